This design comes from an exercise in tuning for small area, a short achievable clock period and few clock cycles per item on the open sky130 flow, not from production work.
The RTL was checked by simulation tests, not by an equivalence proof against the original design.
Runs are listed by start time; runs that overlapped did not see each other's results, and the first one shown may already differ from the original design.
Some runs may be left out. An edit can pass the tests and still lose a function that they never use.
Power and IR drop assume default switching activity.

==> design/flow/design.v <==
`default_nettype none
module ysyx_22050243_mdu_ctrl #(
    parameter int XLEN = 64
) (
    input  logic            clk,
    input  logic            rst,
    input  logic            flush,
    input  logic            in_valid,
    output logic            in_ready,
    input  logic [2:0]      mdu_op,
    input  logic            is_w,
    input  logic [XLEN-1:0] src1,
    input  logic [XLEN-1:0] src2,
    output logic            out_valid,
    input  logic            out_ready,
    output logic [XLEN-1:0] result
);
    localparam int HALF = XLEN / 2;
    localparam int CW   = $clog2(XLEN);
    localparam logic [CW-1:0]   c_last_w   = CW'(HALF - 1);
    localparam logic [CW-1:0]   c_last_x   = CW'(XLEN - 1);
    localparam logic [XLEN-1:0] c_min_x    = {1'b1, {(XLEN-1){1'b0}}};
    localparam logic [XLEN-1:0] c_min_w    = {{(HALF+1){1'b1}}, {(HALF-1){1'b0}}};
    localparam logic [XLEN-1:0] c_ones     = {XLEN{1'b1}};
    typedef enum logic [1:0] {
        S_IDLE = 2'd0,
        S_CALC = 2'd1,
        S_DONE = 2'd2
    } state_t;
    function automatic logic [XLEN-1:0] sext_half(input logic [HALF-1:0] v);
        sext_half = {{HALF{v[HALF-1]}}, v};
    endfunction
    state_t              r_state;
    state_t              w_next;
    logic [CW-1:0]       r_cnt;
    logic [2*XLEN-1:0]   r_acc;
    logic [XLEN-1:0]     r_b;
    logic [2:0]          r_op;
    logic                r_is_w;
    logic                r_neg;       
    logic                r_s1neg;     
    logic [XLEN-1:0]     r_result;
    logic            w_is_w, w_is_div, w_s1_signed, w_s2_signed;
    logic [XLEN-1:0] w_op1, w_op2, w_mag1, w_mag2;
    logic            w_s1neg, w_s2neg, w_div0, w_ovf, w_special;
    logic [XLEN-1:0] w_spec_res;
    assign w_is_w      = is_w && !(mdu_op == 3'd1 || mdu_op == 3'd2 || mdu_op == 3'd3);
    assign w_is_div    = mdu_op[2];
    assign w_s1_signed = !(mdu_op == 3'd3 || mdu_op == 3'd5 || mdu_op == 3'd7);
    assign w_s2_signed = (mdu_op == 3'd0 || mdu_op == 3'd1 || mdu_op == 3'd4 || mdu_op == 3'd6);
    assign w_op1 = !w_is_w      ? src1 :
                   w_s1_signed  ? sext_half(src1[HALF-1:0]) : {{HALF{1'b0}}, src1[HALF-1:0]};
    assign w_op2 = !w_is_w      ? src2 :
                   w_s2_signed  ? sext_half(src2[HALF-1:0]) : {{HALF{1'b0}}, src2[HALF-1:0]};
    assign w_s1neg = w_s1_signed && w_op1[XLEN-1];
    assign w_s2neg = w_s2_signed && w_op2[XLEN-1];
    assign w_mag1  = w_s1neg ? -w_op1 : w_op1;
    assign w_mag2  = w_s2neg ? -w_op2 : w_op2;
    assign w_div0    = w_is_div && (w_op2 == '0);
    assign w_ovf     = w_is_div && w_s1_signed && (w_op2 == c_ones) &&
                       (w_op1 == (w_is_w ? c_min_w : c_min_x));
    assign w_special = w_div0 || w_ovf;
    always_comb begin
        w_spec_res = '0;
        if (w_div0) begin
            if (!mdu_op[1]) w_spec_res = c_ones;
            else            w_spec_res = w_is_w ? sext_half(src1[HALF-1:0]) : src1;
        end else if (!mdu_op[1]) begin
            w_spec_res = w_op1;           
        end
    end
    logic [XLEN:0]     w_madd;
    logic [XLEN:0]     w_rsh;
    logic              w_ge;
    logic [XLEN-1:0]   w_rsub;
    logic [2*XLEN-1:0] w_acc_next;
    assign w_madd = {1'b0, r_acc[2*XLEN-1:XLEN]} + (r_acc[0] ? {1'b0, r_b} : {(XLEN+1){1'b0}});
    assign w_rsh  = {r_acc[2*XLEN-1:XLEN], r_acc[XLEN-1]};
    assign w_ge   = (w_rsh >= {1'b0, r_b});
    assign w_rsub = w_rsh[XLEN-1:0] - r_b;    
    assign w_acc_next = r_op[2] ?
        {(w_ge ? w_rsub : w_rsh[XLEN-1:0]), r_acc[XLEN-2:0], w_ge} :
        {w_madd, r_acc[XLEN-1:1]};
    logic [2*XLEN-1:0] w_prod_al, w_prod;
    logic [XLEN-1:0]   w_mul_res, w_dval, w_dres, w_div_res, w_final;
    logic              w_dneg;
    logic              w_last;
    assign w_prod_al = r_is_w ? (w_acc_next >> HALF) : w_acc_next;
    assign w_prod    = r_neg ? -w_prod_al : w_prod_al;
    assign w_mul_res = (r_op == 3'd0) ?
                       (r_is_w ? sext_half(w_prod[HALF-1:0]) : w_prod[XLEN-1:0]) :
                       w_prod[2*XLEN-1:XLEN];
    assign w_dval    = r_op[1] ? w_acc_next[2*XLEN-1:XLEN] : w_acc_next[XLEN-1:0];
    assign w_dneg    = r_op[1] ? r_s1neg : r_neg;
    assign w_dres    = w_dneg ? -w_dval : w_dval;
    assign w_div_res = r_is_w ? sext_half(w_dres[HALF-1:0]) : w_dres;
    assign w_final = r_op[2] ? w_div_res : w_mul_res;
    assign w_last  = (r_cnt == (r_is_w ? c_last_w : c_last_x));
    always_ff @(posedge clk or posedge rst) begin
        if (rst) r_state <= S_IDLE;
        else     r_state <= w_next;
    end
    always_comb begin
        w_next = r_state;
        if (flush) begin
            w_next = S_IDLE;
        end else begin
            case (r_state)
                S_IDLE:  if (in_valid) w_next = w_special ? S_DONE : S_CALC;
                S_CALC:  if (w_last)   w_next = S_DONE;
                S_DONE:  if (out_ready) w_next = S_IDLE;
                default: w_next = S_IDLE;
            endcase
        end
    end
    always_ff @(posedge clk or posedge rst) begin
        if (rst) begin
            r_cnt    <= '0;
            r_acc    <= '0;
            r_b      <= '0;
            r_op     <= '0;
            r_is_w   <= 1'b0;
            r_neg    <= 1'b0;
            r_s1neg  <= 1'b0;
            r_result <= '0;
        end else if (flush) begin
            r_cnt <= '0;
        end else begin
            case (r_state)
                S_IDLE: begin
                    if (in_valid) begin
                        r_cnt   <= '0;
                        r_op    <= mdu_op;
                        r_is_w  <= w_is_w;
                        r_neg   <= w_s1neg ^ w_s2neg;
                        r_s1neg <= w_s1neg;
                        r_b     <= w_mag2;
                        if (w_is_div && w_is_w)
                            r_acc <= {{XLEN{1'b0}}, w_mag1[HALF-1:0], {HALF{1'b0}}};
                        else
                            r_acc <= {{XLEN{1'b0}}, w_mag1};
                        if (w_special) r_result <= w_spec_res;
                    end
                end
                S_CALC: begin
                    r_acc <= w_acc_next;
                    if (w_last) begin
                        r_cnt    <= '0;
                        r_result <= w_final;
                    end else begin
                        r_cnt <= r_cnt + 1'b1;
                    end
                end
                default: ;
            endcase
        end
    end
    assign in_ready  = (r_state == S_IDLE);
    assign out_valid = (r_state == S_DONE);
    assign result    = r_result;
endmodule
`default_nettype wire
==> design/flow/run.sh <==
#!/bin/bash
# synth_recipe.tcl (not shown) runs the flow's synth.tcl, then flattens the netlist and writes it again
# the make line also repeats each setting of config.mk as NAME=value (left out here)
make -C /OpenROAD-flow-scripts/flow DESIGN_CONFIG=/design/flow/config.mk WORK_HOME=/design/flow/orfs CLKGATE_MAP_FILE= SYNTH_SCRIPT=/design/flow/synth_recipe.tcl finish
==> design/flow/config.mk <==
export PLATFORM = sky130hd
export DESIGN_NAME = ysyx_22050243_mdu_ctrl
export DESIGN_NICKNAME = ysyx_22050243_mdu_ctrl
export VERILOG_FILES = /design/flow/design.v
export SDC_FILE = /design/flow/constraint.sdc
export NUM_CORES = 4
export LEC_CHECK = 0
export CAP_MARGIN = 20
export CORE_MARGIN = 2
export CORE_UTILIZATION = 30
export SLEW_MARGIN = 20
==> design/flow/constraint.sdc <==
create_clock -name core_clock -period 10.0 [get_ports {clk}]
set_input_delay 2.0000 -clock core_clock [delete_from_list [all_inputs] [get_ports {clk}]]
set_output_delay 2.0000 -clock core_clock [all_outputs]
set_load 0.01 [all_outputs]
==> results.py, run 1 <==
metrics = {
    "cts": {
        "clock_path_buffers": 3,
        "htreeDepth": 2,
        "ctsRootBufferMaster": "clkbuf_16",
        "cts_tree": "done",
        "clkLatencyLatePin_ns": 0.62,
        "numCtsBuffers": 40,
        "clk_pin_slew_ns": 0.06,
        "post_cts_resized": 0,
        "clock-sinks": 270,
        "cts_hold_buf": 0,
        "post_cts_buffers": 0,
    },
    "worst_setup_path": {
        "crit_start": "r_acc[0]$_DFFE_PP0P_",
        "reg2reg_slack_ns": 1.60,
        "rr_worst_depth": 18,
        "rr_startpoint": "r_acc[0]$_DFFE_PP0P_",
        "path_class": "reg2reg",
        "rr_endpoint": "r_result[56]$_DFFE_PP0P_",
        "cp.required_ns": 10.49,
        "crit_path_end_kind": "flop",
        "arrival_ns": 8.89,
        "crit_fanout": 64,
        "cp-start-kind": "flop",
    },
    "timing": {
        "skew_ns": 0.0197,
        "hold_ws_ns": 0.485,
        "fmax_ghz": 0.119,
        "drv_slew": 0,
        "period_minus_slack_ns": 8.40,
        "setup-violations-final": 0,
        "fin_crit_sh": 0.840,
        "setup_tns_ns": 0,
        "worst_pin_slew_ns": 1.26,
        "relSlewSlack": 0.161,
        "timing.final.hold_violations": 0,
        "rsz0062_at_grt": "no",
    },
    "cells_and_area": {
        "final_cell_mix": "nand2_1 (727), o21ai_0 (582), nor2_1 (532), a21oi_1 (524), dfrtp_1 (266)",
        "area_growth_pct": 14.5,
        "drive_gt1_frac": 0.0855,
        "nets": 5822,
        "mostFrequentLayoutCell": "nand2_1",
    },
    "floorplanning": {
        "die_h_um": 359,
        "core-area_um2": 125000,
        "row_count": 130,
        "initial_core_util": 0.301,
        "io_pins": 203,
        "die_w_um": 359,
        "die_area_um2": 129000,
    },
    "power": {
        "p_leak_nw": 16.4,
        "p_switching_w": 0.0104,
        "intPower_w": 0.00600,
        "power_frac_comb": 0.782,
        "max-vdd-ir-drop_mv": 0.189,
        "pwr-share-seq": 0.129,
        "cellPowerDensity_nw_per_um2": 379,
        "clkPwrFrac": 0.089,
        "switching_share": 0.634,
    },
    "worst_hold_path": {
        "holdPathStages": 2,
        "hp-class": "reg2reg",
        "whs_endpoint": "r_result[33]$_DFFE_PP0P_",
        "hold_start": "r_result[33]$_DFFE_PP0P_",
    },
    "placement": {
        "gp_congestion": 1.12,
        "dpl.hpwl_um": 203000,
        "port-buffer-count": 202,
    },
    "global_routing": {
        "antenna_found_initial": 25,
        "grt_pass1_wl_um": 347000,
        "grt_pass1_vias": 43600,
        "overflow": 0,
        "grt_max_degree": 154,
        "track_usage": 0.379,
    },
    "yosys": {
        "synth_edf_count": 0,
        "ys_seq_area_frac": 0.179,
        "syn_area_per_cell_um2": 6.90,
        "async_flop_share": 1.00,
        "netlist_instances": 5468,
        "ys_types": 124,
        "syn_area_um2": 37800,
        "ys.flop_type": "dfrtp_1",
        "yosys_warnings": 1,
        "syn_nets": 5741,
        "yosys_register_bits": 270,
    },
    "detailed_routing": {
        "drtIter0Drc": 8125,
        "vias_per_cell": 6.66,
        "wl_per_cell_um": 34.9,
        "routed_wl_um": 252000,
        "first_pass_iters": 7,
        "via_count": 48100,
        "drc": 0,
        "antenna_left": 0,
    },
    "job": {
        "max_cap_viol_count": 0,
    },
    "outcome": {
        "outcome": "finished clean",
    },
}
==> cells by family (layout without fill, tap and decap cells) <==
group           count (synthesis)  in the layout  share of synthesized area
simple gates                 2087           2087                      0.263
xor+xnor                      314            314                     0.0728
flops                         270            270                      0.179
compound gates               1999           1999                      0.334
buf+inv                       487            596                     0.0544
fa+ha+maj                     165            165                     0.0535
other cells                     0              6                          0
mux                           146            146                     0.0436
==> cell usage after synthesis (19+ instances only) <==
| library cell | n | share of area |
|---|---|---|
| o21ai_1 | 39 | 0.0052 |
| or4_1 | 22 | 0.0044 |
| o21ai_0 | 587 | 0.078 |
| inv_1 | 121 | 0.012 |
| mux2i_1 | 78 | 0.021 |
| nand4_1 | 100 | 0.017 |
| o2111ai_1 | 24 | 0.0056 |
| xor2_1 | 141 | 0.033 |
| nand2_1 | 727 | 0.072 |
| o31ai_1 | 71 | 0.014 |
| or3_1 | 48 | 0.0080 |
| a31oi_1 | 107 | 0.018 |
| nand2b_1 | 36 | 0.0060 |
| a22oi_1 | 24 | 0.0048 |
| xnor2_1 | 173 | 0.040 |
| nor2_1 | 537 | 0.053 |
| ha_1 | 134 | 0.044 |
| o22ai_1 | 60 | 0.0099 |
| nor2b_1 | 20 | 0.0033 |
| clkbuf_1 | 241 | 0.024 |
| o21a_1 | 34 | 0.0068 |
| a211oi_1 | 57 | 0.011 |
| buf_1 | 32 | 0.0032 |
| and3_1 | 35 | 0.0058 |
| a211o_1 | 21 | 0.0049 |
| dfrtp_1 | 270 | 0.18 |
| a21o_1 | 51 | 0.010 |
| and2_1 | 107 | 0.018 |
| o41ai_1 | 19 | 0.0044 |
| mux2_2 | 59 | 0.018 |
| a21oi_1 | 524 | 0.069 |
| nor4_1 | 67 | 0.011 |
| a221oi_1 | 37 | 0.0086 |
| a22o_1 | 21 | 0.0049 |
| o221ai_1 | 22 | 0.0051 |
| nand3_1 | 121 | 0.016 |
| a21boi_0 | 20 | 0.0040 |
| buf_2 | 65 | 0.0086 |
| or2_2 | 20 | 0.0033 |
| o211ai_1 | 64 | 0.013 |
| nor3_1 | 150 | 0.020 |
==> power by group through the flow <==
stage               combinational, W  sequential [W]  clock (W)
floorplan                    0.00661         0.00182          0
global placement              0.0121         0.00209          0
detailed placement            0.0120         0.00210          0
CTS                           0.0120         0.00208    0.00146
global route                  0.0130         0.00213    0.00149
finish                        0.0128         0.00212    0.00145
==> registers in the layout (all words and copies together), names as in the netlist, 2 cells and up <==
name,count
r_acc,128
r_b,64
r_cnt,6
r_op,3
r_result,64
r_state,2
==> area by class of cell <==
type	count	area (um^2)
Clock inverter	11	96.3
Fill cell	13600	82000
Inverter	123	472
Multi-Input combinational cell	4711	29100
Timing Repair Buffer	403	3590
Antenna cell	6	15.0
Tap cell	1650	2060
Sequential cell	270	6770
Clock buffer	59	1150
==> how the worst max path moves through the flow <==
stage / to / cells past startpoint
final: r_result[56]$_DFFE_PP0P_ / 18
after floorplan: r_acc[0]$_DFFE_PP0P_ / 1
after global placement: r_result[21]$_DFFE_PP0P_ / 15
after CTS: r_result[55]$_DFFE_PP0P_ / 14
after detailed placement: r_result[54]$_DFFE_PP0P_ / 16
after global routing: r_result[15]$_DFFE_PP0P_ / 24
==> routing by layer <==
metal	vias to the layer above	wire length [um]	global-route usage
met1	23500	102000	0.509
li1	20500	-	-
met2	3477	98800	0.521
met4	16	18200	0.224
met5	-	106	0
met3	693	32600	0.125
==> worst max-delay path, cell delays in order (launching register included) <==
cell      delay [ns]
dfrtp_1         0.36
buf_4           0.54
and2_1          0.29
ha_1            0.34
a21oi_1         0.36
o21ai_0         0.27
a221oi_1        0.88
o41ai_2         0.39
a221oi_1        0.58
xnor2_1         0.26
o21ai_1         0.95
a21oi_1         0.62
and4bb_2        0.58
nand2_1         0.31
nor4b_4         0.45
a31oi_1         0.15
xnor2_1         0.25
o21ai_1         0.20
a221o_1         0.40
==> metrics by stage <==
stage                      util  instances  setup WS, ns  power (W)  instance area [um^2]
after floorplan               -       5468         0.561    0.00844                 37800
after global placement    0.335       7156          1.52     0.0142                 42000
after detailed placement  0.335       7157          1.41     0.0141                 42000
after CTS                 0.345       7227          2.01     0.0156                 43200
after global routing      0.345       7228          1.61     0.0166                 43200
final                     0.345       7233          1.60     0.0164                 43200
Testbench counts, summed over its fixed seeds: cycles 133,728, ops 2,400.
==> run 2: changes to the inputs <==
==> design/flow/design.v (replaced) <==
`default_nettype none
module ysyx_22050243_mdu_ctrl #(
    parameter int XLEN = 64
) (
    input  logic            clk,
    input  logic            rst,
    input  logic            flush,
    input  logic            in_valid,
    output logic            in_ready,
    input  logic [2:0]      mdu_op,
    input  logic            is_w,
    input  logic [XLEN-1:0] src1,
    input  logic [XLEN-1:0] src2,
    output logic            out_valid,
    input  logic            out_ready,
    output logic [XLEN-1:0] result
);
    typedef enum logic [3:0] {
        S_IDLE  = 4'd0,
        S_OUT   = 4'd1,    
        S_OUTP  = 4'd2,    
        S_MUL   = 4'd3,
        S_MFIN  = 4'd4,
        S_MADD2 = 4'd5,
        S_MADDX = 4'd6,
        S_D1    = 4'd7,
        S_D2    = 4'd8,
        S_DIV   = 4'd9,
        S_DFIN  = 4'd10
    } state_t;
    state_t       r_st, w_nst;
    logic         r_inrdy, r_outv;
    logic [2:0]   r_op;
    logic         r_w;
    logic [65:0]  X;       
    logic [63:0]  Y;       
    logic [65:0]  H;       
    logic [65:0]  C;       
    logic [1:0]   r_cy;    
    logic         r_yprev;
    logic         r_first;
    logic         r_corr;  
    logic [6:0]   r_cnt;
    logic [7:0]   r_d;
    logic         r_sa, r_sb, r_div0;
    function automatic logic [6:0] bitlen65(input logic [64:0] v);
        logic [3:0] gl [0:8];
        logic [6:0] bl;
        bl = '0;
        for (int g = 0; g < 8; g++) begin
            gl[g] = '0;
            for (int i = 0; i < 8; i++)
                if (v[8*g+i]) gl[g] = 4'(i + 1);
        end
        for (int g = 0; g < 8; g++)
            if (|v[8*g +: 8]) bl = 7'(8*g) + 7'(gl[g]);
        if (v[64]) bl = 7'd65;
        bitlen65 = bl;
    endfunction
    wire w_weff = r_w & (r_op == 3'd0 | r_op[2]);
    wire w_acc  = in_valid & r_inrdy;
    wire        w_mext = (r_op[2:1] == 2'b00) ? X[63] : 1'b0;
    wire [64:0] w_M    = {w_mext, X[63:0]};
    wire [8:0]  w_yb   = {Y[7:0], r_yprev};
    logic [65:0] w_U   [0:3];
    logic [3:0]  w_neg;
    always_comb begin
        for (int j = 0; j < 4; j++) begin
            logic yp, y0, y1, one, two;
            logic [65:0] mag, pp;
            yp = w_yb[2*j];
            y0 = w_yb[2*j+1];
            y1 = w_yb[2*j+2];
            one = y0 ^ yp;
            two = (y1 & ~y0 & ~yp) | (~y1 & y0 & yp);
            w_neg[j] = y1 & ~(y0 & yp);
            mag = ({66{one}} & {w_M[64], w_M}) | ({66{two}} & {w_M, 1'b0});
            pp  = mag ^ {66{w_neg[j]}};
            w_U[j] = {~pp[65], pp[64:0]};
        end
    end
    function automatic logic [147:0] csa(input logic [73:0] a, input logic [73:0] b,
                                         input logic [73:0] c);
        logic [73:0] s, m;
        s = a ^ b ^ c;
        m = (a & b) | (a & c) | (b & c);
        csa = {s, m[72:0], 1'b0};
    endfunction
    logic [73:0] w_sin, w_cin, w_u0, w_u1, w_u2, w_u3;
    logic [73:0] w_sA, w_cA, w_sB, w_cB, w_sC, w_cC, w_s4, w_c4;
    logic [9:0]  w_low;
    always_comb begin
        w_sin = r_first ? (74'd1 << 65) : {8'd0, H};
        w_cin = {8'd0, C};
        w_u0  = {1'b0, 7'b1010101, w_U[0]};
        w_u1  = {6'd0, w_U[1], r_cy[1], w_neg[0]};
        w_u2  = {4'd0, w_U[2], 1'b0, w_neg[1], 2'b00};
        w_u3  = {2'd0, w_U[3], 1'b0, w_neg[2], 4'b0000};
        {w_sA, w_cA} = csa(w_sin, w_cin, w_u0);
        w_cA[0] = r_cy[0];
        {w_sB, w_cB} = csa(w_u1, w_u2, w_u3);
        {w_sC, w_cC} = csa(w_sA, w_cA, w_sB);
        {w_s4, w_c4} = csa(w_sC, w_cC, w_cB);
        w_low = {2'b00, w_s4[7:0]} + {2'b00, w_c4[7:0]} + {3'b000, w_neg[3], 6'd0};
    end
    wire w_mlast = (r_cnt[2:0] == (w_weff ? 3'd3 : 3'd7));
    wire        w_sgn  = ~r_op[0];
    wire [63:0] w_aext = !w_weff ? Y : {{32{w_sgn & Y[31]}}, Y[31:0]};
    wire [63:0] w_bext = !w_weff ? X[63:0] : {{32{w_sgn & X[31]}}, X[31:0]};
    wire        w_sa   = w_sgn & w_aext[63];
    wire        w_sb   = w_sgn & w_bext[63];
    wire [6:0]  w_ubA  = bitlen65(w_sa ? {~w_aext, 1'b1} : {1'b0, w_aext});
    wire [6:0]  w_lbB  = bitlen65({1'b0, w_sb ? ~w_bext : w_bext});
    wire [7:0]  w_dnew = {1'b0, w_ubA} - {1'b0, w_lbB};
    wire        w_bz   = (w_bext == 64'd0);
    logic [65:0] w_pa, w_pb;
    logic        w_pci;
    logic        w_fmtw;
    always_comb begin
        w_pa   = '0;
        w_pb   = '0;
        w_pci  = 1'b0;
        w_fmtw = 1'b0;
        case (r_st)
            S_D1: begin
                w_pb  = {{2{w_sa}}, w_aext} ^ {66{w_sa}};
                w_pci = w_sa;
            end
            S_DIV: begin
                w_pa  = H;
                w_pb  = X ^ {66{~r_sb}};
                w_pci = ~r_sb;
            end
            S_DFIN: begin
                logic ng;
                ng     = r_op[1] ? r_sa : (r_sa ^ r_sb) & ~r_div0;
                w_pb   = {2'b00, r_op[1] ? H[63:0] : Y} ^ {66{ng}};
                w_pci  = ng;
                w_fmtw = w_weff;
            end
            S_MFIN: begin
                if (r_op[1:0] == 2'd0) begin
                    w_pb   = {2'b00, w_weff ? {32'd0, Y[63:32]} : Y};
                    w_fmtw = w_weff;
                end else begin
                    w_pa  = H;
                    w_pb  = C;
                    w_pci = r_cy[0];
                end
            end
            S_MADD2: begin
                w_pa  = H;
                w_pb  = 66'd1;
                w_pci = 1'b1;
            end
            S_MADDX: begin
                w_pa = H;
                w_pb = {2'b00, X[63:0]};
            end
            default: ;
        endcase
    end
    wire [65:0] w_psum = w_pa + w_pb + {65'd0, w_pci};
    wire [63:0] w_pres = w_fmtw ? {{32{w_psum[31]}}, w_psum[31:0]} : w_psum[63:0];
    wire        w_q    = ~w_psum[65];
    always_comb begin
        w_nst = r_st;
        case (r_st)
            S_IDLE:  if (in_valid) w_nst = mdu_op[2] ? S_D1 : S_MUL;
            S_OUT: begin
                if (out_ready) w_nst = in_valid ? (mdu_op[2] ? S_D1 : S_MUL) : S_IDLE;
                else if (in_valid) w_nst = S_OUTP;
            end
            S_OUTP:  if (out_ready) w_nst = r_op[2] ? S_D1 : S_MUL;
            S_MUL:   if (w_mlast) w_nst = S_MFIN;
            S_MFIN: begin
                if (r_op[1:0] == 2'd0) w_nst = S_OUT;
                else if (r_cy[1])      w_nst = S_MADD2;
                else if (r_corr)       w_nst = S_MADDX;
                else                   w_nst = S_OUT;
            end
            S_MADD2: w_nst = r_corr ? S_MADDX : S_OUT;
            S_MADDX: w_nst = S_OUT;
            S_D1:    w_nst = S_D2;
            S_D2:    w_nst = (r_d[7] | r_div0) ? S_DFIN : S_DIV;
            S_DIV:   if (r_cnt == 7'd0) w_nst = S_DFIN;
            S_DFIN:  w_nst = S_OUT;
            default: w_nst = S_IDLE;
        endcase
        if (flush) w_nst = S_IDLE;
    end
    always_ff @(posedge clk or posedge rst) begin
        if (rst) begin
            r_st    <= S_IDLE;
            r_inrdy <= 1'b1;
            r_outv  <= 1'b0;
        end else begin
            r_st    <= w_nst;
            r_inrdy <= (w_nst == S_IDLE) | (w_nst == S_OUT);
            r_outv  <= (w_nst == S_OUT) | (w_nst == S_OUTP);
        end
    end
    always_ff @(posedge clk) begin
        r_first <= (w_nst == S_MUL) & (r_st != S_MUL);
        r_yprev <= (r_st == S_MUL) ? Y[7] : 1'b0;
        r_cy    <= (r_st == S_MUL) ? w_low[9:8] : 2'b00;
        C       <= (r_st == S_MUL) ? w_c4[73:8] : 66'd0;
        if (r_inrdy) begin
            X[63:0] <= src2;
            Y       <= src1;
            r_op    <= mdu_op;
            r_w     <= is_w;
        end
        case (r_st)
            S_MUL: begin
                H     <= w_s4[73:8];
                Y     <= {w_low[7:0], Y[63:8]};
                r_cnt <= r_cnt + 7'd1;
                if (r_first) r_corr <= (r_op == 3'd3) & Y[63];
            end
            S_D1: begin
                H      <= {2'b00, w_pres};
                X      <= {{2{w_sb}}, w_bext};
                r_sa   <= w_sa;
                r_sb   <= w_sb;
                r_div0 <= w_bz;
                r_d    <= w_dnew;
            end
            S_D2: begin
                X     <= X << r_d[6:0];
                Y     <= {64{r_div0}};
                r_cnt <= r_d[6:0];
            end
            S_DIV: begin
                if (w_q) H <= {2'b00, w_pres};
                Y     <= {Y[62:0], w_q};
                X     <= {X[65], X[65:1]};
                r_cnt <= r_cnt - 7'd1;
            end
            S_DFIN, S_MFIN, S_MADD2, S_MADDX: H <= {2'b00, w_pres};
            default: ;
        endcase
        if (r_st != S_MUL) begin
            if (w_nst == S_MUL) r_cnt <= '0;
        end
    end
    assign in_ready  = r_inrdy;
    assign out_valid = r_outv;
    assign result    = H[63:0];
endmodule
`default_nettype wire
==> results.py, run 2 <==
metrics = {
    "timing": {
        "drv_slew": 0,
        "setup-violations-final": 0,
        "rsz0062_at_grt": "no",
        "period_minus_slack_ns": 7.32,
        "timing.final.hold_violations": 0,
        "fin_crit_sh": 0.732,
        "setup_tns_ns": 0,
        "worst_pin_slew_ns": 1.20,
        "hold_ws_ns": 0.539,
        "fmax_ghz": 0.137,
        "skew_ns": 0.0321,
        "relSlewSlack": 0.191,
    },
    "yosys": {
        "syn_area_per_cell_um2": 7.99,
        "syn_area_um2": 41900,
        "netlist_instances": 5241,
        "ys.flop_type": "edfxtp_1",
        "synth_top_area_cell": "edfxtp_1",
        "synth_most_common_cell": "nand2_1",
        "ys_seq_area_frac": 0.191,
        "synth_common_cells": "nand2_1 (431), clkbuf_1 (428), a21oi_1 (424)",
        "yosys-top-cells-area": "edfxtp_1 (15%), fa_1 (13%), a22oi_1 (6.1%)",
        "yosys_register_bits": 293,
        "async_flop_share": 0.0205,
        "yosys.area.top_type_share": 0.151,
        "yosys_warnings": 4,
        "synth_edf_count": 211,
        "syn_nets": 5744,
        "ys_types": 103,
    },
    "cells_and_area": {
        "fin_cells": 6952,
        "largest_register": "X",
        "area_growth_pct": 10.7,
        "drive_gt1_frac": 0.0692,
        "nets": 5545,
        "largest_reg_flops": 66,
        "fin_area_um2": 46400,
        "final_cell_mix": "nand2_1 (429), a21oi_1 (422), inv_1 (387), o21ai_0 (377), nor2_1 (374)",
        "mostFrequentLayoutCell": "nand2_1",
        "nFillCells": 14600,
        "top_regs": "X (66), C (65), H (65)",
    },
    "global_routing": {
        "grt_pass1_vias": 39800,
        "antenna_found_initial": 7,
        "track_usage": 0.268,
        "overflow": 0,
        "grt_max_degree": 77,
        "grt_pass1_wl_um": 283000,
    },
    "detailed_routing": {
        "first_pass_iters": 8,
        "vias_per_cell": 6.01,
        "routed_wl_um": 196000,
        "antenna_left": 0,
        "drc": 0,
        "via_count": 41800,
        "wl_per_cell_um": 28.2,
        "drtIter0Drc": 6537,
    },
    "floorplanning": {
        "io_pins": 203,
        "core-area_um2": 139000,
        "die_h_um": 378,
        "die_area_um2": 143000,
        "die_w_um": 378,
        "row_count": 137,
        "initial_core_util": 0.301,
    },
    "worst_setup_path": {
        "reg2reg_slack_ns": 2.68,
        "arrival_ns": 7.61,
        "worst_path_max_delay_cell": "or2_4",
        "crit_fanout": 50,
        "cpPeakStageDelay_ns": 0.65,
        "crit_chain": "nand2b_1 > and3_4 > o21ai_4 > buf_4 > inv_4 > xnor2_1 > a221oi_1 > o21ai_0 > ha_1 > and2_1 > a21boi_0 > o211ai_1 > a21oi_1 > o21ai_0 > o21ai_1 > a22oi_1 > a21oi_1 > mux2i_1 > or2_4 > buf_4",
        "path_class": "reg2reg",
        "cp-start-kind": "flop",
        "cp.required_ns": 10.29,
        "crit_path_end_kind": "flop",
    },
    "placement": {
        "dpl.hpwl_um": 142000,
        "port-buffer-count": 202,
        "gp_congestion": 1.02,
        "place_inst": 6874,
        "place_area_um2": 45000,
    },
    "cts": {
        "cts_hold_buf": 0,
        "numCtsBuffers": 42,
        "htreeDepth": 2,
        "clock-sinks": 293,
        "clk_pin_slew_ns": 0.07,
        "cts_tree": "done",
        "post_cts_buffers": 0,
        "clkLatencyLatePin_ns": 0.65,
        "ctsRootBufferMaster": "clkbuf_16",
        "post_cts_resized": 0,
        "clock_path_buffers": 3,
    },
    "worst_hold_path": {
        "hp-class": "reg2reg",
    },
    "job": {
        "max_cap_viol_count": 0,
    },
    "outcome": {
        "outcome": "finished clean",
    },
}
==> run 2: cell count changes in the layout (fill, tap and decap cells not counted), sizes merged, moves of 90 or more <==
cell and delta:
o21ai -234, edfxtp +211, nand2 -298, dfrtp -265
fa +262, a21oi -108, xor2 +135, inv +274
a22oi +315, nor3 -98, mux2i +90, nor2 -161
==> run 2: layer usage <==
layer | up-vias | routed length (um) | global-route usage
met5 | - | 26 | 0
met2 | 3106 | 83800 | 0.404
met1 | 20100 | 73600 | 0.339
met3 | 670 | 24200 | 0.0726
met4 | 4 | 14300 | 0.164
li1 | 17900 | - | -
==> run 2: critical path: cells and delay by family (launching register included) <==
kind	cells	cell delay (ns)
compound gates	10	2.41
xor+xnor	1	0.24
fa+ha+maj	1	0.48
buf+inv	3	1.41
flops	1	0.58
mux	1	0.20
simple gates	4	1.49
==> run 2: through the flow <==
stage / setup WS, ns / util
3_5_place_dp: 2.91 / 0.324
4_1_cts: 2.84 / 0.333
3_3_place_gp: 3.05 / 0.324
5_1_grt: 2.30 / 0.333
6_report: 2.68 / 0.333
2_1_floorplan: 4.39 / -
==> run 2: cell families (layout without fill, tap and decap cells) <==
family                   after synthesis  count (layout)  share of synthesized area
adder cells (fa/ha/maj)              366             366                      0.157
AO/OA/AOI/OAI                       1594            1594                      0.244
flip-flops                           293             293                      0.191
buffers and inverters                994             827                     0.0971
XOR/XNOR                             426             426                     0.0891
multiplexers                         234             234                     0.0706
other                                  0               2                          0
AND/OR/NAND/NOR                     1334            1334                      0.151
==> run 2: final cells by class <==
cell class | count | area (um^2) | share of cell area
Sequential cell | 293 | 8010 | 0.173
Timing Repair Buffer | 356 | 3180 | 0.0686
Clock inverter | 12 | 97.6 | 0.00211
Tap cell | 1876 | 2350 | 0.0506
Clock buffer | 64 | 1250 | 0.0269
Multi-Input combinational cell | 3954 | 30000 | 0.647
Antenna cell | 2 | 5.00 | 0.000108
Inverter | 395 | 1490 | 0.0321
==> run 2: final timing paths <==
kind,from,endpoint,cells after the start
min in group asynchronous,rst,r_outv$_DFF_PP0_,2
max in group asynchronous,rst,r_inrdy$_DFF_PP1_,2
min,r_cnt[6]$_DFF_P_,r_cnt[6]$_DFF_P_,2
min reg2reg,r_cnt[6]$_DFF_P_,r_cnt[6]$_DFF_P_,2
max reg2reg,r_op[1]$_DFFE_PP_,H[8]$_DFFE_PP_,20
max,r_op[1]$_DFFE_PP_,H[8]$_DFFE_PP_,20
Testbench counts for the RTL of run 2, summed over its fixed seeds: cycles 24,859, ops 2,400.
Power of run 2 is not shown: default switching activity piles up to over one toggle a cycle in this logic, so the estimate is an artifact.
==> run 3: changes to the inputs <==
==> design/flow/design.v (replaced) <==
`default_nettype none
module ysyx_22050243_mdu_ctrl #(
    parameter int XLEN = 64
) (
    input  logic            clk,
    input  logic            rst,
    input  logic            flush,
    input  logic            in_valid,
    output logic            in_ready,
    input  logic [2:0]      mdu_op,
    input  logic            is_w,
    input  logic [XLEN-1:0] src1,
    input  logic [XLEN-1:0] src2,
    output logic            out_valid,
    input  logic            out_ready,
    output logic [XLEN-1:0] result
);
    typedef enum logic [3:0] {
        S_IDLE  = 4'd0,
        S_OUT   = 4'd1,    
        S_OUTP  = 4'd2,    
        S_MUL   = 4'd3,
        S_MFIN  = 4'd4,
        S_MADD2 = 4'd5,
        S_MADDX = 4'd6,
        S_D1    = 4'd7,
        S_D2    = 4'd8,
        S_DIV   = 4'd9,
        S_DFIN  = 4'd10
    } state_t;
    state_t       r_st, w_nst;
    logic         r_inrdy, r_outv;
    logic [2:0]   r_op;
    logic         r_weff;   
    logic [65:0]  X;        
    logic [63:0]  Y;        
    logic [65:0]  H;        
    logic [65:0]  C;        
    logic [7:0]   r_ls, r_lc;   
    logic         r_ln;         
    logic [3:0]   r_one, r_two, r_neg;   
    logic         r_first;
    logic         r_corr;   
    logic [6:0]   r_cnt;
    logic [6:0]   r_ubA, r_lbB;   
    logic         r_sa, r_sb, r_div0;
    logic         f_mul, f_d1, f_d2, f_div;
    logic         c_aH, c_bY, c_bX, c_bH, c_bC, c_bML, c_bMW, c_bK, c_inv, c_ci, c_ciCy, c_fmtw;
    logic [63:0]  w_mlo;
    logic         c_hld;    
    function automatic logic [6:0] bitlen65(input logic [64:0] v);
        logic [3:0] gl [0:8];
        logic [6:0] bl;
        bl = '0;
        for (int g = 0; g < 8; g++) begin
            gl[g] = '0;
            for (int i = 0; i < 8; i++)
                if (v[8*g+i]) gl[g] = 4'(i + 1);
        end
        for (int g = 0; g < 8; g++)
            if (|v[8*g +: 8]) bl = 7'(8*g) + 7'(gl[g]);
        if (v[64]) bl = 7'd65;
        bitlen65 = bl;
    endfunction
    wire        w_mext = (r_op[2:1] == 2'b00) ? X[63] : 1'b0;
    wire [64:0] w_M    = {w_mext, X[63:0]};
    logic [65:0] w_U   [0:3];
    always_comb begin
        for (int j = 0; j < 4; j++) begin
            logic [65:0] mag, pp;
            mag = ({66{r_one[j]}} & {w_M[64], w_M}) | ({66{r_two[j]}} & {w_M, 1'b0});
            pp  = mag ^ {66{r_neg[j]}};
            w_U[j] = {~pp[65], pp[64:0]};
        end
    end
    function automatic logic [147:0] csa(input logic [73:0] a, input logic [73:0] b,
                                         input logic [73:0] c);
        logic [73:0] s, m;
        s = a ^ b ^ c;
        m = (a & b) | (a & c) | (b & c);
        csa = {s, m[72:0], 1'b0};
    endfunction
    wire [9:0] w_low = {2'b00, r_ls} + {2'b00, r_lc} + {3'b000, r_ln, 6'd0};
    logic [73:0] w_sin, w_cin, w_u0, w_u1, w_u2, w_u3;
    logic [73:0] w_sA, w_cA, w_sB, w_cB, w_sC, w_cC, w_s4, w_c4;
    always_comb begin
        w_sin = r_first ? (74'd1 << 65) : {8'd0, H};
        w_cin = {8'd0, C};
        w_u0  = {1'b0, 7'b1010101, w_U[0]};
        w_u1  = {6'd0, w_U[1], w_low[9], r_neg[0]};
        w_u2  = {4'd0, w_U[2], 1'b0, r_neg[1], 2'b00};
        w_u3  = {2'd0, w_U[3], 1'b0, r_neg[2], 4'b0000};
        {w_sA, w_cA} = csa(w_sin, w_cin, w_u0);
        w_cA[0] = w_low[8];
        {w_sB, w_cB} = csa(w_u1, w_u2, w_u3);
        {w_sC, w_cC} = csa(w_sA, w_cA, w_sB);
        {w_s4, w_c4} = csa(w_sC, w_cC, w_cB);
    end
    wire w_mlast = (r_cnt[2:0] == (r_weff ? 3'd3 : 3'd7));
    logic [8:0] w_nb;
    logic [3:0] w_none, w_ntwo, w_nneg;
    always_comb begin
        if (r_st == S_MUL)  w_nb = {Y[15:8], Y[7]};
        else if (r_inrdy)   w_nb = {src1[7:0], 1'b0};
        else                w_nb = {Y[7:0], 1'b0};
        for (int j = 0; j < 4; j++) begin
            logic yp, y0, y1;
            yp = w_nb[2*j];
            y0 = w_nb[2*j+1];
            y1 = w_nb[2*j+2];
            w_none[j] = y0 ^ yp;
            w_ntwo[j] = (y1 & ~y0 & ~yp) | (~y1 & y0 & yp);
            w_nneg[j] = y1 & ~(y0 & yp);
        end
    end
    wire        w_sgn  = ~r_op[0];
    wire [63:0] w_aext = !r_weff ? Y : {{32{w_sgn & Y[31]}}, Y[31:0]};
    wire [63:0] w_bext = !r_weff ? X[63:0] : {{32{w_sgn & X[31]}}, X[31:0]};
    wire        w_sa   = w_sgn & (r_weff ? Y[31] : Y[63]);
    wire        w_sb   = w_sgn & (r_weff ? X[31] : X[63]);
    wire [6:0]  w_ubA  = bitlen65(w_sa ? {~w_aext, 1'b1} : {1'b0, w_aext});
    wire [6:0]  w_lbB  = bitlen65({1'b0, w_sb ? ~w_bext : w_bext});
    wire [7:0]  w_d    = {1'b0, r_ubA} - {1'b0, r_lbB};
    wire        w_bz   = (w_bext == 64'd0);
    function automatic logic [65:0] add66(input logic [65:0] a, input logic [65:0] b,
                                          input logic ci);
        logic [65:0] g, p, gg, pp, gn, pn;
        g  = a & b;
        p  = a ^ b;
        gg = g;
        pp = p;
        for (int k = 1; k < 66; k = k * 2) begin
            gn = gg;
            pn = pp;
            for (int i = k; i < 66; i++) begin
                gn[i] = gg[i] | (pp[i] & gg[i-k]);
                pn[i] = pp[i] & pp[i-k];
            end
            gg = gn;
            pp = pn;
        end
        add66[0] = p[0] ^ ci;
        for (int i = 1; i < 66; i++)
            add66[i] = p[i] ^ (gg[i-1] | (pp[i-1] & ci));
    endfunction
    logic [65:0] w_pa, w_pb;
    always_comb begin
        w_pa = {66{c_aH}} & H;
        w_pb = ({66{c_bY}} & {2'b00, Y})
             | ({66{c_bX}} & X)
             | ({66{c_bH}} & {2'b00, H[63:0]})
             | ({66{c_bC}} & C)
             | {65'd0, c_bK};
        w_pb = w_pb ^ {66{c_inv}};
    end
    wire        w_pci  = c_ci | (c_ciCy & w_low[8]);
    wire [65:0] w_psum = add66(w_pa, w_pb, w_pci);
    wire [63:0] w_pres = c_fmtw ? {{32{w_psum[31]}}, w_psum[31:0]} : w_psum[63:0];
    wire        w_q    = ~w_psum[65];
    assign w_mlo = c_bMW ? {{32{w_low[7]}}, w_low[7:0], Y[63:40]} : {w_low[7:0], Y[63:8]};
    always_comb begin
        w_nst = r_st;
        case (r_st)
            S_IDLE:  if (in_valid) w_nst = mdu_op[2] ? S_D1 : S_MUL;
            S_OUT: begin
                if (out_ready) w_nst = in_valid ? (mdu_op[2] ? S_D1 : S_MUL) : S_IDLE;
                else if (in_valid) w_nst = S_OUTP;
            end
            S_OUTP:  if (out_ready) w_nst = r_op[2] ? S_D1 : S_MUL;
            S_MUL:   if (w_mlast) w_nst = S_MFIN;
            S_MFIN: begin
                if (r_op[1:0] == 2'd0) w_nst = S_OUT;
                else if (w_low[9])     w_nst = S_MADD2;
                else if (r_corr)       w_nst = S_MADDX;
                else                   w_nst = S_OUT;
            end
            S_MADD2: w_nst = r_corr ? S_MADDX : S_OUT;
            S_MADDX: w_nst = S_OUT;
            S_D1:    w_nst = S_D2;
            S_D2:    w_nst = (w_d[7] | r_div0) ? S_DFIN : S_DIV;
            S_DIV:   if (r_cnt == 7'd0) w_nst = S_DFIN;
            S_DFIN:  w_nst = S_OUT;
            default: w_nst = S_IDLE;
        endcase
        if (flush) w_nst = S_IDLE;
    end
    always_ff @(posedge clk or posedge rst) begin
        if (rst) begin
            r_st    <= S_IDLE;
            r_inrdy <= 1'b1;
            r_outv  <= 1'b0;
        end else begin
            r_st    <= w_nst;
            r_inrdy <= (w_nst == S_IDLE) | (w_nst == S_OUT);
            r_outv  <= (w_nst == S_OUT) | (w_nst == S_OUTP);
        end
    end
    always_ff @(posedge clk) begin
        logic ng;
        f_mul <= (w_nst == S_MUL);
        f_d1  <= (w_nst == S_D1);
        f_d2  <= (w_nst == S_D2);
        f_div <= (w_nst == S_DIV);
        ng = r_op[1] ? r_sa : (r_sa ^ r_sb) & ~r_div0;
        c_aH   <= (w_nst == S_DIV) | (w_nst == S_MADD2) | (w_nst == S_MADDX) |
                  ((w_nst == S_MFIN) & (r_op[1:0] != 2'd0));
        c_bY   <= (w_nst == S_D2) | ((w_nst == S_DFIN) & ~r_op[1]);
        c_bX   <= (w_nst == S_DIV) | (w_nst == S_MADDX);
        c_bH   <= (w_nst == S_DFIN) & r_op[1];
        c_bC   <= (w_nst == S_MFIN) & (r_op[1:0] != 2'd0);
        c_bML  <= (w_nst == S_MFIN) & (r_op[1:0] == 2'd0) & ~r_weff;
        c_bMW  <= (w_nst == S_MFIN) & (r_op[1:0] == 2'd0) & r_weff;
        c_bK   <= (w_nst == S_MADD2);
        c_inv  <= ((w_nst == S_D2) & w_sa) | ((w_nst == S_DFIN) & ng);
        c_ci   <= ((w_nst == S_D2) & w_sa) | ((w_nst == S_DFIN) & ng) |
                  ((w_nst == S_DIV) & ((r_st == S_D2) ? ~r_sb : ~r_sb)) | (w_nst == S_MADD2);
        c_ciCy <= (w_nst == S_MFIN) & (r_op[1:0] != 2'd0);
        c_fmtw <= (w_nst == S_DFIN) & r_weff;
        c_hld  <= (w_nst == S_D2) | (w_nst == S_DFIN) | ((w_nst == S_MFIN) & (r_op[1:0] != 2'd0)) |
                  (w_nst == S_MADD2) | (w_nst == S_MADDX);
    end
    always_ff @(posedge clk) begin
        r_first <= (w_nst == S_MUL) & (r_st != S_MUL);
        r_one   <= w_none;
        r_two   <= w_ntwo;
        r_neg   <= w_nneg;
        C       <= f_mul ? w_c4[73:8] : 66'd0;
        r_ls    <= f_mul ? w_s4[7:0] : 8'd0;
        r_lc    <= f_mul ? w_c4[7:0] : 8'd0;
        r_ln    <= f_mul & r_neg[3];
        if (r_inrdy) begin
            X[63:0] <= src2;
            Y       <= src1;
            r_op    <= mdu_op;
            r_weff  <= is_w & (mdu_op == 3'd0 | mdu_op[2]);
        end
        if (f_mul) begin
            H     <= w_s4[73:8];
            Y     <= {w_low[7:0], Y[63:8]};
            r_cnt <= r_cnt + 7'd1;
            if (r_first) r_corr <= (r_op == 3'd3) & Y[63];
        end
        if (f_d1) begin
            X      <= {{2{w_sb}}, w_bext};
            Y      <= w_aext;
            r_sa   <= w_sa;
            r_sb   <= w_sb;
            r_div0 <= w_bz;
            r_ubA  <= w_ubA;
            r_lbB  <= w_lbB;
        end
        if (f_d2) begin
            X     <= (X << w_d[6:0]) ^ {66{~r_sb}};
            Y     <= {64{r_div0}};
            r_cnt <= w_d[6:0];
        end
        if (f_div) begin
            Y     <= {Y[62:0], w_q};
            X     <= {X[65], X[65:1]};
            r_cnt <= r_cnt - 7'd1;
        end
        if (c_hld | (f_div & w_q)) H <= {2'b00, w_pres};
        if (c_bML | c_bMW) H <= {2'b00, w_mlo};
        if ((r_st != S_MUL) & (w_nst == S_MUL)) r_cnt <= '0;
    end
    assign in_ready  = r_inrdy;
    assign out_valid = r_outv;
    assign result    = H[63:0];
endmodule
`default_nettype wire
--- a/design/flow/config.mk
+++ b/design/flow/config.mk
@@ -7,5 +7,6 @@
 export LEC_CHECK = 0
 export CAP_MARGIN = 20
 export CORE_MARGIN = 2
-export CORE_UTILIZATION = 30
+export CORE_UTILIZATION = 45
+export SETUP_SLACK_MARGIN = 5
 export SLEW_MARGIN = 20
==> results.py, run 3 <==
metrics = {
    "outcome": {
        "outcome": "finished clean",
    },
    "cts": {
        "clkLatencyLatePin_ns": 0.68,
        "clock_path_buffers": 3,
        "htreeDepth": 2,
        "clk_pin_slew_ns": 0.07,
        "ctsRootBufferMaster": "clkbuf_16",
        "clock-sinks": 339,
        "numCtsBuffers": 47,
        "cts_tree": "done",
    },
    "detailed_routing": {
        "vias_per_cell": 6.67,
        "wl_per_cell_um": 30.4,
        "top_layer": "met5",
        "via_count": 43000,
        "wl_met3_um": 24000,
        "dr_wl_met2_um": 82200,
        "met1_length_um": 79400,
        "routed_wl_um": 196000,
        "drc": 0,
        "first_pass_iters": 8,
        "antenna_left": 0,
        "drtIter0Drc": 6426,
    },
    "yosys": {
        "ys_seq_area_frac": 0.206,
        "netlist_instances": 5298,
        "ys.flop_type": "edfxtp_1",
        "synth_most_common_cell": "inv_1",
        "yosys.area.top_type_share": 0.149,
        "syn_nets": 5798,
        "syn_area_per_cell_um2": 8.22,
        "async_flop_share": 0.0177,
        "syn_area_um2": 43500,
        "synth_edf_count": 216,
        "synth_common_cells": "inv_1 (478), clkbuf_1 (414), nand2_1 (406)",
        "yosys_register_bits": 339,
        "yosys_warnings": 4,
        "synth_top_area_cell": "edfxtp_1",
        "ys_types": 91,
        "yosys-top-cells-area": "edfxtp_1 (15%), fa_1 (12%), dfxtp_1 (5.4%)",
    },
    "worst_setup_path": {
        "crit_fanout": 48,
        "crit_chain": "buf_4 > inv_1 > buf_4 > nor3_2 > a21oi_1 > a21oi_1 > nand2_1 > nor4_1 > nand2_1 > a31oi_1 > o22ai_1 > a21oi_1",
        "cpLargestDelayFamily": "compound AO/OA/AOI/OAI gates",
        "worst_path_max_delay_cell": "a31oi_1",
        "cp-start-kind": "flop",
        "cp.required_ns": 10.48,
        "rr_endpoint": "r_ubA[4]$_SDFFCE_PP0P_",
        "rr_startpoint": "r_weff$_DFFE_PP_",
        "cp.buffers_inverters": 3,
        "path_class": "reg2reg",
        "cpPeakStageDelay_ns": 0.69,
        "cp_common_cell": "a21oi_1",
        "reg2reg_slack_ns": 5.05,
        "rr_worst_depth": 12,
        "arrival_ns": 5.43,
        "crit_path_end_kind": "flop",
    },
    "global_routing": {
        "grt_pass1_wl_um": 281000,
        "antenna_found_initial": 14,
        "track_usage": 0.383,
        "grt_max_degree": 148,
        "overflow": 0,
        "grt_pass1_vias": 40000,
    },
    "floorplanning": {
        "io_pins": 203,
        "die_w_um": 315,
        "core-area_um2": 96300,
        "die_h_um": 315,
        "row_count": 114,
        "die_area_um2": 99200,
        "initial_core_util": 0.452,
    },
    "cells_and_area": {
        "area_growth_pct": 10.3,
        "top_regs": "X (66), C (65), H (65)",
        "nets": 5623,
        "multi_input_area_um2": 30500,
        "fin_area_um2": 48000,
        "largest_reg_flops": 66,
        "nFillCells": 9342,
        "final_cell_mix": "inv_1 (478), nand2_1 (405), a21oi_1 (350), o21ai_0 (285), a22oi_1 (271)",
        "regArea_um2": 9030,
        "largest_register": "X",
        "drive_gt1_frac": 0.0860,
        "mostFrequentLayoutCell": "inv_1",
    },
    "job": {
        "max_cap_viol_count": 0,
    },
    "worst_hold_path": {
        "holdPathStages": 2,
        "whs_endpoint": "r_cnt[6]$_SDFFE_PP0P_",
        "hold_start": "r_cnt[6]$_SDFFE_PP0P_",
        "hp-class": "reg2reg",
    },
    "timing": {
        "setup_tns_ns": 0,
        "worst_pin_slew_ns": 1.19,
        "timing.final.hold_violations": 0,
        "relSlewSlack": 0.207,
        "setup-violations-final": 0,
        "fmax_ghz": 0.202,
        "period_minus_slack_ns": 4.95,
        "worst_slack_ns": 5.05,
        "rsz0062_at_grt": "no",
        "drv_slew": 0,
        "skew_ns": 0.0525,
        "fin_crit_sh": 0.495,
    },
    "placement": {
        "dpl_worst_slack_ns": 3.69,
        "dpl.hpwl_um": 143000,
        "gp_congestion": 1.03,
        "port-buffer-count": 202,
        "place_area_um2": 46000,
    },
}
## run 3: cell count changes in the layout (fill, tap and decap cells not counted), moves of 30 or more
cell / change
o21ai_0: -92
nor2_1: -118
xor2_1: -60
nor3_1: +35
mux2_2: +51
a22o_1: +63
inv_1: +91
xnor2_1: +104
a221oi_1: +66
a21oi_1: -72
a22oi_1: -69
a211oi_1: +32
mux2i_1: -37
o221ai_1: +30
## run 3: how the worst max path moves through the flow
| stage | startpoint | end | slack [ns] | depth (start not counted) |
|---|---|---|---|---|
| after floorplan | c_inv$_DFF_P_ | H[0]$_DFFE_PP_ | 5.06 | 15 |
| after global placement | c_bY$_DFF_P_ | H[63]$_DFFE_PP_ | 3.84 | 16 |
| after detailed placement | c_bC$_DFF_P_ | H[63]$_DFFE_PP_ | 3.69 | 17 |
| after CTS | c_bH$_DFF_P_ | H[53]$_DFFE_PP_ | 5.01 | 18 |
| after global routing | c_bC$_DFF_P_ | H[47]$_DFFE_PP_ | 4.98 | 18 |
| final | r_weff$_DFFE_PP_ | r_ubA[4]$_SDFFCE_PP0P_ | 5.05 | 12 |
## run 3: worst register-to-register path: stages (launching register included)
cell,delay [ns]
edfxtp_1,0.34
buf_4,0.47
inv_1,0.56
buf_4,0.35
nor3_2,0.51
a21oi_1,0.08
a21oi_1,0.29
nand2_1,0.12
nor4_1,0.51
nand2_1,0.35
a31oi_1,0.70
o22ai_1,0.20
a21oi_1,0.31
## run 3: metrics by stage
| step | util | hold WS [ns] | std cells |
|---|---|---|---|
| 2_1_floorplan | - | 0.447 | 5298 |
| 3_3_place_gp | 0.477 | 0.487 | 6329 |
| 3_5_place_dp | 0.477 | 0.503 | 6330 |
| 4_1_cts | 0.496 | 0.512 | 6428 |
| 5_1_grt | 0.498 | 0.549 | 6438 |
| 6_report | 0.498 | 0.514 | 6444 |
## run 3: per-layer routing
layer,global-route usage,vias up
met5,0,-
met4,0.167,6
met3,0.0948,499
met2,0.562,3016
met1,0.531,21100
li1,-,18300
## run 3: cell type report
class                   instances  area share
multi-input cells            3888       0.636
flip-flops and latches        339       0.188
repair buffers                364      0.0709
inverters                     483      0.0378
well taps                    1276      0.0333
clock buffers                  73      0.0291
clock inverters                14     0.00415
diodes                          7    0.000365
## run 3: cell families after synthesis
| family | count (synthesis) | synth area share |
|---|---|---|
| buffers and inverters | 1073 | 0.0990 |
| AOI/OAI and AO/OA | 1543 | 0.239 |
| and+or+nand+nor | 1261 | 0.140 |
| muxes | 242 | 0.0694 |
| DFF | 339 | 0.206 |
| adders and majority gates | 363 | 0.150 |
| xor gates and xnor gates | 477 | 0.0960 |
## run 3: what timing repair did
item | in CTS | in global routing
endpoints found under the setup margin | 131 | 133
pin swaps | 4 | 3
gates cloned | 1 | 1
gates resized for setup | 19 | 31
setup buffers | 10 | 7
hold buffers | 0 | 0
Testbench counts for the RTL of run 3, summed over its fixed seeds: cycles 24,859, ops 2,400.
Power of run 3 is not shown: the default activity estimate is doubtful for this run.
==> run 4: changes to the inputs <==
==> design/flow/design.v (replaced) <==
`default_nettype none
module ysyx_22050243_mdu_ctrl #(
    parameter int XLEN = 64
) (
    input  logic            clk,
    input  logic            rst,
    input  logic            flush,
    input  logic            in_valid,
    output logic            in_ready,
    input  logic [2:0]      mdu_op,
    input  logic            is_w,
    input  logic [XLEN-1:0] src1,
    input  logic [XLEN-1:0] src2,
    output logic            out_valid,
    input  logic            out_ready,
    output logic [XLEN-1:0] result
);
    localparam int ND = 4;              
    localparam int SH = 2 * ND;         
    localparam int FW = 66 + SH;        
    localparam int NM = 64 / SH;        
    localparam int NW = 32 / SH;        
    localparam logic [2:0] E_IDLE  = 3'd0;
    localparam logic [2:0] E_MUL   = 3'd1;
    localparam logic [2:0] E_MFIN  = 3'd2;
    localparam logic [2:0] E_MADD2 = 3'd3;
    localparam logic [2:0] E_MADDX = 3'd4;
    localparam logic [2:0] E_DP    = 3'd5;
    localparam logic [2:0] E_DIV   = 3'd6;
    localparam logic [2:0] E_DFIN  = 3'd7;
    logic [2:0]   r_st, w_nst;
    logic         r_inrdy, r_outv;
    logic [2:0]   r_op;
    logic         r_weff;   
    logic [65:0]  X;        
    logic [63:0]  Y;        
    logic [65:0]  H;        
    logic [65:0]  C;        
    logic [1:0]   r_cy;     
    logic [ND-1:0] r_one, r_two, r_neg;   
    logic         r_first;
    logic         r_corr;   
    logic [6:0]   r_cnt;
    logic [6:0]   r_ubA, r_lbB;   
    logic         r_sa, r_sb, r_skip;
    logic         f_mul, f_dp, f_div;
    logic         c_aH, c_bY, c_bX, c_bH, c_bC, c_bK, c_inv, c_ci, c_ciCy, c_fmtw, c_hld;
    function automatic logic [5:0] bitlen32(input logic [31:0] v);
        logic [3:0] gl [0:3];
        logic [5:0] bl;
        bl = '0;
        for (int g = 0; g < 4; g++) begin
            gl[g] = '0;
            for (int i = 0; i < 8; i++)
                if (v[8*g+i]) gl[g] = 4'(i + 1);
        end
        for (int g = 0; g < 4; g++)
            if (|v[8*g +: 8]) bl = 6'(8*g) + 6'(gl[g]);
        bitlen32 = bl;
    endfunction
    function automatic logic [6:0] sbitlen(input logic [63:0] x, input logic sg, input logic w);
        logic [63:0] v;
        logic [5:0]  hi, lo;
        v = x ^ {sg & x[63], x[63:1]};
        v[31] = w ? (x[31] & ~sg) : (x[31] ^ x[32]);
        hi = bitlen32(v[63:32]);
        lo = bitlen32(v[31:0]);
        sbitlen = (!w && |v[63:32]) ? 7'd32 + 7'(hi) : 7'(lo);
    endfunction
    function automatic logic [2*FW-1:0] csa(input logic [FW-1:0] a, input logic [FW-1:0] b,
                                            input logic [FW-1:0] c);
        logic [FW-1:0] s, m;
        s = a ^ b ^ c;
        m = (a & b) | (a & c) | (b & c);
        csa = {s, m[FW-2:0], 1'b0};
    endfunction
    function automatic logic [65:0] add66(input logic [65:0] a, input logic [65:0] b,
                                          input logic ci);
        logic [65:0] g, p, gg, pp, gn, pn;
        g  = a & b;
        p  = a ^ b;
        gg = g;
        pp = p;
        for (int k = 1; k < 66; k = k * 2) begin
            gn = gg;
            pn = pp;
            for (int i = k; i < 66; i++) begin
                gn[i] = gg[i] | (pp[i] & gg[i-k]);
                pn[i] = pp[i] & pp[i-k];
            end
            gg = gn;
            pp = pn;
        end
        add66[0] = p[0] ^ ci;
        for (int i = 1; i < 66; i++)
            add66[i] = p[i] ^ (gg[i-1] | (pp[i-1] & ci));
    endfunction
    localparam logic [FW-1:0] K_ROW = FW'((((1 << SH) - 1) - ((1 << SH) - 1) / 3)) << 65;
    localparam logic [FW-1:0] K_ONE = FW'(1) << 65;
    wire        w_mext = (r_op[2:1] == 2'b00) ? X[63] : 1'b0;
    wire [64:0] w_M    = {w_mext, X[63:0]};
    logic [FW-1:0] w_row [0:ND-1];
    always_comb begin
        for (int j = 0; j < ND; j++) begin
            logic [65:0] mag, pp;
            mag = ({66{r_one[j]}} & {w_M[64], w_M}) | ({66{r_two[j]}} & {w_M, 1'b0});
            pp  = mag ^ {66{r_neg[j]}};
            w_row[j] = FW'({~pp[65], pp[64:0]}) << (2 * j);
            if (j > 0) w_row[j][2*j-2] = r_neg[j-1];
        end
        w_row[0] = w_row[0] | K_ROW;
        w_row[1][1] = r_cy[1];
        if (ND > 2) w_row[2][0] = r_cy[0];
    end
    logic [FW-1:0] w_s, w_c, w_sin, w_cin;
    assign w_sin = r_first ? K_ONE : FW'(H);
    assign w_cin = FW'(C);
    generate
        if (ND == 4) begin : g_tree4
            logic [FW-1:0] a0, a1, a2, a3, b0, b1;
            always_comb begin
                {a0, a1} = csa(w_row[0], w_row[1], w_row[2]);
                {a2, a3} = csa(w_row[3], w_sin, w_cin);
                {b0, b1} = csa(a0, a1, a2);
                {w_s, w_c} = csa(b0, b1, a3);
            end
        end else begin : g_tree8
            logic [FW-1:0] a0, a1, a2, a3, a4, a5, b0, b1, b2, b3, c0, c1, d0, d1;
            always_comb begin
                {a0, a1} = csa(w_row[0], w_row[1], w_row[2]);
                {a2, a3} = csa(w_row[3], w_row[4], w_row[5]);
                {a4, a5} = csa(w_row[6], w_row[7], w_sin);
                {b0, b1} = csa(a0, a1, a2);
                {b2, b3} = csa(a3, a4, a5);
                {c0, c1} = csa(b0, b1, b2);
                {d0, d1} = csa(c0, c1, b3);
                {w_s, w_c} = csa(d0, d1, w_cin);
            end
        end
    endgenerate
    wire [SH+1:0] w_low = {2'b00, w_s[SH-1:0]} + {2'b00, w_c[SH-1:0]} +
                          ((SH+2)'(r_neg[ND-1]) << (SH - 2));
    wire       w_mlast  = (r_cnt[2:0] == (r_weff ? 3'(NW - 1) : 3'(NM - 1)));
    wire       w_mlast1 = (r_cnt[2:0] == (r_weff ? 3'(NW - 2) : 3'(NM - 2)));
    wire       w_op0    = (r_op == 3'd0);
    wire [63:0] w_mlo   = r_weff ? {{32{w_low[SH-1]}}, w_low[SH-1:0], Y[63:32+SH]}
                                 : {w_low[SH-1:0], Y[63:SH]};
    wire        w_isgn = ~mdu_op[0];
    wire        w_iw   = is_w & (mdu_op == 3'd0 | mdu_op[2]);
    wire        w_sgn  = ~r_op[0];
    wire [63:0] w_aext = !r_weff ? Y : {{32{w_sgn & Y[31]}}, Y[31:0]};
    wire [63:0] w_bext = !r_weff ? X[63:0] : {{32{w_sgn & X[31]}}, X[31:0]};
    wire [63:0] w_afmt = !r_weff ? Y : {{32{Y[31]}}, Y[31:0]};    
    wire        w_sa   = w_sgn & (r_weff ? Y[31] : Y[63]);
    wire        w_sb   = w_sgn & (r_weff ? X[31] : X[63]);
    wire [7:0]  w_d    = {1'b0, r_ubA} + {7'd0, w_sa} - {1'b0, r_lbB};
    wire        w_bz   = (w_bext == 64'd0);
    wire        w_dfin = w_bz | w_d[7];        
    wire        w_ng   = r_op[1] ? w_sa : (w_sa ^ w_sb);
    wire        w_skip = ~w_ng & (~r_weff | r_op[1:0] == 2'd2);   
    logic [65:0] w_pa, w_pb;
    always_comb begin
        w_pa = {66{c_aH}} & H;
        w_pb = ({66{f_dp}} & ({{2{w_sa}}, w_aext} ^ {66{w_sa}}))
             | ({66{c_bY}} & {2'b00, Y})
             | ({66{c_bX}} & X)
             | ({66{c_bH}} & {2'b00, H[63:0]})
             | ({66{c_bC}} & C)
             | {65'd0, c_bK};
        w_pb = w_pb ^ {66{c_inv}};
    end
    wire        w_pci  = c_ci | (c_ciCy & r_cy[0]) | (f_dp & w_sa);
    wire [65:0] w_psum = add66(w_pa, w_pb, w_pci);
    wire [63:0] w_pres = c_fmtw ? {{32{w_psum[31]}}, w_psum[31:0]} : w_psum[63:0];
    wire        w_q    = ~w_psum[65];
    wire    w_go   = ~r_outv | out_ready;               
    wire    w_acc  = in_valid & r_inrdy;
    logic [2:0] w_new;
    assign  w_new  = mdu_op[2] ? E_DP : E_MUL;
    wire    w_firstc = (r_st == E_DP) | ((r_st == E_MUL) & r_first);
    wire    w_stall  = w_firstc & ~w_go;
    logic w_final;    
    always_comb begin
        w_nst   = r_st;
        w_final = 1'b0;
        case (r_st)
            E_IDLE:  if (w_acc) w_nst = w_new;
            E_MUL: begin
                if (w_stall) ;
                else if (w_mlast) begin
                    if (w_op0) begin
                        w_final = 1'b1;
                        w_nst   = w_acc ? w_new : E_IDLE;
                    end else w_nst = E_MFIN;
                end
            end
            E_MFIN: begin
                if (r_cy[1])     w_nst = E_MADD2;
                else if (r_corr) w_nst = E_MADDX;
                else begin
                    w_final = 1'b1;
                    w_nst   = w_acc ? w_new : E_IDLE;
                end
            end
            E_MADD2: begin
                if (r_corr) w_nst = E_MADDX;
                else begin
                    w_final = 1'b1;
                    w_nst   = w_acc ? w_new : E_IDLE;
                end
            end
            E_MADDX: begin
                w_final = 1'b1;
                w_nst   = w_acc ? w_new : E_IDLE;
            end
            E_DP: begin
                if (w_stall) ;
                else if (w_dfin) begin
                    w_final = 1'b1;
                    w_nst   = E_IDLE;
                end else w_nst = E_DIV;
            end
            E_DIV: begin
                if (r_cnt == 7'd0) begin
                    if (r_skip) begin
                        w_final = 1'b1;
                        w_nst   = w_acc ? w_new : E_IDLE;
                    end else w_nst = E_DFIN;
                end
            end
            E_DFIN: begin
                w_final = 1'b1;
                w_nst   = w_acc ? w_new : E_IDLE;
            end
            default: w_nst = E_IDLE;
        endcase
        if (flush) w_nst = E_IDLE;
    end
    logic w_nrdy;
    always_comb begin
        case (w_nst)
            E_IDLE:  w_nrdy = 1'b1;
            E_MUL:   w_nrdy = (r_st == E_MUL) & ~w_stall & w_op0 & w_mlast1;
            E_MFIN:  w_nrdy = ~w_low[SH+1] & ~r_corr;
            E_MADD2: w_nrdy = ~r_corr;
            E_MADDX: w_nrdy = 1'b1;
            E_DIV:   w_nrdy = (r_st == E_DP) ? (w_d[6:0] == 7'd0) & w_skip
                                             : (r_cnt == 7'd1) & r_skip;
            E_DFIN:  w_nrdy = 1'b1;
            default: w_nrdy = 1'b0;
        endcase
        if (flush) w_nrdy = 1'b1;
    end
    always_ff @(posedge clk or posedge rst) begin
        if (rst) begin
            r_st    <= E_IDLE;
            r_inrdy <= 1'b1;
            r_outv  <= 1'b0;
        end else begin
            r_st    <= w_nst;
            r_inrdy <= w_nrdy;
            r_outv  <= ~flush & ((r_outv & ~out_ready) | w_final);
        end
    end
    always_ff @(posedge clk) begin
        logic ng;
        f_mul <= (w_nst == E_MUL);
        f_dp  <= (w_nst == E_DP);
        f_div <= (w_nst == E_DIV);
        ng = r_op[1] ? r_sa : (r_sa ^ r_sb);
        c_aH   <= (w_nst == E_DIV) | (w_nst == E_MADD2) | (w_nst == E_MADDX) | (w_nst == E_MFIN);
        c_bY   <= (w_nst == E_DFIN) & ~r_op[1];
        c_bX   <= (w_nst == E_DIV) | (w_nst == E_MADDX);
        c_bH   <= (w_nst == E_DFIN) & r_op[1];
        c_bC   <= (w_nst == E_MFIN);
        c_bK   <= (w_nst == E_MADD2);
        c_inv  <= (w_nst == E_DFIN) & ng;
        c_ci   <= ((w_nst == E_DFIN) & ng) | ((w_nst == E_DIV) & ((r_st == E_DP) ? ~w_sb : ~r_sb)) |
                  (w_nst == E_MADD2);
        c_ciCy <= (w_nst == E_MFIN);
        c_fmtw <= (w_nst == E_DFIN) & r_weff;
        c_hld  <= (w_nst == E_DFIN) | (w_nst == E_MFIN) | (w_nst == E_MADD2) | (w_nst == E_MADDX);
    end
    logic [SH:0]   w_nb;
    logic [ND-1:0] w_none, w_ntwo, w_nneg;
    always_comb begin
        if (r_inrdy)                           w_nb = {src1[SH-1:0], 1'b0};
        else if ((r_st == E_MUL) & ~w_stall)   w_nb = {Y[2*SH-1:SH], Y[SH-1]};
        else                                   w_nb = {Y[SH-1:0], 1'b0};
        for (int j = 0; j < ND; j++) begin
            logic yp, y0, y1;
            yp = w_nb[2*j];
            y0 = w_nb[2*j+1];
            y1 = w_nb[2*j+2];
            w_none[j] = y0 ^ yp;
            w_ntwo[j] = (y1 & ~y0 & ~yp) | (~y1 & y0 & yp);
            w_nneg[j] = y1 & ~(y0 & yp);
        end
    end
    wire w_mstep = f_mul & ~w_stall;    
    always_ff @(posedge clk) begin
        r_first <= (w_nst == E_MUL) & ((r_st != E_MUL) | w_stall | w_final);
        r_one   <= w_none;
        r_two   <= w_ntwo;
        r_neg   <= w_nneg;
        C       <= (w_mstep & ~(w_mlast & w_op0)) ? w_c[FW-1:SH] : 66'd0;
        r_cy    <= (w_mstep & ~(w_mlast & w_op0)) ? w_low[SH+1:SH] : 2'b00;
        if (w_mstep) begin
            H     <= w_mlast & w_op0 ? {2'b00, w_mlo} : w_s[FW-1:SH];
            Y     <= {w_low[SH-1:0], Y[63:SH]};
            r_cnt <= r_cnt + 7'd1;
            if (r_first) r_corr <= (r_op == 3'd3) & Y[63];
        end
        if (f_dp & ~w_stall) begin
            X      <= ({{2{w_sb}}, w_bext} << w_d[6:0]) ^ {66{~w_sb}};
            Y      <= '0;
            r_cnt  <= w_d[6:0];
            r_sa   <= w_sa;
            r_sb   <= w_sb;
            r_skip <= w_skip;
            if (w_bz)        H <= r_op[1] ? {2'b00, w_afmt} : {66{1'b1}};
            else if (w_d[7]) H <= r_op[1] ? {2'b00, w_afmt} : 66'd0;
            else             H <= {2'b00, w_psum[63:0]};
        end
        if (f_div) begin
            Y     <= {Y[62:0], w_q};
            X     <= {X[65], X[65:1]};
            r_cnt <= r_cnt - 7'd1;
        end
        if (c_hld | (f_div & w_q)) H <= {2'b00, w_pres};
        if (f_div & r_skip & (r_cnt == 7'd0) & ~r_op[1]) H <= {2'b00, Y[62:0], w_q};
        if ((w_nst == E_MUL) & ((r_st != E_MUL) | w_stall | w_final)) r_cnt <= '0;
        if (r_inrdy) begin
            X[63:0] <= src2;
            Y       <= src1;
            r_op    <= mdu_op;
            r_weff  <= w_iw;
            r_ubA   <= sbitlen(src1, w_isgn, w_iw);
            r_lbB   <= sbitlen(src2, w_isgn, w_iw);
        end
    end
    assign in_ready  = r_inrdy;
    assign out_valid = r_outv;
    assign result    = H[63:0];
endmodule
`default_nettype wire
==> results.py, run 4 <==
metrics = {
    "worst_setup_path": {
        "rr_worst_depth": 21,
        "cpLargestDelayFamily": "adder cells",
        "arrival_ns": 5.61,
        "cp.required_ns": 10.45,
        "path_class": "reg2reg",
        "cp-start-kind": "flop",
        "cp.buffers_inverters": 6,
        "cpPeakStageDelay_ns": 0.54,
        "reg2reg_slack_ns": 4.85,
        "cp_common_cell": "fa_1",
        "crit_fanout": 8,
        "crit_chain": "buf_12 > a22oi_2 > xnor2_2 > fa_1 > inv_1 > fa_1 > fa_1 > inv_2 > fa_1 > ha_4 > inv_2 > o21ai_2 > xor2_1 > buf_6 > nand2_8 > buf_4 > nand3b_1 > o211ai_1 > o21ai_1 > a211oi_2 > a221oi_2",
        "rr_startpoint": "X[1]$_DFFE_PP_",
        "worst_path_max_delay_cell": "fa_1",
        "crit_path_end_kind": "flop",
        "rr_endpoint": "H[54]$_DFFE_PP_",
    },
    "floorplanning": {
        "die_area_um2": 103000,
        "die_w_um": 321,
        "core-area_um2": 100000,
        "initial_core_util": 0.453,
        "io_pins": 203,
        "die_h_um": 321,
        "row_count": 116,
    },
    "timing": {
        "fin_crit_sh": 0.515,
        "setup_tns_ns": 0,
        "setup-violations-final": 0,
        "skew_ns": 0.0447,
        "drv_slew": 0,
        "worst_pin_slew_ns": 1.24,
        "fmax_ghz": 0.194,
        "period_minus_slack_ns": 5.15,
        "relSlewSlack": 0.170,
        "timing.final.hold_violations": 0,
        "hold_ws_ns": 0.549,
        "rsz0062_at_grt": "yes",
    },
    "cells_and_area": {
        "utilization": 0.534,
        "final_cell_mix": "nand2_1 (523), inv_1 (456), a21oi_1 (431), nor2_1 (358), o21ai_0 (351)",
        "multi_input_area_um2": 34200,
        "mostFrequentLayoutCell": "nand2_1",
        "area_growth_pct": 17.8,
        "regArea_um2": 8730,
        "top_regs": "H (66), X (66), C (65)",
        "drive_gt1_frac": 0.140,
        "nets": 6327,
        "nFillCells": 9432,
        "fin_cells": 7161,
    },
    "yosys": {
        "async_flop_share": 0.0155,
        "yosys_warnings": 6,
        "syn_nets": 6282,
        "yosys-top-cells-area": "edfxtp_1 (14%), fa_1 (12%), xnor2_1 (6.5%)",
        "ys_seq_area_frac": 0.191,
        "yosys.area.top_type_share": 0.143,
        "synth_edf_count": 216,
        "synth_common_cells": "nand2_1 (540), a21oi_1 (468), inv_1 (465)",
        "netlist_instances": 5771,
        "syn_area_per_cell_um2": 7.85,
        "yosys_register_bits": 323,
        "synth_top_area_cell": "edfxtp_1",
        "syn_area_um2": 45300,
        "synth_most_common_cell": "nand2_1",
        "ys_types": 95,
        "ys.flop_type": "edfxtp_1",
    },
    "worst_hold_path": {
        "hold_start": "r_cnt[6]$_SDFFE_PP0P_",
        "whs_endpoint": "r_cnt[6]$_SDFFE_PP0P_",
        "holdPathStages": 2,
        "hp-class": "reg2reg",
    },
    "cts": {
        "htreeDepth": 2,
        "clock_path_buffers": 3,
        "numCtsBuffers": 43,
        "clock-sinks": 323,
        "clk_pin_slew_ns": 0.06,
        "clkLatencyLatePin_ns": 0.66,
        "cts_tree": "done",
        "ctsRootBufferMaster": "clkbuf_16",
    },
    "global_routing": {
        "grt_max_degree": 184,
        "track_usage": 0.426,
        "grt_pass1_vias": 45100,
        "overflow": 0,
        "antenna_found_initial": 21,
        "grt_pass1_wl_um": 322000,
    },
    "detailed_routing": {
        "first_pass_iters": 14,
        "routed_wl_um": 229000,
        "antenna_left": 0,
        "drc": 0,
        "wl_per_cell_um": 32.0,
        "drtIter0Drc": 8102,
        "via_count": 48800,
        "vias_per_cell": 6.81,
    },
    "placement": {
        "gp_congestion": 1.04,
        "place_inst": 6860,
        "dpl.hpwl_um": 158000,
        "port-buffer-count": 202,
    },
    "outcome": {
        "outcome": "finished clean",
    },
    "job": {
        "max_cap_viol_count": 0,
    },
}
## run 4: cell count changes after synthesis, moves of 60 or more
cell / delta
and3_1: +96
a21oi_1: +117
o21ai_0: +115
nor2b_1: -60
a221oi_1: -88
nand2_1: +134
xnor2_1: +79
nor2_1: +104
and2_1: -79
## run 4: what timing repair did
item / CTS / global route
cloned: 17 / 9
setup endpoints to repair: 281 / 264
resized for setup: 163 / 277
hold buffers: 0 / 0
setup buffers: 92 / 86
endpoints found under the hold margin: 0 / 0
pin swaps: 57 / 126
## run 4: cells by family after synthesis
| family | count (synthesis) | synth area share |
|---|---|---|
| compound gates | 1745 | 0.247 |
| simple gates | 1548 | 0.161 |
| buf+inv | 1045 | 0.0944 |
| xor+xnor | 516 | 0.0997 |
| fa+ha+maj | 374 | 0.146 |
| flops | 323 | 0.191 |
| mux | 220 | 0.0603 |
## run 4: worst register-to-register path: cells and delay by family, from the launching register on
kind	cells	cell delay [ns]
AO/OA/AOI/OAI	6	0.96
XOR/XNOR	2	0.30
adder cells (fa/ha/maj)	5	2.33
buffers and inverters	6	0.74
flip-flops	1	0.41
AND/OR/NAND/NOR	2	0.24
## run 4: layout make-up
class,instances,area share
Sequential cell,323,0.163
Inverter,468,0.0336
Timing Repair Buffer,564,0.106
Multi-Input combinational cell,4415,0.640
Clock buffer,59,0.0230
Clock inverter,20,0.00298
Timing Repair inverter,1,0.000164
Antenna cell,13,0.000609
Tap cell,1298,0.0304
## run 4: how the worst max path moves through the flow
stage | start | to | slack [ns] | cells after the start
2_1_floorplan | r_neg[2]$_DFF_P_ | H[60]$_DFFE_PP_ | 5.00 | 22
3_3_place_gp | r_weff$_DFFE_PP_ | H[1]$_DFFE_PP_ | 2.85 | 21
3_5_place_dp | r_weff$_DFFE_PP_ | H[5]$_DFFE_PP_ | 2.72 | 21
4_1_cts | out_ready | H[16]$_DFFE_PP_ | 4.91 | 13
5_1_grt | X[3]$_DFFE_PP_ | H[39]$_DFFE_PP_ | 4.83 | 20
6_report | X[1]$_DFFE_PP_ | H[54]$_DFFE_PP_ | 4.85 | 21
## run 4: stage by stage
stage	setup slack (ns)	area (um^2)
final	4.85	53400
after global routing	4.83	53400
after CTS	4.91	51400
after detailed placement	2.72	48000
after global placement	2.85	48000
after floorplan	5.00	45400
## run 4: metal layers
layer  vias to the layer above  GRT usage  wire length, um
li1                      20500          -                -
met1                     23400      0.536            83500
met2                      3829      0.610            93400
met3                      1070      0.148            31700
met4                        16      0.295            20000
met5                         -          0              261
Testbench counts for the RTL of run 4, summed over its fixed seeds: cycles 20,626, ops 2,400.
Power of run 4 is left out: the tool's default activity adds up to more than one toggle a clock period on the data nets, which glitch-free logic cannot reach.
==> run 5: changes to the inputs <==
--- a/design/flow/design.v
+++ b/design/flow/design.v
@@ -143,8 +143,8 @@
     wire       w_mlast  = (r_cnt[2:0] == (r_weff ? 3'(NW - 1) : 3'(NM - 1)));
     wire       w_mlast1 = (r_cnt[2:0] == (r_weff ? 3'(NW - 2) : 3'(NM - 2)));
     wire       w_op0    = (r_op == 3'd0);
-    wire [63:0] w_mlo   = r_weff ? {{32{w_low[SH-1]}}, w_low[SH-1:0], Y[63:32+SH]}
-                                 : {w_low[SH-1:0], Y[63:SH]};
+    wire [63:0] w_mlo   = {w_low[SH-1:0], Y[63:SH]};
+    wire        w_op0d  = w_op0 & ~r_weff;    
     wire        w_isgn = ~mdu_op[0];
     wire        w_iw   = is_w & (mdu_op == 3'd0 | mdu_op[2]);
     wire        w_sgn  = ~r_op[0];
@@ -188,14 +188,17 @@
             E_MUL: begin
                 if (w_stall) ;
                 else if (w_mlast) begin
-                    if (w_op0) begin
+                    if (w_op0d) begin
                         w_final = 1'b1;
                         w_nst   = w_acc ? w_new : E_IDLE;
                     end else w_nst = E_MFIN;
                 end
             end
             E_MFIN: begin
-                if (r_cy[1])     w_nst = E_MADD2;
+                if (w_op0) begin
+                    w_final = 1'b1;
+                    w_nst   = w_acc ? w_new : E_IDLE;
+                end else if (r_cy[1]) w_nst = E_MADD2;
                 else if (r_corr) w_nst = E_MADDX;
                 else begin
                     w_final = 1'b1;
@@ -240,8 +243,8 @@
     always_comb begin
         case (w_nst)
             E_IDLE:  w_nrdy = 1'b1;
-            E_MUL:   w_nrdy = (r_st == E_MUL) & ~w_stall & w_op0 & w_mlast1;
-            E_MFIN:  w_nrdy = ~w_low[SH+1] & ~r_corr;
+            E_MUL:   w_nrdy = (r_st == E_MUL) & ~w_stall & w_op0d & w_mlast1;
+            E_MFIN:  w_nrdy = w_op0 | (~w_low[SH+1] & ~r_corr);
             E_MADD2: w_nrdy = ~r_corr;
             E_MADDX: w_nrdy = 1'b1;
             E_DIV:   w_nrdy = (r_st == E_DP) ? (w_d[6:0] == 7'd0) & w_skip
@@ -303,10 +306,10 @@
         r_one   <= w_none;
         r_two   <= w_ntwo;
         r_neg   <= w_nneg;
-        C       <= (w_mstep & ~(w_mlast & w_op0)) ? w_c[FW-1:SH] : 66'd0;
-        r_cy    <= (w_mstep & ~(w_mlast & w_op0)) ? w_low[SH+1:SH] : 2'b00;
+        C       <= (w_mstep & ~(w_mlast & w_op0d)) ? w_c[FW-1:SH] : 66'd0;
+        r_cy    <= (w_mstep & ~(w_mlast & w_op0d)) ? w_low[SH+1:SH] : 2'b00;
         if (w_mstep) begin
-            H     <= w_mlast & w_op0 ? {2'b00, w_mlo} : w_s[FW-1:SH];
+            H     <= w_mlast & w_op0d ? {2'b00, w_mlo} : w_s[FW-1:SH];
             Y     <= {w_low[SH-1:0], Y[63:SH]};
             r_cnt <= r_cnt + 7'd1;
             if (r_first) r_corr <= (r_op == 3'd3) & Y[63];
@@ -328,6 +331,7 @@
             r_cnt <= r_cnt - 7'd1;
         end
         if (c_hld | (f_div & w_q)) H <= {2'b00, w_pres};
+        if ((r_st == E_MFIN) & w_op0) H <= {2'b00, {32{Y[63]}}, Y[63:32]};
         if (f_div & r_skip & (r_cnt == 7'd0) & ~r_op[1]) H <= {2'b00, Y[62:0], w_q};
         if ((w_nst == E_MUL) & ((r_st != E_MUL) | w_stall | w_final)) r_cnt <= '0;
         if (r_inrdy) begin
--- a/design/flow/config.mk
+++ b/design/flow/config.mk
@@ -7,6 +7,6 @@
 export LEC_CHECK = 0
 export CAP_MARGIN = 20
 export CORE_MARGIN = 2
-export CORE_UTILIZATION = 45
+export CORE_UTILIZATION = 55
 export SETUP_SLACK_MARGIN = 5
 export SLEW_MARGIN = 20
==> results.py, run 5 <==
metrics = {
    "outcome": {
        "outcome": "finished clean",
    },
    "timing": {
        "setup-violations-final": 0,
        "skew_ns": 0.0250,
        "fmax_ghz": 0.195,
        "timing.final.hold_violations": 0,
        "rsz0062_at_grt": "yes",
        "relSlewSlack": 0.243,
        "fin_crit_sh": 0.513,
        "setup_tns_ns": 0,
        "period_minus_slack_ns": 5.13,
        "drv_slew": 0,
        "worst_pin_slew_ns": 1.13,
    },
    "yosys": {
        "syn_nets": 6321,
        "yosys.area.top_type_share": 0.143,
        "syn_area_um2": 45500,
        "ys_seq_area_frac": 0.190,
        "ys_types": 104,
        "synth_edf_count": 216,
        "syn_area_per_cell_um2": 7.83,
        "synth_top_area_cell": "edfxtp_1",
        "async_flop_share": 0.0155,
        "ys.flop_type": "edfxtp_1",
        "yosys-top-cells-area": "edfxtp_1 (14%), fa_1 (11%), xnor2_1 (6.8%)",
        "netlist_instances": 5810,
        "yosys_warnings": 6,
        "synth_common_cells": "nand2_1 (569), inv_1 (473), a21oi_1 (435)",
        "yosys_register_bits": 323,
        "synth_most_common_cell": "nand2_1",
    },
    "global_routing": {
        "grt_max_degree": 98,
        "track_usage": 0.489,
        "grt_pass1_vias": 45400,
        "grt_pass1_wl_um": 310000,
        "antenna_found_initial": 18,
        "overflow": 0,
    },
    "worst_setup_path": {
        "cpPeakStageDelay_ns": 0.45,
        "path_class": "reg2reg",
        "crit_fanout": 8,
        "cpLargestDelayFamily": "compound AO/OA/AOI/OAI gates",
        "arrival_ns": 5.59,
        "cp-start-kind": "flop",
        "cp_common_cell": "buf_12",
        "cp.required_ns": 10.46,
        "crit_chain": "buf_12 > mux2i_4 > or2_4 > a21o_4 > buf_12 > a21oi_2 > nand3_2 > xor2_2 > ha_1 > nand4b_4 > buf_12 > o22ai_4 > o2111ai_4 > a31oi_4 > a31oi_4 > o31a_4 > or3_1 > nor2b_4 > xnor2_4 > a21oi_2 > a211oi_2",
        "worst_path_max_delay_cell": "o31a_4",
        "cp.buffers_inverters": 3,
        "crit_path_end_kind": "flop",
    },
    "job": {
        "max_cap_viol_count": 0,
    },
    "detailed_routing": {
        "drc": 0,
        "dr_wl_met2_um": 86300,
        "wl_met3_um": 35500,
        "met1_length_um": 76800,
        "top_layer": "met5",
        "vias_per_cell": 7.07,
        "antenna_left": 0,
        "routed_wl_um": 218000,
        "via_count": 48600,
        "drtIter0Drc": 7853,
        "wl_per_cell_um": 31.7,
        "first_pass_iters": 17,
    },
    "cts": {
        "cts_tree": "done",
        "cts_hold_buf": 0,
        "ctsRootBufferMaster": "clkbuf_16",
        "clk_pin_slew_ns": 0.06,
        "numCtsBuffers": 44,
        "clock-sinks": 323,
        "clkLatencyLatePin_ns": 0.63,
        "htreeDepth": 2,
        "clock_path_buffers": 3,
    },
    "floorplanning": {
        "io_pins": 203,
        "row_count": 105,
        "initial_core_util": 0.555,
        "die_w_um": 292,
        "die_area_um2": 85100,
        "core-area_um2": 82000,
        "die_h_um": 292,
    },
    "worst_hold_path": {
        "hp-class": "reg2reg",
    },
    "placement": {
        "gp_congestion": 1.05,
        "dpl.hpwl_um": 152000,
        "port-buffer-count": 202,
    },
    "cells_and_area": {
        "area_growth_pct": 14.2,
        "mostFrequentLayoutCell": "nand2_1",
        "top_regs": "H (66), X (66), C (65)",
        "final_cell_mix": "nand2_1 (559), inv_1 (470), a21oi_1 (403), nor2_1 (357), o21ai_0 (345)",
        "nets": 6256,
        "drive_gt1_frac": 0.124,
    },
}
==> run 5: cell types whose count changed in the layout (fill, tap and decap cells not counted), moves of 13 or more <==
cell and delta:
buf_4 -53, nand2_1 +36, a21oi_1 -28, xor2_1 -27, nor3_1 +23, a21o_1 +20
buf_6 -19, nand3_1 +15, o211ai_1 -15, ha_2 +14, inv_1 +14, ha_4 -13
==> run 5: timing repair <==
item | 4_1_cts | 5_1_grt
setup buffers | 64 | 58
cloned | 6 | 7
pin swaps | 37 | 64
gates resized for setup | 149 | 210
setup endpoints to repair | 276 | 200
==> run 5: layout make-up <==
| type | instances | area, um^2 |
|---|---|---|
| multi-input cells | 4423 | 33900 |
| inverters | 477 | 1790 |
| well taps | 1070 | 1340 |
| clock inverters | 19 | 209 |
| flip-flops and latches | 323 | 8720 |
| repair buffers | 476 | 4670 |
| diodes | 14 | 35.0 |
| fillers | 7290 | 30000 |
| clock buffers | 63 | 1260 |
==> run 5: worst min-delay path, stage by stage, from the launching register on <==
cell     delay [ns]
dfxtp_1        0.33
o21ai_0        0.08
a21oi_1        0.07
==> run 5: kinds of logic after synthesis <==
logic type | synth area share
simple gates | 0.166
xor+xnor | 0.0975
fa+ha+maj | 0.146
buf+inv | 0.0965
flops | 0.190
mux | 0.0590
compound gates | 0.245
==> run 5: metrics by stage <==
step / area (um^2) / setup WS, ns / hold slack (ns) / utilization / std cells
after floorplan: 45500 / 5.01 / 0.479 / - / 5810
after global placement: 47600 / 2.81 / 0.494 / 0.581 / 6634
after detailed placement: 47600 / 2.82 / 0.502 / 0.581 / 6634
after CTS: 50500 / 4.92 / 0.515 / 0.616 / 6786
after global routing: 51900 / 4.79 / 0.549 / 0.633 / 6852
final: 52000 / 4.87 / 0.527 / 0.634 / 6865
==> run 5: path summary, 6_finish.rpt <==
check | from | to | depth (start not counted) | slack, ns
setup / recovery | r_weff$_DFFE_PP_ | H[47]$_DFFE_PP_ | 21 | 4.87
hold / removal | r_cnt[6]$_SDFFE_PP0P_ | r_cnt[6]$_SDFFE_PP0P_ | 2 | 0.53
setup reg to reg | r_weff$_DFFE_PP_ | H[47]$_DFFE_PP_ | 21 | 4.87
hold reg to reg | r_cnt[6]$_SDFFE_PP0P_ | r_cnt[6]$_SDFFE_PP0P_ | 2 | 0.53
max in group asynchronous | rst | r_inrdy$_DFF_PP1_ | 2 | 8.07
min in group asynchronous | rst | r_st[0]$_DFF_PP0_ | 2 | 1.63
==> run 5: routing by layer <==
metal  track usage  vias up
li1              -    20300
met1         0.615    22800
met2         0.680     4306
met3         0.206     1132
met4         0.329       18
met5       0.00794        -
Testbench counts for the RTL of run 5, summed over its fixed seeds: cycles 20,779, ops 2,400.
Power of run 5 is left out for the same reason.

-- what the ideal ports hide --
How much do the figures lean on ideal ports? The routed layouts below were timed once more, with nothing changed but the port constraints. Step 1 sets driving cells, clkbuf_16 on the clock port and buf_2 on the other inputs (assumed; they add their load-dependent delay and slew). Step 2 adds t to the input delays and takes it off the output delays; t is the mean of the earliest and latest rising clock arrival at the registers after step 1. Input paths then give back, and output paths get back, about the clock's delay inside the block. Slacks: ideal / step 1 / step 2; pairs: ideal / step 1.
| run | t (ns) | setup slack, ns | worst register clock-pin slew, ns |
|---|---|---|---|
| run 1 | 0.690 | 1.598 / 1.598 / 1.192 | 0.07 / 0.07 |
| run 2 | 0.698 | 2.679 / 2.679 / 2.679 | 0.07 / 0.07 |
| run 3 | 0.727 | 5.047 / 5.047 / 5.047 | 0.07 / 0.07 |
| run 4 | 0.704 | 4.845 / 4.845 / 4.393 | 0.07 / 0.07 |
| run 5 | 0.691 | 4.874 / 4.874 / 4.354 | 0.06 / 0.06 |
After both steps every run listed still meets setup and hold. The setup slack of run 5, which loses most, moves by 0.000 ns with the drivers and by -0.520 ns with both steps.
